Source: an optimization exercise on an open RTL-to-GDS flow (aim: a short achievable clock period and few clock cycles per item). Production flows keep margins and buffers that such runs may drop. RTL that was checked went through simulation tests only; none was proved equivalent to the original. Runs are listed by start time; runs that overlapped did not see each other's results, and the first one shown may already differ from the original design. Not every run is shown, and edits may drop behaviour that the tests do not exercise. Function not checked in run 1: the RTL went through the layout flow alone. The clock cells of runs 2 to 9 come from the design's own scripts or RTL, not from TritonCTS. The clock input has no modelled driver; a real chip could not lean on it and would need a root buffer or a full tree. No activity file was given, so power comes from the tool's default toggle rates.

===== constraint.sdc =====
create_clock -name core_clock -period 5.0 [get_ports {clk}]
set_input_delay 1.0000 -clock core_clock [delete_from_list [all_inputs] [get_ports {clk}]]
set_output_delay 1.0000 -clock core_clock [all_outputs]
set_load 0.01 [all_outputs]

===== run.sh =====
#!/bin/bash
# synth_recipe.tcl (not shown) runs the flow's synth.tcl, then flattens the netlist and writes it again
# the make line also repeats each setting of config.mk as NAME=value (left out here)
make -C /OpenROAD-flow-scripts/flow DESIGN_CONFIG=/design/flow/config.mk WORK_HOME=/design/flow/orfs CLKGATE_MAP_FILE= SYNTH_SCRIPT=/design/flow/synth_recipe.tcl finish

===== design.v =====
package lib_cpu;
    localparam int CPU_XLEN   = 32;
    localparam int CPU_MEM_AW = 6;
    typedef struct packed {
        logic [CPU_XLEN-1:0] pc;
        logic                intr_en;
        logic [CPU_XLEN-1:0] intr_vec;
        logic [CPU_XLEN-1:0] intr_pc;
        logic                ack;
        logic                tx_req;
        logic [7:0]          tx_data;
    } SPECIAL_REG;
    typedef struct packed {
        logic                  w_rd;
        logic [CPU_XLEN-1:0]   x_rd;
        logic                  mem_r_req;
        logic                  mem_w_req;
        logic [CPU_MEM_AW-1:0] mem_addr;
        SPECIAL_REG            sr;
    } EXECUTE;
endpackage
package lib_mem;
    typedef enum logic [1:0] {
        S_IDLE   = 2'd0,
        S_LOAD   = 2'd1,
        S_COMMIT = 2'd2
    } MEM_STATE;
    localparam int MEM_WORDS = 64;
    localparam logic [106:0] SR_RESET = '0;   
endpackage
module lib_data_ram #(
    parameter int W  = 32,
    parameter int AW = 6
) (
    input  logic          clk,
    input  logic          we,
    input  logic          re,
    input  logic [AW-1:0] addr,
    input  logic [W-1:0]  wdata,
    output logic [W-1:0]  rdata
);
    logic [W-1:0] mem [1<<AW];
    always_ff @(posedge clk) begin
        if (we)
            mem[addr] <= wdata;
        if (re)
            rdata <= mem[addr];
    end
endmodule
module lib_mem_wb #(
    parameter int XLEN   = 32,
    parameter int MEM_AW = 6,
    parameter int RF_AW  = 4
) (
    input  logic             clk,
    input  logic             reset,
    input  logic             ex_valid,
    output logic             ex_ready,
    input  lib_cpu::EXECUTE  ex,
    input  logic [RF_AW-1:0] ex_rd,
    output logic             rf_we,
    output logic [RF_AW-1:0] rf_waddr,
    output logic [XLEN-1:0]  rf_wdata,
    output lib_cpu::SPECIAL_REG sr,
    output logic             commit,
    input  logic             intr_req,
    output logic             intr_pending
);
    lib_mem::MEM_STATE   state;
    logic                hold_we;
    lib_cpu::SPECIAL_REG hold_sr;
    logic        accept;
    logic        ram_we;
    logic        ram_re;
    logic [XLEN-1:0] ram_rdata;
    assign ex_ready = (state == lib_mem::S_IDLE);
    assign accept   = ex_valid && ex_ready;
    assign ram_re   = accept && ex.mem_r_req;
    assign ram_we   = accept && ex.mem_w_req && !ex.mem_r_req;
    lib_data_ram #(
        .W  (XLEN),
        .AW (MEM_AW)
    ) u_ram (
        .clk   (clk),
        .we    (ram_we),
        .re    (ram_re),
        .addr  (ex.mem_addr),
        .wdata (ex.x_rd),
        .rdata (ram_rdata)
    );
    always_ff @(posedge clk) begin
        if (reset) begin
            state    <= lib_mem::S_IDLE;
            hold_we  <= 1'b0;
            hold_sr  <= lib_mem::SR_RESET;
            sr       <= lib_mem::SR_RESET;
            rf_we    <= 1'b0;
            rf_waddr <= '0;
            rf_wdata <= '0;
            commit   <= 1'b0;
        end else begin
            case (state)
                lib_mem::S_IDLE: begin
                    if (ex_valid) begin
                        hold_we  <= ex.w_rd && (ex_rd != '0);
                        hold_sr  <= ex.sr;
                        rf_waddr <= ex_rd;
                        rf_wdata <= ex.x_rd;
                        if (ex.mem_r_req) begin
                            state <= lib_mem::S_LOAD;
                        end else begin
                            state  <= lib_mem::S_COMMIT;
                            commit <= 1'b1;
                            rf_we  <= ex.w_rd && (ex_rd != '0);
                        end
                    end
                end
                lib_mem::S_LOAD: begin
                    rf_wdata <= ram_rdata;
                    rf_we    <= hold_we;
                    commit   <= 1'b1;
                    state    <= lib_mem::S_COMMIT;
                end
                lib_mem::S_COMMIT: begin
                    sr     <= hold_sr;
                    rf_we  <= 1'b0;
                    commit <= 1'b0;
                    state  <= lib_mem::S_IDLE;
                end
                default: state <= lib_mem::S_IDLE;
            endcase
        end
    end
    always_ff @(posedge clk) begin
        if (reset)
            intr_pending <= 1'b0;
        else if (intr_req)
            intr_pending <= 1'b1;
        else if (state == lib_mem::S_COMMIT && hold_sr.ack)
            intr_pending <= 1'b0;
    end
endmodule
module mem_wb_top (
    input  logic         clk,
    input  logic         reset,
    input  logic         ex_valid,
    output logic         ex_ready,
    input  logic         ex_w_rd,
    input  logic [31:0]  ex_x_rd,
    input  logic         ex_mem_r_req,
    input  logic         ex_mem_w_req,
    input  logic [5:0]   ex_mem_addr,
    input  logic [106:0] ex_sr,
    input  logic [3:0]   ex_rd,
    output logic         rf_we,
    output logic [3:0]   rf_waddr,
    output logic [31:0]  rf_wdata,
    output logic [106:0] sr,
    output logic         commit,
    input  logic         intr_req,
    output logic         intr_pending
);
    lib_cpu::EXECUTE     ex;
    lib_cpu::SPECIAL_REG sr_s;
    assign ex.w_rd      = ex_w_rd;
    assign ex.x_rd      = ex_x_rd;
    assign ex.mem_r_req = ex_mem_r_req;
    assign ex.mem_w_req = ex_mem_w_req;
    assign ex.mem_addr  = ex_mem_addr;
    assign ex.sr        = ex_sr;
    assign sr           = sr_s;
    lib_mem_wb #(
        .XLEN   (32),
        .MEM_AW (6),
        .RF_AW  (4)
    ) u_mem_wb (
        .clk          (clk),
        .reset        (reset),
        .ex_valid     (ex_valid),
        .ex_ready     (ex_ready),
        .ex           (ex),
        .ex_rd        (ex_rd),
        .rf_we        (rf_we),
        .rf_waddr     (rf_waddr),
        .rf_wdata     (rf_wdata),
        .sr           (sr_s),
        .commit       (commit),
        .intr_req     (intr_req),
        .intr_pending (intr_pending)
    );
endmodule

===== config.mk =====
export PLATFORM = sky130hd
export DESIGN_NAME = mem_wb_top
export DESIGN_NICKNAME = mem_wb_top
export VERILOG_FILES = /design/flow/design.v
export SDC_FILE = /design/flow/constraint.sdc
export NUM_CORES = 4
export LEC_CHECK = 0
export CAP_MARGIN = 20
export CORE_MARGIN = 2
export CORE_UTILIZATION = 40
export SLEW_MARGIN = 20

==> results of run 1 <==
## final timing paths
path                        startpoint                          to  slack (ps)  cells after the start
setup reg to reg     u_mem_wb.state[0]  u_mem_wb.u_ram.mem[50][20]        1620                     10
setup / recovery        ex_mem_addr[3]    u_mem_wb.u_ram.rdata[26]         940                      8
hold reg to reg   u_mem_wb.hold_sr[63]        u_mem_wb.hold_sr[63]         460                      2
hold / removal    u_mem_wb.hold_sr[63]        u_mem_wb.hold_sr[63]         460                      2
## per-layer routing
layer | track usage | share of wire | up-vias
met2 | 0.384 | 0.45 | 3094
met5 | 0 | 0.00054 | -
met3 | 0.0632 | 0.10 | 502
li1 | - | - | 22600
met4 | 0.108 | 0.048 | 22
met1 | 0.332 | 0.39 | 27600
## layout make-up
type / count / area share
antenna: 12 / 0.000291
clock buffer: 288 / 0.0589
clock inverter: 143 / 0.0120
inverter: 6 / 0.000267
multi-input combinational: 2623 / 0.182
sequential: 2336 / 0.655
tap: 2854 / 0.0346
timing repair buffer: 639 / 0.0570
## cells in the final DEF, fill, tap and decap left out, types with 51 or more instances in the layout
cell / n
dfxtp_1: 256
a221oi_1: 279
clkdlybuf4s50_1: 264
edfxtp_1: 2080
o21ai_0: 139
nand2_1: 272
buf_4: 299
a21oi_1: 239
a211oi_1: 62
clkbuf_16: 233
nor2_1: 247
o22ai_1: 229
a22oi_1: 464
clkbuf_1: 51
nor2_4: 67
mux2i_1: 314
## stage by stage
| step | instances | instance area (um^2) | TNS, ps |
|---|---|---|---|
| CTS | 8888 | 103000 | 0 |
| global placement | 8457 | 95700 | 0 |
| finish | 8901 | 103000 | 0 |
| global route | 8889 | 103000 | 0 |
| floorplan | 5368 | 87600 | 0 |
| detailed placement | 8457 | 95800 | -41.6 |
## worst reg2reg max path, cell delays in order (launching register included)
cell and delay [ps]:
dfxtp_1 320, inv_1 140, ha_1 460, nand2_4 70, nor3b_1 200, buf_4 220, and2_1 190, nand2_1 280
buf_4 340, nor2_4 550, buf_4 330
## power breakdown
part           switching, W  total, W  internal, W
Sequential        0.0000997    0.0215       0.0214
Clock               0.00745    0.0169      0.00943
Combinational       0.00191   0.00279     0.000876
## synth_stat cells (all sizes together) (3+ instances only)
| library cell | count | area share |
|---|---|---|
| edfxtp | 2080 | 0.71 |
| a22oi | 464 | 0.040 |
| mux2i | 318 | 0.036 |
| nor2 | 315 | 0.014 |
| a221oi | 279 | 0.028 |
| nand2 | 277 | 0.012 |
| dfxtp | 256 | 0.059 |
| a21oi | 239 | 0.014 |
| o22ai | 229 | 0.016 |
| clkbuf | 209 | 0.0090 |
| buf | 194 | 0.013 |
| o21ai | 150 | 0.0086 |
| a211oi | 62 | 0.0053 |
| mux2 | 43 | 0.0055 |
| mux4 | 43 | 0.011 |
| nor4 | 27 | 0.0019 |
| nand3 | 22 | 0.0013 |
| nor3 | 21 | 0.0012 |
| nand4 | 16 | 0.0011 |
| and4 | 14 | 0.0014 |
| a21boi | 13 | 0.0011 |
| o31ai | 13 | 0.0011 |
| or4 | 13 | 0.0011 |
| nor2b | 7 | 0.00050 |
| and2 | 6 | 0.00043 |
| nor3b | 6 | 0.00051 |
| or3 | 6 | 0.00043 |
| inv | 5 | 0.00021 |
| and3 | 4 | 0.00029 |
| o211ai | 4 | 0.00034 |
| ha | 3 | 0.00043 |
| nand3b | 3 | 0.00026 |
| o221ai | 3 | 0.00030 |
## flip-flops by register name (all words and copies together), names as in the netlist, 2 cells and up
register and count:
u_mem_wb.u_ram.rdata 32, u_mem_wb.u_ram.mem 2048, u_mem_wb.hold_sr 107, u_mem_wb.state 2, u_mem_wb.rf_waddr 4, u_mem_wb.sr 107, u_mem_wb.rf_wdata 32
## cells by family after synthesis
group                    Yosys count  share of synthesized area
adder cells (fa/ha/maj)            3                   0.000429
multiplexers                     404                     0.0532
AND/OR/NAND/NOR                  744                     0.0368
buffers and inverters            409                     0.0219
flip-flops                      2336                      0.772
AO/OA/AOI/OAI                   1472                      0.116
==> metrics.cfg, run 1 <==
[run_status]
outcome = complete, no violations

[sta]
period_share = 0.812
rsz0062_at_grt = false
relSlewSlack = 0.193
fin_ws_ps = 941
clock.fmax_ghz = 0.246
holdWs_ps = 455
setup_viol = 0
finalHoldViolations = 0
drv_slew = 0
worstMarginPinSlew_ps = 1210
min_period_ps = 4060
clock_skew_ps = 44.0

[cells_and_area]
fill_cells = 18300
nets = 5995
seqCellArea_mm2 = 0.0676
drive_gt1_frac = 0.147
post-route-util = 0.474
multi_input_area_mm2 = 0.0187
syn_to_final_growth_pct = 17.7

[detailed_routing]
drtIter0Drc = 7022
vias = 53800
ant_nets = 0
first_pass_iters = 6
drc_errors = 0
routed_via_density = 6.05
drt_wl_total_um = 285000
wl_per_cell_um = 32.0

[yosys]
ys.flop_type = edfxtp_1
synth_nets = 5527
async_flop_share = 0
ys_seq_elements = 2336
syn_area_mm2 = 0.0876
synth_edf_count = 2080
synth_cells = 5368
seq_area_frac_synth = 0.772
avgSynthCellArea_um2 = 16.3
ys_warn_count = 2
synth.distinct_cells = 61

[worst_setup_path]
cp_slowest_cell = clkdlybuf4s50_1
cp-start-kind = primary input
max_stage_delay_ps = 800
path_cells = clkdlybuf4s50_1 -> nor3b_2 -> nand2_1 -> o22ai_1 -> nor4_1 -> buf_4 -> nand3_1 -> or4_1
crit_type = in -> reg
cp.arrival_ps = 4660
crit_path_end_kind = register
cpLargestDelayFamily = simple AND/OR/NAND/NOR gates
worstPathRequired_ps = 5600
path_max_fanout = 14
crit_buf_inv = 2

[cts]
cts_sinks = 2336
cts_resized = 0
post_cts_buffers = 0
clkTransAtPathRegs_ps = 60
cts_tree = done
ctsRootBufferMaster = clkbuf_16
ctsHoldBuffers = 0
clk_latency_ps = 880
cts_made_buffers = 230
cts.htree.levels = 4
cts_max_path_buffers = 3

[floorplanning]
core_mm2 = 0.217
fp-row-count = 171
start_util = 0.403
floorplan.die_area_mm2 = 0.223
dieWidth_um = 472
io_pins = 303
fp.dieH_um = 472

[power_and_ir_drop]
vdd.ir_drop.worst_mv = 0.306
power_per_cell_area_mw_per_mm2 = 399
p_leak_nw = 32.7
fin_total_pwr_w = 0.0412

[global_route]
track_usage = 0.248
overflow = 0
antenna_found_initial = 36
grt_pass1_wl_um = 395000
grt_max_degree = 119
grt_pass1_vias = 51100

[placement]
gp_congestion = 0.975
dp_slack_ps = -41.6
hpwl_um = 181000
portBuffers = 302

[run]
drv_cap = 0

[min_path]
min_path_type = reg -> reg

==> inputs of run 2 (changes only) <==
removed: run.sh
==> design.v (replaced) <==
package lib_cpu;
    localparam int CPU_XLEN   = 32;
    localparam int CPU_MEM_AW = 6;
    typedef struct packed {
        logic [CPU_XLEN-1:0] pc;
        logic                intr_en;
        logic [CPU_XLEN-1:0] intr_vec;
        logic [CPU_XLEN-1:0] intr_pc;
        logic                ack;
        logic                tx_req;
        logic [7:0]          tx_data;
    } SPECIAL_REG;
    typedef struct packed {
        logic                  w_rd;
        logic [CPU_XLEN-1:0]   x_rd;
        logic                  mem_r_req;
        logic                  mem_w_req;
        logic [CPU_MEM_AW-1:0] mem_addr;
        SPECIAL_REG            sr;
    } EXECUTE;
endpackage
package lib_mem;
    localparam int MEM_WORDS = 64;
    localparam logic [106:0] SR_RESET = '0;   
endpackage
module lib_data_ram #(
    parameter int W     = 32,
    parameter int AW    = 6,
    parameter int NBANK = 4
) (
    input  logic               clk,
    input  logic [(1<<AW)-1:0] wsel,
    input  logic [W-1:0]       wdata,
    input  logic [(1<<AW)-1:0] rsel,
    output logic [NBANK-1:0][W-1:0] rpart
);
    localparam int WORDS = 1 << AW;
    localparam int BANK  = WORDS / NBANK;
    logic [WORDS-1:0][W-1:0] mem;
    logic [NBANK-1:0][W-1:0] bank_or;
    always_ff @(posedge clk) begin
        for (int i = 0; i < WORDS; i++)
            if (wsel[i])
                mem[i] <= wdata;
    end
    always_comb begin
        for (int g = 0; g < NBANK; g++) begin
            bank_or[g] = '0;
            for (int j = 0; j < BANK; j++)
                bank_or[g] = bank_or[g] | (mem[g*BANK + j] & {W{rsel[g*BANK + j]}});
        end
    end
    always_ff @(posedge clk)
        rpart <= bank_or;
endmodule
module lib_mem_wb #(
    parameter int XLEN   = 32,
    parameter int MEM_AW = 6,
    parameter int RF_AW  = 4
) (
    input  logic             clk,
    input  logic             reset,
    input  logic             ex_valid,
    output logic             ex_ready,
    input  lib_cpu::EXECUTE  ex,
    input  logic [RF_AW-1:0] ex_rd,
    output logic             rf_we,
    output logic [RF_AW-1:0] rf_waddr,
    output logic [XLEN-1:0]  rf_wdata,
    output lib_cpu::SPECIAL_REG sr,
    output logic             commit,
    input  logic             intr_req,
    output logic             intr_pending
);
    localparam int WORDS = 1 << MEM_AW;
    localparam int NBANK = 4;
    logic                s1_valid;
    logic                s1_rf_we;    
    logic [XLEN-1:0]     s1_x_rd;
    logic                s1_x_sel;    
    logic [WORDS-1:0]    s1_rsel;     
    logic [WORDS-1:0]    s1_wsel;     
    lib_cpu::SPECIAL_REG s1_sr;
    logic [RF_AW-1:0]    s1_rd;
    logic                s2_valid;
    logic                s2_rf_we;
    logic [XLEN-1:0]     s2_x_data;   
    lib_cpu::SPECIAL_REG s2_sr;
    logic [RF_AW-1:0]    s2_rd;
    lib_cpu::SPECIAL_REG s3_sr;
    logic [NBANK-1:0][XLEN-1:0] ram_rpart;
    logic [XLEN-1:0]            ram_rdata;
    assign ex_ready = 1'b1;
    always_ff @(posedge clk) begin
        s1_valid <= ex_valid && !reset;
        s1_rf_we <= ex.w_rd && (ex_rd != '0);
        s1_x_rd  <= ex.x_rd;
        s1_x_sel <= !ex.mem_r_req;
        for (int i = 0; i < WORDS; i++) begin
            s1_rsel[i] <= ex.mem_r_req && ex.mem_addr == MEM_AW'(i);
            s1_wsel[i] <= ex_valid && !reset && ex.mem_w_req && !ex.mem_r_req
                          && ex.mem_addr == MEM_AW'(i);
        end
        s1_sr    <= ex.sr;
        s1_rd    <= ex_rd;
    end
    lib_data_ram #(
        .W     (XLEN),
        .AW    (MEM_AW),
        .NBANK (NBANK)
    ) u_ram (
        .clk   (clk),
        .wsel  (s1_wsel),
        .wdata (s1_x_rd),
        .rsel  (s1_rsel),
        .rpart (ram_rpart)
    );
    always_ff @(posedge clk) begin
        s2_valid  <= s1_valid && !reset;
        s2_rf_we  <= s1_rf_we;
        s2_x_data <= s1_x_rd & {XLEN{s1_x_sel}};
        s2_sr     <= s1_sr;
        s2_rd     <= s1_rd;
    end
    always_comb begin
        ram_rdata = s2_x_data;
        for (int g = 0; g < NBANK; g++)
            ram_rdata = ram_rdata | ram_rpart[g];
    end
    always_ff @(posedge clk) begin
        rf_waddr <= s2_rd;
        rf_wdata <= ram_rdata;
        if (reset) begin
            commit <= 1'b0;
            rf_we  <= 1'b0;
            s3_sr  <= lib_mem::SR_RESET;
        end else begin
            commit <= s2_valid;
            rf_we  <= s2_valid && s2_rf_we;
            if (s2_valid)
                s3_sr <= s2_sr;
        end
    end
    always_ff @(posedge clk) begin
        if (reset)
            sr <= lib_mem::SR_RESET;
        else
            sr <= s3_sr;
    end
    always_ff @(posedge clk) begin
        if (reset)
            intr_pending <= 1'b0;
        else if (intr_req)
            intr_pending <= 1'b1;
        else if (commit && s3_sr.ack)
            intr_pending <= 1'b0;
    end
endmodule
module mem_wb_top (
    input  logic         clk,
    input  logic         reset,
    input  logic         ex_valid,
    output logic         ex_ready,
    input  logic         ex_w_rd,
    input  logic [31:0]  ex_x_rd,
    input  logic         ex_mem_r_req,
    input  logic         ex_mem_w_req,
    input  logic [5:0]   ex_mem_addr,
    input  logic [106:0] ex_sr,
    input  logic [3:0]   ex_rd,
    output logic         rf_we,
    output logic [3:0]   rf_waddr,
    output logic [31:0]  rf_wdata,
    output logic [106:0] sr,
    output logic         commit,
    input  logic         intr_req,
    output logic         intr_pending
);
    lib_cpu::EXECUTE     ex;
    lib_cpu::SPECIAL_REG sr_s;
    assign ex.w_rd      = ex_w_rd;
    assign ex.x_rd      = ex_x_rd;
    assign ex.mem_r_req = ex_mem_r_req;
    assign ex.mem_w_req = ex_mem_w_req;
    assign ex.mem_addr  = ex_mem_addr;
    assign ex.sr        = ex_sr;
    assign sr           = sr_s;
    lib_mem_wb #(
        .XLEN   (32),
        .MEM_AW (6),
        .RF_AW  (4)
    ) u_mem_wb (
        .clk          (clk),
        .reset        (reset),
        .ex_valid     (ex_valid),
        .ex_ready     (ex_ready),
        .ex           (ex),
        .ex_rd        (ex_rd),
        .rf_we        (rf_we),
        .rf_waddr     (rf_waddr),
        .rf_wdata     (rf_wdata),
        .sr           (sr_s),
        .commit       (commit),
        .intr_req     (intr_req),
        .intr_pending (intr_pending)
    );
endmodule
==> flow/run.sh (new file) <==
#!/bin/bash
# Own flow: the standard layout (standard.sh, standard synthesis), with
#  - a fixed two-level clock tree (flow/pre_cts.tcl replaces TritonCTS's tree),
#  - port buffers of sky130_fd_sc_hd__buf_4 instead of the default choice,
#  - cell sizing not limited to cells of the same footprint.
# Each tool's full output stays in orfs/logs; make's own output goes to flow_make.log.
set -euo pipefail
WORK=$(pwd)
bash standard.sh \
  MATCH_CELL_FOOTPRINT=0 \
  "BUFFER_PORTS_ARGS=-buffer_cell sky130_fd_sc_hd__buf_4" \
  PRE_CTS_TCL="$WORK/flow/pre_cts.tcl" \
  finish > "$WORK/flow_make.log" 2>&1
==> flow/pre_cts.tcl (new file) <==
# Replaces TritonCTS with a fixed two-level clock tree built here: the clock port
# drives NMID clkbuf_16 mid buffers (the port feeds only those NMID pins), each mid
# drives NLEAF_PER_MID clkbuf_16 leaf buffers, and each leaf drives an equal share
# of the flip-flop clock pins. Sinks are grouped by recursive bisection of their
# positions, so every group is compact and every sink sees the same two buffers.
# The rest of ORFS's cts.tcl (legalisation, timing repair) runs unchanged after it.

if { ![info exists ::env(FLOW_NMID)] } { set ::env(FLOW_NMID) 4 }
if { ![info exists ::env(FLOW_NLEAF_PER_MID)] } { set ::env(FLOW_NLEAF_PER_MID) 22 }

proc my_split { items k } {
  # items: list of {x y obj}; returns k groups of near-equal size, spatially compact
  if { $k <= 1 } { return [list $items] }
  set xs [lmap it $items { lindex $it 0 }]
  set ys [lmap it $items { lindex $it 1 }]
  set dx [expr { [tcl::mathfunc::max {*}$xs] - [tcl::mathfunc::min {*}$xs] }]
  set dy [expr { [tcl::mathfunc::max {*}$ys] - [tcl::mathfunc::min {*}$ys] }]
  set idx [expr { $dx >= $dy ? 0 : 1 }]
  set sorted [lsort -real -index $idx $items]
  set k1 [expr { $k / 2 }]
  set k2 [expr { $k - $k1 }]
  set n [llength $sorted]
  set n1 [expr { int(round(double($n) * $k1 / $k)) }]
  set a [lrange $sorted 0 [expr { $n1 - 1 }]]
  set b [lrange $sorted $n1 end]
  return [concat [my_split $a $k1] [my_split $b $k2]]
}

proc my_centroid { items } {
  set sx 0.0
  set sy 0.0
  foreach it $items {
    set sx [expr { $sx + [lindex $it 0] }]
    set sy [expr { $sy + [lindex $it 1] }]
  }
  set n [llength $items]
  return [list [expr { int($sx / $n) }] [expr { int($sy / $n) }]]
}

proc my_add_buf { block master name x y innet outnet } {
  set inst [odb::dbInst_create $block $master $name]
  set w [[$inst getMaster] getWidth]
  set h [[$inst getMaster] getHeight]
  $inst setLocation [expr { $x - $w / 2 }] [expr { $y - $h / 2 }]
  $inst setPlacementStatus PLACED
  [$inst findITerm A] connect $innet
  [$inst findITerm X] connect $outnet
  return $inst
}

proc clock_tree_synthesis { args } {
  set db [ord::get_db]
  set block [ord::get_db_block]
  set master [$db findMaster sky130_fd_sc_hd__clkbuf_16]
  set bterm [$block findBTerm clk]
  set clknet [$bterm getNet]
  $clknet setSigType CLOCK

  set sinks {}
  foreach it [$clknet getITerms] {
    if { ![$it isInputSignal] } { continue }
    set box [[$it getInst] getBBox]
    set x [expr { ([$box xMin] + [$box xMax]) / 2 }]
    set y [expr { ([$box yMin] + [$box yMax]) / 2 }]
    lappend sinks [list $x $y $it]
  }
  set nmid $::env(FLOW_NMID)
  set nleaf $::env(FLOW_NLEAF_PER_MID)
  puts "bench cts: [llength $sinks] sinks, $nmid mid buffers, [expr {$nmid * $nleaf}] leaf buffers"

  set m 0
  set l 0
  foreach mgroup [my_split $sinks $nmid] {
    set lgroups [my_split $mgroup $nleaf]
    set leafpts {}
    foreach lg $lgroups { lappend leafpts [my_centroid $lg] }
    lassign [my_centroid $leafpts] mx my
    set midnet [odb::dbNet_create $block "clknet_mid_$m"]
    $midnet setSigType CLOCK
    my_add_buf $block $master "clkbuf_mid_$m" $mx $my $clknet $midnet
    foreach lg $lgroups pt $leafpts {
      set leafnet [odb::dbNet_create $block "clknet_leaf_$l"]
      $leafnet setSigType CLOCK
      lassign $pt lx ly
      my_add_buf $block $master "clkbuf_leaf_$l" $lx $ly $midnet $leafnet
      foreach s $lg {
        set it [lindex $s 2]
        $it disconnect
        $it connect $leafnet
      }
      incr l
    }
    incr m
  }
  set_propagated_clock [all_clocks]
  estimate_parasitics -placement
  report_clock_latency
}
==> standard.sh (new file) <==
#!/bin/bash
# synth_recipe.tcl (not shown) runs the flow's synth.tcl, then flattens the netlist and writes it again
# the make line also repeats each setting of config.mk as NAME=value (left out here)
make -C /OpenROAD-flow-scripts/flow DESIGN_CONFIG=/design/flow/config.mk WORK_HOME=/design/flow/orfs CLKGATE_MAP_FILE= SYNTH_SCRIPT=/design/flow/synth_recipe.tcl "${@:-finish}"
--- a/config.mk
+++ b/config.mk
@@ -8,4 +8,6 @@
 export CAP_MARGIN = 20
 export CORE_MARGIN = 2
-export CORE_UTILIZATION = 40
+export CORE_UTILIZATION = 60
+export PLACE_DENSITY = 0.7
+export SETUP_SLACK_MARGIN = 3
 export SLEW_MARGIN = 20
==> run 2 against run 1 <==
Cell count down 20%. Sequential power up about 20%. Area after synthesis up 4.7%. Combinational power down 65%. Hold slack worse by 130 ps. Clock power down 44%. First-iteration DRC count down 13%. Sequential cell count up 512. Synthesized cell count down 9.4%. Fmax up 94%. Global-route usage up 1.7 points. Final area down 3.4%.
==> metrics.cfg, run 2 <==
[run_status]
outcome = complete, no violations

[floorplanning]
fp-row-count = 143
dieWidth_um = 395
core_mm2 = 0.152
io_pins = 303
floorplan.die_area_mm2 = 0.156
fp.dieH_um = 395
start_util = 0.604

[detailed_routing]
drt_wl_total_um = 214000
wl_per_cell_um = 29.9
ant_nets = 0
vias = 46600
drtIter0Drc = 6127
routed_via_density = 6.51
met1_length_um = 85300
first_pass_iters = 5
highest_layer = met5
drc_errors = 0
wl_met2_um = 102000
wl_met3_um = 21800

[worst_setup_path]
crit_path_end_kind = primary output
path_max_fanout = 1
crit_type = reg -> out
cpLargestDelayFamily = flip-flops
cp_slowest_cell = dfxtp_4
cp.arrival_ps = 1090
worstPathRequired_ps = 4000
max_stage_delay_ps = 380
r2r_start = u_mem_wb.s1_rsel[36]
crit_buf_inv = 1
path_cells = buf_6
worstSetupStartpoint = u_mem_wb.sr[36]
cp-start-kind = register

[sta]
holdWs_ps = 321
drv_slew = 0
relSlewSlack = 0.214
min_period_ps = 2090
clock_skew_ps = 27.9
period_share = 0.418
rsz0062_at_grt = true
clock.fmax_ghz = 0.478
worstMarginPinSlew_ps = 1180
setup_viol = 0
fin_ws_ps = 2910
setup_tns_ps = 0
finalHoldViolations = 0

[yosys]
synth_top_cell_by_area = edfxtp_1
yosysMostFrequentCell = edfxtp_1
synth_area_leaders = edfxtp_1, dfxtp_1, a221oi_1
ys_seq_elements = 2848
ys.flop_type = edfxtp_1
async_flop_share = 0
seq_area_frac_synth = 0.845
synth.distinct_cells = 26
avgSynthCellArea_um2 = 18.9
ys_warn_count = 2
synth_nets = 5018
synth_cells = 4862
synth_edf_count = 2048
syn_area_mm2 = 0.0917
netlist.area_leader.share = 0.671
synth_commonest_cells = edfxtp_1, dfxtp_1, a221oi_1, a22o_1, nor2_1

[power_and_ir_drop]
power_per_cell_area_mw_per_mm2 = 363
p_leak_nw = 32.3
fin_total_pwr_w = 0.0361
vdd.ir_drop.worst_mv = 0.413

[cells_and_area]
drive_gt1_frac = 0.146
largestRegisters = u_mem_wb.u_ram.mem (2048), u_mem_wb.u_ram.rpart (128)
nets = 5271
multi_input_area_mm2 = 0.0132
seqCellArea_mm2 = 0.0778
fill_cells = 10100
final_common_cell = edfxtp_1
layout_common_cells = edfxtp_1, dfxtp_1, a22o_1, a221oi_1, nor2_1
largest_reg_flops = 2048
regMostFlops = u_mem_wb.u_ram.mem
syn_to_final_growth_pct = 8.58

[cts]
clkTransAtPathRegs_ps = 120
ctsHoldBuffers = 0
clk_latency_ps = 610

[min_path]
worstHoldStart = u_mem_wb.s2_rd[2]
min_path_type = reg -> reg

[placement]
dp_slack_ps = 2160
portBuffers = 301
gp_congestion = 0.785
hpwl_um = 110000

[global_route]
grt_pass1_vias = 44600
grt_max_degree = 97
overflow = 0
grt_pass1_wl_um = 303000
antenna_found_initial = 19
track_usage = 0.266

[run]
drv_cap = 0

## run 2: cell count changes after synthesis, sizes merged, moves of 62 or more
cell	change
dfxtp	+544
a22o	+510
a22oi	-464
a21oi	-238
a221oi	+233
nand2	-233
o22ai	-229
mux2i	-211
buf	-173
o21ai	-150
nand4	+113
nor2b	+108
a211oi	-62
## run 2: worst paths after layout
kind / endpoint / slack [ps] / cells after the start
setup / recovery: sr[36] / 2910 / 1
hold / removal: u_mem_wb.rf_waddr[2] / 320 / 0
setup reg to reg: u_mem_wb.u_ram.rpart[90] / 3160 / 4
hold reg to reg: u_mem_wb.rf_waddr[2] / 320 / 0
## run 2: cell families after synthesis
logic type / Yosys count / share of synthesized area
AOI/OAI and AO/OA: 1026 / 0.0980
buffers and inverters: 244 / 0.0103
DFF: 2848 / 0.845
muxes: 107 / 0.0117
other: 1 / 0.0000409
and+or+nand+nor: 636 / 0.0347
## run 2: timing repair
action | CTS | global route
endpoints found under the hold margin | 0 | 0
setup buffers | 1 | 1
pin swaps | 0 | 1
resized for setup | 260 | 32
setup endpoints to repair | 163 | 183
## run 2: final cells by class
cell class / instances / area share
Multi-Input combinational cell: 1770 / 0.133
Timing Repair Buffer: 402 / 0.0364
Buffer: 92 / 0.0231
Sequential cell: 2848 / 0.782
Antenna cell: 9 / 0.000226
Tap cell: 2030 / 0.0255
Inverter: 1 / 0.0000377
## run 2: through the flow
step                 util  std cells  cell area (um^2)
floorplan               -       4862             91700
global placement    0.635       7047             96400
detailed placement  0.635       7047             96400
CTS                 0.655       7140             99400
global route        0.655       7144             99500
finish              0.655       7152             99600
## run 2: power by group
group	internal, W	total [W]	switching [W]
Clock	0.00329	0.00946	0.00617
Combinational	0.000333	0.000965	0.000632
Sequential	0.0255	0.0257	0.000168
## run 2: metal layers
metal	vias up	GRT usage
met5	-	0
met4	16	0.0579
met3	289	0.0444
met2	2323	0.434
met1	24000	0.381
li1	20000	-
Testbench counts for the RTL of run 2, summed over its fixed seeds: cycles 16,024, items 16,000.
==> inputs of run 3 (changes only) <==
--- a/design.v
+++ b/design.v
@@ -30,7 +30,9 @@
 ) (
     input  logic               clk,
-    input  logic [(1<<AW)-1:0] wsel,
+    input  logic [7:0]         wlo,
+    input  logic [(1<<AW)/8-1:0] whi,
     input  logic [W-1:0]       wdata,
-    input  logic [(1<<AW)-1:0] rsel,
+    input  logic [7:0]         rlo,
+    input  logic [(1<<AW)/8-1:0] rhi,
     output logic [NBANK-1:0][W-1:0] rpart
 );
@@ -39,4 +41,12 @@
     logic [WORDS-1:0][W-1:0] mem;
     logic [NBANK-1:0][W-1:0] bank_or;
+    logic [WORDS-1:0]        wsel;
+    logic [WORDS-1:0]        rsel;
+    always_comb begin
+        for (int i = 0; i < WORDS; i++) begin
+            wsel[i] = wlo[i % 8] && whi[i / 8];
+            rsel[i] = rlo[i % 8] && rhi[i / 8];
+        end
+    end
     always_ff @(posedge clk) begin
         for (int i = 0; i < WORDS; i++)
@@ -79,6 +89,7 @@
     logic [XLEN-1:0]     s1_x_rd;
     logic                s1_x_sel;    
-    logic [WORDS-1:0]    s1_rsel;     
-    logic [WORDS-1:0]    s1_wsel;     
+    logic [7:0]          s1_rlo;      
+    logic [7:0]          s1_wlo;      
+    logic [WORDS/8-1:0]  s1_hi;       
     lib_cpu::SPECIAL_REG s1_sr;
     logic [RF_AW-1:0]    s1_rd;
@@ -97,9 +108,11 @@
         s1_x_rd  <= ex.x_rd;
         s1_x_sel <= !ex.mem_r_req;
-        for (int i = 0; i < WORDS; i++) begin
-            s1_rsel[i] <= ex.mem_r_req && ex.mem_addr == MEM_AW'(i);
-            s1_wsel[i] <= ex_valid && !reset && ex.mem_w_req && !ex.mem_r_req
-                          && ex.mem_addr == MEM_AW'(i);
-        end
+        for (int j = 0; j < 8; j++) begin
+            s1_rlo[j] <= ex.mem_r_req && ex.mem_addr[2:0] == 3'(j);
+            s1_wlo[j] <= ex_valid && !reset && ex.mem_w_req && !ex.mem_r_req
+                         && ex.mem_addr[2:0] == 3'(j);
+        end
+        for (int k = 0; k < WORDS / 8; k++)
+            s1_hi[k] <= ex.mem_addr[MEM_AW-1:3] == (MEM_AW-3)'(k);
         s1_sr    <= ex.sr;
         s1_rd    <= ex_rd;
@@ -111,7 +124,9 @@
     ) u_ram (
         .clk   (clk),
-        .wsel  (s1_wsel),
+        .wlo   (s1_wlo),
+        .whi   (s1_hi),
         .wdata (s1_x_rd),
-        .rsel  (s1_rsel),
+        .rlo   (s1_rlo),
+        .rhi   (s1_hi),
         .rpart (ram_rpart)
     );
==> flow/run.sh (replaced) <==
#!/bin/bash
# Own flow: the standard layout (standard.sh, standard synthesis), with
#  - a fixed, balanced three-level clock tree (flow/pre_cts.tcl replaces
#    TritonCTS's tree; the clock port feeds only the 4 top buffers),
#  - output flip-flops placed at their port buffers before detailed placement
#    (flow/pre_detail_place.tcl),
#  - port buffers of sky130_fd_sc_hd__buf_4 instead of the default choice,
#  - cell sizing not limited to cells of the same footprint.
# Each tool's full output stays in orfs/logs; make's own output goes to flow_make.log.
set -euo pipefail
WORK=$(pwd)
bash standard.sh \
  MATCH_CELL_FOOTPRINT=0 \
  "BUFFER_PORTS_ARGS=-buffer_cell sky130_fd_sc_hd__buf_4" \
  PRE_CTS_TCL="$WORK/flow/pre_cts.tcl" \
  PRE_DETAIL_PLACE_TCL="$WORK/flow/pre_detail_place.tcl" \
  finish > "$WORK/flow_make.log" 2>&1
==> flow/pre_cts.tcl (replaced) <==
# Replaces TritonCTS with a fixed, balanced clock tree built here. FLOW_TREE
# lists the fanout of each buffer level, from the clock port down: with
# "4 4 6" the port drives 4 clkbuf_16 (the port feeds only those 4 pins), each
# drives 4, each of those drives 6 leaf buffers, and each leaf drives an equal
# share of the flip-flop clock pins. Sinks are grouped by recursive bisection
# of their positions, so every group is compact and every sink sees the same
# number of buffers. The rest of ORFS's cts.tcl (legalisation, timing repair)
# runs unchanged after it.

if { ![info exists ::env(FLOW_TREE)] } { set ::env(FLOW_TREE) "4 4 7" }

proc my_split { items k } {
  # items: list of {x y obj}; returns k groups of near-equal size, spatially compact
  if { $k <= 1 } { return [list $items] }
  set xs [lmap it $items { lindex $it 0 }]
  set ys [lmap it $items { lindex $it 1 }]
  set dx [expr { [tcl::mathfunc::max {*}$xs] - [tcl::mathfunc::min {*}$xs] }]
  set dy [expr { [tcl::mathfunc::max {*}$ys] - [tcl::mathfunc::min {*}$ys] }]
  set idx [expr { $dx >= $dy ? 0 : 1 }]
  set sorted [lsort -real -index $idx $items]
  set k1 [expr { $k / 2 }]
  set k2 [expr { $k - $k1 }]
  set n [llength $sorted]
  set n1 [expr { int(round(double($n) * $k1 / $k)) }]
  set a [lrange $sorted 0 [expr { $n1 - 1 }]]
  set b [lrange $sorted $n1 end]
  return [concat [my_split $a $k1] [my_split $b $k2]]
}

proc my_centroid { items } {
  set sx 0.0
  set sy 0.0
  foreach it $items {
    set sx [expr { $sx + [lindex $it 0] }]
    set sy [expr { $sy + [lindex $it 1] }]
  }
  set n [llength $items]
  return [list [expr { int($sx / $n) }] [expr { int($sy / $n) }]]
}

proc my_build { block master items fanouts innet level } {
  global my_nbuf
  if { [llength $fanouts] == 0 } {
    foreach s $items {
      set it [lindex $s 2]
      $it disconnect
      $it connect $innet
    }
    return
  }
  set k [lindex $fanouts 0]
  foreach g [my_split $items $k] {
    set n $my_nbuf
    incr my_nbuf
    lassign [my_centroid $g] x y
    set net [odb::dbNet_create $block "clknet_${level}_$n"]
    $net setSigType CLOCK
    set inst [odb::dbInst_create $block $master "clkbuf_${level}_$n"]
    set w [$master getWidth]
    set h [$master getHeight]
    $inst setLocation [expr { $x - $w / 2 }] [expr { $y - $h / 2 }]
    $inst setPlacementStatus PLACED
    [$inst findITerm A] connect $innet
    [$inst findITerm X] connect $net
    my_build $block $master $g [lrange $fanouts 1 end] $net [expr { $level + 1 }]
  }
}

proc clock_tree_synthesis { args } {
  global my_nbuf
  set my_nbuf 0
  set db [ord::get_db]
  set block [ord::get_db_block]
  set master [$db findMaster sky130_fd_sc_hd__clkbuf_16]
  set clknet [[$block findBTerm clk] getNet]
  $clknet setSigType CLOCK
  set sinks {}
  foreach it [$clknet getITerms] {
    if { ![$it isInputSignal] } { continue }
    set box [[$it getInst] getBBox]
    set x [expr { ([$box xMin] + [$box xMax]) / 2 }]
    set y [expr { ([$box yMin] + [$box yMax]) / 2 }]
    lappend sinks [list $x $y $it]
  }
  puts "bench cts: [llength $sinks] sinks, tree $::env(FLOW_TREE)"
  my_build $block $master $sinks $::env(FLOW_TREE) $clknet 0
  puts "bench cts: $my_nbuf buffers"
  set_propagated_clock [all_clocks]
}
==> flow/pre_detail_place.tcl (new file) <==
# Before detailed placement: put each flip-flop that drives an output port's
# buffer at that buffer's location (detailed placement then legalises both),
# so the flip-flop's output wire to the port buffer is short.
set my_block [ord::get_db_block]
set my_moved 0
foreach bterm [$my_block getBTerms] {
  if { [$bterm getIoType] != "OUTPUT" } { continue }
  set net [$bterm getNet]
  if { $net == "NULL" } { continue }
  set buf ""
  foreach it [$net getITerms] {
    if { [$it isOutputSignal] } { set buf [$it getInst] }
  }
  if { $buf == "" } { continue }
  set innet ""
  foreach it [$buf getITerms] {
    if { [$it isInputSignal] } { set innet [$it getNet] }
  }
  if { $innet == "" || $innet == "NULL" } { continue }
  set drv ""
  foreach it [$innet getITerms] {
    if { [$it isOutputSignal] } { set drv [$it getInst] }
  }
  if { $drv == "" } { continue }
  if { ![string match "*__df*" [[$drv getMaster] getName]] } { continue }
  lassign [$buf getLocation] bx by
  $drv setLocation $bx $by
  incr my_moved
}
puts "flow: moved $my_moved output flip-flops to their port buffers"
==> run 3 against run 2 <==
Highest routed layer unchanged. Fmax up 0.48%. First-iteration DRC count grew 29%. Critical path type is now reg -> reg. Final area about the same. Sequential cell count down 104. Power is 3.1% higher. Critical path depth unchanged. Die area fell by 1.1%. Still clean. Largest power group unchanged. Hold slack better by 5.1 ps.
==> metrics.cfg, run 3 <==
[run_status]
outcome = complete, no violations

[worst_setup_path]
cp-start-kind = register
crit_buf_inv = 0
worstPathRequired_ps = 5180
crit_cells = 1
reg2reg_depth = 1
r2r_start = u_mem_wb.s1_wlo[5]
path_cells = and2_2
regToRegEndpoint = u_mem_wb.u_ram.mem[172]
critPathCapture = u_mem_wb.u_ram.mem[172]
cp.arrival_ps = 2270
max_stage_delay_ps = 900
cpLargestDelayFamily = simple AND/OR/NAND/NOR gates
worstSetupStartpoint = u_mem_wb.s1_wlo[5]
crit_type = reg -> reg
crit_path_end_kind = register
path_max_fanout = 32
cp_slowest_cell = and2_2
r2r_setup_slack_ps = 2920

[yosys]
synth_edf_count = 2048
ys_seq_elements = 2744
ys_warn_count = 2
yosysMostFrequentCell = edfxtp_1
async_flop_share = 0
ys.flop_type = edfxtp_1
synth.distinct_cells = 32
avgSynthCellArea_um2 = 18.5
syn_area_mm2 = 0.0907
synth_nets = 5071
synth_top_cell_by_area = edfxtp_1
synth_commonest_cells = edfxtp_1, dfxtp_1, a22oi_1
synth_cells = 4915
synth_area_leaders = edfxtp_1, dfxtp_1, a22oi_1
seq_area_frac_synth = 0.832
netlist.area_leader.share = 0.678

[sta]
setup_tns_ps = 0
drv_slew = 0
clock_skew_ps = 31.1
setup_viol = 0
period_share = 0.416
relSlewSlack = 0.299
worstMarginPinSlew_ps = 1040
finalHoldViolations = 0
clock.fmax_ghz = 0.480
min_period_ps = 2080
fin_ws_ps = 2920
rsz0062_at_grt = true

[detailed_routing]
routed_via_density = 6.70
wl_per_cell_um = 31.7
drtIter0Drc = 7922
drt_wl_total_um = 227000
ant_nets = 0
first_pass_iters = 8
vias = 48000
drc_errors = 0

[global_route]
overflow = 0
grt_pass1_wl_um = 317000
grt_max_degree = 117
grt_pass1_vias = 44900
track_usage = 0.284
antenna_found_initial = 14

[cells_and_area]
nets = 5311
drive_gt1_frac = 0.158
largest_reg_flops = 2048
final_common_cell = edfxtp_1
regMostFlops = u_mem_wb.u_ram.mem
layout_common_cells = edfxtp_1, dfxtp_1, a22oi_1
finalNonFillerCells = 7174
syn_to_final_growth_pct = 9.72
largestRegisters = u_mem_wb.u_ram.mem (2048), u_mem_wb.u_ram.rpart (128)
fill_cells = 9826

[cts]
clk_latency_ps = 570
clkTransAtPathRegs_ps = 90

[min_path]
whs_path_depth = 0
min_path_type = reg -> reg
worstHoldStart = u_mem_wb.s1_sr[69]

[run]
drv_cap = 0

[power_and_ir_drop]
power_per_cell_area_mw_per_mm2 = 374
vdd.ir_drop.worst_mv = 0.292
p_leak_nw = 32.1
fin_total_pwr_w = 0.0372

[placement]
portBuffers = 301
dp_cells = 7012
gp_congestion = 0.812
dp_slack_ps = 2370
hpwl_um = 118000

[floorplanning]
core_mm2 = 0.150
dieWidth_um = 393
fp.dieH_um = 393
fp-row-count = 142
floorplan.die_area_mm2 = 0.154
start_util = 0.605
io_pins = 303

-- run 3: layout make-up --
cell class | count | area, um^2 | area share
inverter | 5 | 22.5 | 0.000226
sequential | 2744 | 75700 | 0.761
timing repair buffer | 411 | 4000 | 0.0401
antenna | 5 | 12.5 | 0.000126
tap | 2016 | 2520 | 0.0253
buffer | 132 | 3300 | 0.0332
multi-input combinational | 1861 | 14000 | 0.140
-- run 3: report_power, final --
group,leakage (nW),internal [W],total [W],switching [W]
logic,6.21,0.000427,0.00125,0.000819
registers,24.2,0.0247,0.0249,0.000180
clock network,1.63,0.00476,0.0111,0.00637
-- run 3: worst min-delay path by stage --
stage	endpoint	slack, ps
after detailed placement	u_mem_wb.s2_rd[2]	310
after CTS	u_mem_wb.s2_sr[69]	330
after global placement	u_mem_wb.s2_sr[105]	310
final	u_mem_wb.s2_sr[69]	330
after floorplan	u_mem_wb.rf_waddr[0]	310
after global routing	u_mem_wb.s2_sr[98]	330
-- run 3: logic make-up after synthesis --
kind of cell | after synthesis | synth area share
buf+inv | 312 | 0.0166
mux | 107 | 0.0118
flops | 2744 | 0.832
other cells | 1 | 0.0000413
simple gates | 597 | 0.0356
compound gates | 1154 | 0.104
-- run 3: metrics by stage --
stage               hold WS [ps]  instance area [um^2]   util
floorplan                    310                 90700      -
global route                 334                 99500  0.664
CTS                          331                 99300  0.662
finish                       326                 99500  0.664
global placement             310                 94900  0.633
detailed placement           312                 94900  0.633
-- run 3: timing repair --
item / in CTS / in global routing
hold buffers: 0 / 0
gates resized for setup: 317 / 76
endpoints found under the setup margin: 1807 / 731
setup buffers: 17 / 5
pin swaps: 2 / 2
cloned: 1 / 2
-- run 3: layer usage --
layer	vias up	wire length, um	global-route usage
met4	8	6450	0.0644
li1	20200	-	-
met3	336	28000	0.0509
met2	3011	104000	0.445
met1	24500	88400	0.422
met5	-	46	0
Testbench counts for the RTL of run 3, summed over its fixed seeds: cycles 16,024, items 16,000.
==> inputs of run 4 (changes only) <==
--- a/design.v
+++ b/design.v
@@ -30,9 +30,7 @@
 ) (
     input  logic               clk,
-    input  logic [7:0]         wlo,
-    input  logic [(1<<AW)/8-1:0] whi,
+    input  logic [(1<<AW)-1:0] wsel,
     input  logic [W-1:0]       wdata,
-    input  logic [7:0]         rlo,
-    input  logic [(1<<AW)/8-1:0] rhi,
+    input  logic [(1<<AW)-1:0] rsel,
     output logic [NBANK-1:0][W-1:0] rpart
 );
@@ -41,12 +39,4 @@
     logic [WORDS-1:0][W-1:0] mem;
     logic [NBANK-1:0][W-1:0] bank_or;
-    logic [WORDS-1:0]        wsel;
-    logic [WORDS-1:0]        rsel;
-    always_comb begin
-        for (int i = 0; i < WORDS; i++) begin
-            wsel[i] = wlo[i % 8] && whi[i / 8];
-            rsel[i] = rlo[i % 8] && rhi[i / 8];
-        end
-    end
     always_ff @(posedge clk) begin
         for (int i = 0; i < WORDS; i++)
@@ -89,7 +79,6 @@
     logic [XLEN-1:0]     s1_x_rd;
     logic                s1_x_sel;    
-    logic [7:0]          s1_rlo;      
-    logic [7:0]          s1_wlo;      
-    logic [WORDS/8-1:0]  s1_hi;       
+    logic [WORDS-1:0]    s1_rsel;     
+    logic [WORDS-1:0]    s1_wsel;     
     lib_cpu::SPECIAL_REG s1_sr;
     logic [RF_AW-1:0]    s1_rd;
@@ -108,11 +97,9 @@
         s1_x_rd  <= ex.x_rd;
         s1_x_sel <= !ex.mem_r_req;
-        for (int j = 0; j < 8; j++) begin
-            s1_rlo[j] <= ex.mem_r_req && ex.mem_addr[2:0] == 3'(j);
-            s1_wlo[j] <= ex_valid && !reset && ex.mem_w_req && !ex.mem_r_req
-                         && ex.mem_addr[2:0] == 3'(j);
+        for (int i = 0; i < WORDS; i++) begin
+            s1_rsel[i] <= ex.mem_r_req && ex.mem_addr == MEM_AW'(i);
+            s1_wsel[i] <= ex_valid && !reset && ex.mem_w_req && !ex.mem_r_req
+                          && ex.mem_addr == MEM_AW'(i);
         end
-        for (int k = 0; k < WORDS / 8; k++)
-            s1_hi[k] <= ex.mem_addr[MEM_AW-1:3] == (MEM_AW-3)'(k);
         s1_sr    <= ex.sr;
         s1_rd    <= ex_rd;
@@ -124,9 +111,7 @@
     ) u_ram (
         .clk   (clk),
-        .wlo   (s1_wlo),
-        .whi   (s1_hi),
+        .wsel  (s1_wsel),
         .wdata (s1_x_rd),
-        .rlo   (s1_rlo),
-        .rhi   (s1_hi),
+        .rsel  (s1_rsel),
         .rpart (ram_rpart)
     );
==> run 4 against run 3 <==
Fmax is 2.8% higher. Die area is 1.1% higher. Sequential share of layout area is 1.4 points higher. Core utilization is 0.19 points lower. Largest cell class unchanged. Largest power group unchanged.
==> metrics.cfg, run 4 <==
[yosys]
syn_area_mm2 = 0.0917
synth_xor_area_frac = 0
synth_cells = 4862
muxShareOfSynthArea = 0.0117
synth_top_cell_by_area = edfxtp_1
synth_compound_area_frac = 0.0980
synth_comb_area_leader = compound AO/OA/AOI/OAI gates
ys_seq_elements = 2848
synth_nets = 5018
synth-simple-area-share = 0.0347
synth_area_leaders = edfxtp_1, dfxtp_1, a221oi_1
seq_area_frac_synth = 0.845
netlist.area_leader.share = 0.671
async_flop_share = 0
yosys.area_share.adder = 0
avgSynthCellArea_um2 = 18.9
synth_commonest_cells = edfxtp_1, dfxtp_1, a221oi_1, a22o_1, nor2_1
yosysMostFrequentCell = edfxtp_1
ys_warn_count = 2
synth_edf_count = 2048
synth.distinct_cells = 26
ys.flop_type = edfxtp_1

[worst_setup_path]
cpLargestDelayFamily = flip-flops
worstPathRequired_ps = 4000
crit_buf_inv = 1
regToRegEndpoint = u_mem_wb.u_ram.rpart[90]
cp-start-kind = register
path_cells = buf_6
r2r_setup_slack_ps = 3160
cp_slowest_cell = dfxtp_2
cp.arrival_ps = 1030
max_stage_delay_ps = 340
path_max_fanout = 1
crit_type = reg -> out
r2r_start = u_mem_wb.s1_rsel[36]
reg2reg_depth = 4
crit_path_end_kind = primary output

[cts]
clk_latency_ps = 570
clkTransAtPathRegs_ps = 90
ctsHoldBuffers = 0

[power_and_ir_drop]
p_int_w = 0.0306
power_switching_w = 0.00734
fin_total_pwr_w = 0.0380
power_per_cell_area_mw_per_mm2 = 378
clockPowerShare = 0.298
p_leak_nw = 32.8
p_seq_frac = 0.677
sw_frac_of_total = 0.193
pwr-share-comb = 0.026
vdd.ir_drop.worst_mv = 0.297

[floorplanning]
io_pins = 303
floorplan.die_area_mm2 = 0.156
dieWidth_um = 395
fp.dieH_um = 395
start_util = 0.604
fp-row-count = 143
core_mm2 = 0.152

[detailed_routing]
first_pass_iters = 6
wl_per_cell_um = 30.3
drt_wl_total_um = 217000
routed_via_density = 6.55
vias = 47000
drtIter0Drc = 6168
ant_nets = 0
drc_errors = 0

[cells_and_area]
final_common_cell = edfxtp_1
fill_cells = 9932
regMostFlops = u_mem_wb.u_ram.mem
drive_gt1_frac = 0.151
largestRegisters = u_mem_wb.u_ram.mem (2048), u_mem_wb.u_ram.rpart (128)
multi_input_area_mm2 = 0.0132
largest_reg_flops = 2048
post-route-util = 0.662
syn_to_final_growth_pct = 9.61
layout_common_cells = edfxtp_1, dfxtp_1, a22o_1, a221oi_1, nor2_1
nets = 5308
seqCellArea_mm2 = 0.0778

[min_path]
worstHoldStart = u_mem_wb.s1_sr[103]
min_path_type = reg -> reg
whs_path_depth = 0
min_to = u_mem_wb.s2_sr[103]

[sta]
relSlewSlack = 0.197
clock_skew_ps = 31.2
worstMarginPinSlew_ps = 1200
fin_ws_ps = 2970
setup_tns_ps = 0
drv_slew = 0
clock.fmax_ghz = 0.494
holdWs_ps = 329
setup_viol = 0
finalHoldViolations = 0
rsz0062_at_grt = true
min_period_ps = 2030
period_share = 0.405

[placement]
dp_slack_ps = 2140
gp_congestion = 0.785
hpwl_um = 110000
portBuffers = 301

[global_route]
antenna_found_initial = 21
grt_max_degree = 97
grt_pass1_vias = 45200
overflow = 0
grt_pass1_wl_um = 308000
track_usage = 0.270

[run]
drv_cap = 0

[run_status]
outcome = complete, no violations

-- run 4: cell types whose count changed after synthesis, sizes merged, moves of 174 or more --
| cell | change |
|---|---|
| a221oi | +508 |
| a22oi | -384 |
| buf | -174 |
| a22o | +256 |
| a222oi | -252 |
-- run 4: layer usage --
layer	vias to the layer above	global-route usage	wire (um)
li1	20000	-	-
met1	24100	0.390	85400
met2	2570	0.436	103000
met3	329	0.0465	23100
met4	20	0.0629	5790
met5	-	0	122
-- run 4: timing repair --
| action | CTS | global route |
|---|---|---|
| setup buffers | 0 | 1 |
| resized for setup | 255 | 35 |
| endpoints found under the setup margin | 255 | 213 |
-- run 4: power by group through the flow --
stage	Sequential [W]	Combinational (W)	Clock, W
after floorplan	0.0263	0.000258	0
after CTS	0.0257	0.000966	0.0115
after global placement	0.0262	0.000898	0
after detailed placement	0.0262	0.000928	0
final	0.0257	0.000973	0.0113
after global routing	0.0257	0.00103	0.0123
-- run 4: cells by family after synthesis --
group                  Yosys count
multiplexers                   107
flip-flops                    2848
AND/OR/NAND/NOR                636
buffers and inverters          244
AO/OA/AOI/OAI                 1026
other                            1
-- run 4: final cells by class --
cell class | count | area share
flip-flops and latches | 2848 | 0.774
multi-input cells | 1770 | 0.132
repair buffers | 399 | 0.0356
plain buffers | 132 | 0.0329
well taps | 2030 | 0.0253
diodes | 3 | 0.0000747
inverters | 1 | 0.0000373
-- run 4: worst max path at each step --
stage	start	to	slack, ps	cells after the start
floorplan	ex_mem_r_req	u_mem_wb.s1_wsel[7]	2950	5
global placement	reset	u_mem_wb.s1_wsel[13]	2210	4
detailed placement	reset	u_mem_wb.s1_wsel[12]	2140	4
CTS	reset	u_mem_wb.s1_wsel[17]	2930	4
global route	u_mem_wb.sr[33]	sr[33]	2940	1
finish	u_mem_wb.sr[33]	sr[33]	2970	1
-- run 4: metrics by stage --
stage	area (um^2)	std cells
global route	101000	7180
CTS	100000	7179
finish	101000	7183
detailed placement	96400	7047
floorplan	91700	4862
global placement	96400	7047
Testbench counts for the RTL of run 4, summed over its fixed seeds: cycles 16,024, items 16,000.
==> inputs of run 5 (changes only) <==
--- a/design.v
+++ b/design.v
@@ -89,9 +89,10 @@
     logic [RF_AW-1:0]    s2_rd;
     lib_cpu::SPECIAL_REG s3_sr;
+    logic                s3_any;
     logic [NBANK-1:0][XLEN-1:0] ram_rpart;
     logic [XLEN-1:0]            ram_rdata;
     assign ex_ready = 1'b1;
     always_ff @(posedge clk) begin
-        s1_valid <= ex_valid && !reset;
+        s1_valid <= ex_valid;
         s1_rf_we <= ex.w_rd && (ex_rd != '0);
         s1_x_rd  <= ex.x_rd;
@@ -99,5 +100,5 @@
         for (int i = 0; i < WORDS; i++) begin
             s1_rsel[i] <= ex.mem_r_req && ex.mem_addr == MEM_AW'(i);
-            s1_wsel[i] <= ex_valid && !reset && ex.mem_w_req && !ex.mem_r_req
+            s1_wsel[i] <= ex_valid && ex.mem_w_req && !ex.mem_r_req
                           && ex.mem_addr == MEM_AW'(i);
         end
@@ -131,13 +132,14 @@
         rf_waddr <= s2_rd;
         rf_wdata <= ram_rdata;
+        if (s2_valid)
+            s3_sr <= s2_sr;
         if (reset) begin
             commit <= 1'b0;
             rf_we  <= 1'b0;
-            s3_sr  <= lib_mem::SR_RESET;
+            s3_any <= 1'b0;
         end else begin
             commit <= s2_valid;
             rf_we  <= s2_valid && s2_rf_we;
-            if (s2_valid)
-                s3_sr <= s2_sr;
+            s3_any <= s3_any || s2_valid;
         end
     end
@@ -146,5 +148,5 @@
             sr <= lib_mem::SR_RESET;
         else
-            sr <= s3_sr;
+            sr <= s3_any ? s3_sr : lib_mem::SR_RESET;
     end
     always_ff @(posedge clk) begin
==> run 5 against run 4 <==
Cell count shrank 2.7%. Final area fell by 0.23%. Core utilization hardly changed. Clock power about the same. Synthesized cell count decreased by 4.9%. Power increased by 0.39%. Critical path type unchanged. Largest cell class unchanged.
==> metrics.cfg, run 5 <==
[detailed_routing]
ant_nets = 0
drtIter0Drc = 5981
drt_wl_total_um = 219000
wl_per_cell_um = 31.3
routed_via_density = 6.56
vias = 45800
first_pass_iters = 5
drc_errors = 0

[floorplanning]
fp-row-count = 143
fp.dieH_um = 394
io_pins = 303
dieWidth_um = 394
floorplan.die_area_mm2 = 0.155
start_util = 0.602
core_mm2 = 0.152

[yosys]
synth_nets = 4782
async_flop_share = 0
avgSynthCellArea_um2 = 19.7
ys_seq_elements = 2849
synth_commonest_cells = edfxtp_1, dfxtp_1, a221oi_1, a22o_1, clkbuf_1
synth_top_cell_by_area = edfxtp_1
ys_warn_count = 2
syn_area_mm2 = 0.0913
synth_area_leaders = edfxtp_1, dfxtp_1, a221oi_1
netlist.area_leader.share = 0.709
yosysMostFrequentCell = edfxtp_1
seq_area_frac_synth = 0.861
synth_cells = 4626
synth.distinct_cells = 25
synth_edf_count = 2155
ys.flop_type = edfxtp_1

[worst_setup_path]
worstPathRequired_ps = 4000
path_max_fanout = 2
cpLargestDelayFamily = flip-flops
cp-start-kind = register
crit_path_end_kind = primary output
path_cells = buf_6
cp_slowest_cell = dfxtp_2
crit_buf_inv = 1
cp.arrival_ps = 1030
crit_type = reg -> out
max_stage_delay_ps = 360

[sta]
setup_tns_ps = 0
clock_skew_ps = 23.1
min_period_ps = 2030
rsz0062_at_grt = true
drv_slew = 0
relSlewSlack = 0.211
worstMarginPinSlew_ps = 1180
clock.fmax_ghz = 0.493
period_share = 0.405
finalHoldViolations = 0
setup_viol = 0

[cells_and_area]
regMostFlops = u_mem_wb.u_ram.mem
nets = 5100
largestRegisters = u_mem_wb.u_ram.mem (2048), u_mem_wb.u_ram.rpart (128)
layout_common_cells = edfxtp_1, a22o_1, a221oi_1
final_common_cell = edfxtp_1
fill_cells = 9798
syn_to_final_growth_pct = 9.87
drive_gt1_frac = 0.160
largest_reg_flops = 2048

[power_and_ir_drop]
vdd.ir_drop.worst_mv = 0.335
fin_total_pwr_w = 0.0381
p_leak_nw = 32.6
power_per_cell_area_mw_per_mm2 = 380

[cts]
clk_latency_ps = 570
clkTransAtPathRegs_ps = 90
ctsHoldBuffers = 0

[placement]
hpwl_um = 112000
gp_congestion = 0.803
portBuffers = 301

[run]
drv_cap = 0

[global_route]
track_usage = 0.274
grt_pass1_vias = 43900
grt_max_degree = 70
overflow = 0
antenna_found_initial = 13
grt_pass1_wl_um = 308000

[run_status]
outcome = complete, no violations

[min_path]
min_path_type = reg -> reg

run 5: cell types whose count changed after synthesis, sizes merged, moves of 16 or more:
cell	before	now
dfxtp	800	694
and2	33	140
mux2i	107	0
nor2	270	163
buf	21	5
nor2b	115	8
edfxtp	2048	2155
run 5: path summary, 6_finish.rpt:
check | startpoint | end | slack, ps | depth (start not counted)
hold / removal | u_mem_wb.s1_sr[62] | u_mem_wb.s2_sr[62] | 320 | 0
setup reg to reg | u_mem_wb.s1_rsel[4] | u_mem_wb.u_ram.rpart[5] | 3210 | 4
hold reg to reg | u_mem_wb.s1_sr[62] | u_mem_wb.s2_sr[62] | 320 | 0
setup / recovery | u_mem_wb.commit | commit | 2970 | 1
run 5: layer usage:
metal  track usage  up-vias  share of wire
met5             0        -        0.00050
li1              -    19400              -
met4        0.0716       20          0.030
met1         0.396    23500           0.40
met3        0.0563      362           0.11
met2         0.431     2494           0.46
run 5: cells by family after synthesis:
kind of cell	Yosys count	synth area share
other	1	0.0000411
AND/OR/NAND/NOR	530	0.0310
AO/OA/AOI/OAI	1026	0.0984
buffers and inverters	220	0.00931
flip-flops	2849	0.861
run 5: cell type report:
type                    instances  area (um^2)  area share
flip-flops and latches       2849        78900       0.787
multi-input cells            1558        11800       0.118
repair buffers                402         3620      0.0361
plain buffers                 132         3300      0.0329
well taps                    2030         2540      0.0253
diodes                         19         47.5    0.000474
inverters                       1         3.75   0.0000374
run 5: through the flow:
stage / instances / hold WS [ps] / instance area, um^2 / worst slack [ps] / utilization
2_1_floorplan: 4626 / 310 / 91300 / 2990 / -
6_report: 6991 / 324 / 100000 / 2970 / 0.662
5_1_grt: 6972 / 333 / 100000 / 2940 / 0.661
3_3_place_gp: 6835 / 310 / 96100 / 2270 / 0.634
4_1_cts: 6969 / 329 / 100000 / 2940 / 0.660
3_5_place_dp: 6836 / 312 / 96100 / 2340 / 0.634
run 5: power breakdown:
| part | internal (W) | switching, W | leakage, nW |
|---|---|---|---|
| logic | 0.000313 | 0.000614 | 5.76 |
| clock network | 0.00476 | 0.00656 | 1.63 |
| registers | 0.0257 | 0.000184 | 25.2 |
| total | 0.0308 | 0.00735 | 32.6 |
run 5: repair_timing:
action | in CTS | in global routing
gates cloned | 1 | 0
resized for setup | 243 | 48
setup endpoints to repair | 210 | 161
setup buffers | 0 | 1
Testbench counts for the RTL of run 5, summed over its fixed seeds: cycles 16,024, items 16,000.
==> inputs of run 6 (changes only) <==
--- a/config.mk
+++ b/config.mk
@@ -8,6 +8,6 @@
 export CAP_MARGIN = 20
 export CORE_MARGIN = 2
-export CORE_UTILIZATION = 60
-export PLACE_DENSITY = 0.7
+export CORE_UTILIZATION = 66
+export PLACE_DENSITY = 0.76
 export SETUP_SLACK_MARGIN = 3
 export SLEW_MARGIN = 20
==> run 6 against run 5 <==
Still clean on timing, DRC and antenna. Clock power hardly changed. Global-route usage is 2.9 points higher. Hold slack better by 0.63 ps. Power is 0.26% lower. Critical path type unchanged.
==> metrics.cfg, run 6 <==
[sta]
relSlewSlack = 0.176
clock.fmax_ghz = 0.495
setup_viol = 0
fin_ws_ps = 2980
min_period_ps = 2020
drv_slew = 0
worstMarginPinSlew_ps = 1240
finalHoldViolations = 0
clock_skew_ps = 33.6
setup_tns_ps = 0
period_share = 0.404
rsz0062_at_grt = true

[yosys]
synth_commonest_cells = edfxtp_1, dfxtp_1, a221oi_1, a22o_1, clkbuf_1
netlist.area_leader.share = 0.709
synth_area_leaders = edfxtp_1, dfxtp_1, a221oi_1
seq_area_frac_synth = 0.861
synth.distinct_cells = 25
ys_seq_elements = 2849
avgSynthCellArea_um2 = 19.7
synth_edf_count = 2155
ys_warn_count = 2
syn_area_mm2 = 0.0913
synth_top_cell_by_area = edfxtp_1
async_flop_share = 0
synth_cells = 4626
ys.flop_type = edfxtp_1
synth_nets = 4782
yosysMostFrequentCell = edfxtp_1

[worst_setup_path]
cp.arrival_ps = 1020
crit_type = reg -> out
crit_path_end_kind = primary output
cp-start-kind = register
max_stage_delay_ps = 360
crit_buf_inv = 1
cp_slowest_cell = dfxtp_2
path_max_fanout = 2
worstPathRequired_ps = 4000
cpLargestDelayFamily = flip-flops
path_cells = buf_6

[cells_and_area]
nets = 5098
largest_reg_flops = 2048
seqCellArea_mm2 = 0.0789
regMostFlops = u_mem_wb.u_ram.mem
final_common_cell = edfxtp_1
largestRegisters = u_mem_wb.u_ram.mem (2048), u_mem_wb.u_ram.rpart (128)
fill_cells = 7635
syn_to_final_growth_pct = 9.48
drive_gt1_frac = 0.158
layout_common_cells = edfxtp_1, a22o_1, a221oi_1
multi_input_area_mm2 = 0.0118

[global_route]
grt_pass1_vias = 45500
grt_max_degree = 66
track_usage = 0.302
antenna_found_initial = 17
overflow = 0
grt_pass1_wl_um = 307000

[floorplanning]
start_util = 0.665
core_mm2 = 0.137
fp-row-count = 136
dieWidth_um = 376
io_pins = 303
fp.dieH_um = 376
floorplan.die_area_mm2 = 0.141

[power_and_ir_drop]
clockPowerShare = 0.296
vdd.ir_drop.worst_mv = 0.409
p_int_w = 0.0307
power_per_cell_area_mw_per_mm2 = 380
power_switching_w = 0.00726
p_seq_frac = 0.680
p_leak_nw = 32.6
pwr-share-comb = 0.024
sw_frac_of_total = 0.191

[detailed_routing]
drtIter0Drc = 5927
drc_errors = 0
wl_per_cell_um = 32.3
first_pass_iters = 5
vias = 46400
routed_via_density = 6.89
drt_wl_total_um = 218000
ant_nets = 0

[placement]
hpwl_um = 112000
gp_congestion = 0.857
portBuffers = 301
dp_slack_ps = 2300

[run_status]
outcome = complete, no violations

[cts]
ctsHoldBuffers = 0
clkTransAtPathRegs_ps = 90
clk_latency_ps = 570

[run]
drv_cap = 0

[min_path]
min_path_type = reg -> reg

==> run 6: changes by cell type in the layout (fill, tap and decap cells not counted) <==
cell / delta
dfxtp_2: -10
nand3_2: +1
nand3_1: -1
dfxtp_1: +9
buf_12: -1
dfxtp_4: +1
diode_2: -12
buf_4: -1
==> run 6: kinds of logic (layout without fill, tap and decap cells) <==
| logic type | after synthesis | in the layout | synth area share |
|---|---|---|---|
| buf+inv | 220 | 533 | 0.00931 |
| flops | 2849 | 2849 | 0.861 |
| simple gates | 530 | 531 | 0.0310 |
| other cells | 1 | 8 | 0.0000411 |
| compound gates | 1026 | 1026 | 0.0984 |
==> run 6: layout make-up <==
type | count | area share
Tap cell | 1794 | 0.0225
Multi-Input combinational cell | 1558 | 0.119
Antenna cell | 7 | 0.000175
Sequential cell | 2849 | 0.790
Timing Repair Buffer | 400 | 0.0359
Inverter | 1 | 0.0000376
Buffer | 132 | 0.0331
==> run 6: final timing paths <==
| path | start | endpoint | slack [ps] | cells past startpoint |
|---|---|---|---|---|
| setup / recovery | u_mem_wb.commit | commit | 2980 | 1 |
| hold / removal | u_mem_wb.s1_sr[42] | u_mem_wb.s2_sr[42] | 320 | 0 |
| setup reg to reg | u_mem_wb.s1_rsel[5] | u_mem_wb.u_ram.rpart[22] | 3200 | 4 |
| hold reg to reg | u_mem_wb.s1_sr[42] | u_mem_wb.s2_sr[42] | 320 | 0 |
==> run 6: what timing repair did <==
item,CTS,global route
setup endpoints to repair,203,206
setup buffers,1,0
resized for setup,231,53
cloned,1,0
==> run 6: metal layers <==
layer,vias to the layer above,part of all wire,track usage,routed length [um]
li1,19400,-,-,-
met1,23600,0.36,0.399,78800
met2,2844,0.48,0.491,104000
met3,526,0.11,0.0673,23900
met4,22,0.052,0.130,11200
met5,-,0.00061,0,134
==> run 6: stage by stage <==
stage	util	cell area, um^2	std cells	hold slack [ps]	total power [W]
4_1_cts	0.726	99700	6732	332	0.0381
3_5_place_dp	0.698	95800	6598	312	0.0272
2_1_floorplan	-	91300	4626	310	0.0266
6_report	0.728	99900	6741	324	0.0380
3_3_place_gp	0.697	95800	6597	310	0.0272
5_1_grt	0.728	99900	6736	334	0.0389
==> run 6: power groups by stage <==
| stage | registers (W) | clock network, W | logic (W) |
|---|---|---|---|
| final | 0.0259 | 0.0112 | 0.000912 |
| after floorplan | 0.0265 | 0 | 0.000185 |
| after detailed placement | 0.0264 | 0 | 0.000849 |
| after global placement | 0.0264 | 0 | 0.000813 |
| after global routing | 0.0259 | 0.0120 | 0.000965 |
| after CTS | 0.0259 | 0.0113 | 0.000895 |
==> inputs of run 7 (changes only) <==
--- a/flow/run.sh
+++ b/flow/run.sh
@@ -3,5 +3,6 @@
 #  - a fixed, balanced three-level clock tree (flow/pre_cts.tcl replaces
 #    TritonCTS's tree; the clock port feeds only the 4 top buffers),
-#  - output flip-flops placed at their port buffers before detailed placement
+#  - output port buffers placed at their pins, and the flip-flops driving them
+#    beside them, before detailed placement
 #    (flow/pre_detail_place.tcl),
 #  - port buffers of sky130_fd_sc_hd__buf_4 instead of the default choice,
==> flow/pre_detail_place.tcl (replaced) <==
# Before detailed placement: put each output port's buffer at the core edge
# next to its pin, and the flip-flop that drives that buffer right beside it
# (detailed placement then legalises them), so the wires from the flip-flop to
# the buffer and from the buffer to the pin are short.
set my_block [ord::get_db_block]
set my_core [$my_block getCoreArea]
set my_moved 0
proc my_clamp { v lo hi } {
  if { $v < $lo } { return $lo }
  if { $v > $hi } { return $hi }
  return $v
}
foreach bterm [$my_block getBTerms] {
  if { [$bterm getIoType] != "OUTPUT" } { continue }
  set net [$bterm getNet]
  if { $net == "NULL" } { continue }
  set buf ""
  foreach it [$net getITerms] {
    if { [$it isOutputSignal] } { set buf [$it getInst] }
  }
  if { $buf == "" } { continue }
  set innet ""
  foreach it [$buf getITerms] {
    if { [$it isInputSignal] } { set innet [$it getNet] }
  }
  if { $innet == "" || $innet == "NULL" } { continue }
  set drv ""
  foreach it [$innet getITerms] {
    if { [$it isOutputSignal] } { set drv [$it getInst] }
  }
  if { $drv == "" } { continue }
  if { ![string match "*__df*" [[$drv getMaster] getName]] } { continue }
  set pbox [$bterm getBBox]
  set px [expr { ([$pbox xMin] + [$pbox xMax]) / 2 }]
  set py [expr { ([$pbox yMin] + [$pbox yMax]) / 2 }]
  set bw [[$buf getMaster] getWidth]
  set bh [[$buf getMaster] getHeight]
  set fw [[$drv getMaster] getWidth]
  set fh [[$drv getMaster] getHeight]
  set bx [my_clamp [expr { $px - $bw / 2 }] [$my_core xMin] [expr { [$my_core xMax] - $bw }]]
  set by [my_clamp [expr { $py - $bh / 2 }] [$my_core yMin] [expr { [$my_core yMax] - $bh }]]
  $buf setLocation $bx $by
  # the flip-flop goes one cell further in from the pin's edge
  set cx [expr { ([$my_core xMin] + [$my_core xMax]) / 2 }]
  set cy [expr { ([$my_core yMin] + [$my_core yMax]) / 2 }]
  set fx $bx
  set fy $by
  if { $px <= [$my_core xMin] || $px >= [$my_core xMax] } {
    set fx [expr { $bx < $cx ? $bx + $bw : $bx - $fw }]
  } else {
    set fy [expr { $by < $cy ? $by + $bh : $by - $fh }]
  }
  $drv setLocation $fx $fy
  incr my_moved
}
puts "flow: moved $my_moved output buffers and flip-flops next to their pins"
==> run 7 against run 6 <==
Die area stayed put. Clock skew is 13 ps higher. Critical path depth stayed put. Sequential power hardly changed. Synthesized cell count stayed put. Wire length is 1.1% higher. Combinational power is 0.4% higher. First-iteration DRC count is 9.2% higher. Power is 0.20% higher. Largest cell class unchanged. Highest routed layer unchanged.
==> metrics.cfg, run 7 <==
[run_status]
outcome = complete, no violations

[detailed_routing]
drt_wl_total_um = 220000
wl_per_cell_um = 32.6
first_pass_iters = 8
routed_via_density = 6.85
vias = 46300
drtIter0Drc = 6472
ant_nets = 0
drc_errors = 0

[floorplanning]
floorplan.die_area_mm2 = 0.141
fp-row-count = 136
fp.dieH_um = 376
io_pins = 303
start_util = 0.665
dieWidth_um = 376
core_mm2 = 0.137

[yosys]
ys_warn_count = 2
netlist.area_leader.share = 0.709
ys_seq_elements = 2849
async_flop_share = 0
synth_top_cell_by_area = edfxtp_1
synth_cells = 4626
ys.flop_type = edfxtp_1
synth_commonest_cells = edfxtp_1, dfxtp_1, a221oi_1, a22o_1, clkbuf_1
yosysMostFrequentCell = edfxtp_1
avgSynthCellArea_um2 = 19.7
synth_area_leaders = edfxtp_1, dfxtp_1, a221oi_1
synth.distinct_cells = 25
synth_nets = 4782
seq_area_frac_synth = 0.861
syn_area_mm2 = 0.0913
synth_edf_count = 2155

[placement]
gp_congestion = 0.857
hpwl_um = 113000
portBuffers = 301

[sta]
relSlewSlack = 0.169
setup_tns_ps = 0
setup_viol = 0
period_share = 0.412
finalHoldViolations = 0
clock.fmax_ghz = 0.485
drv_slew = 0
min_period_ps = 2060
clock_skew_ps = 46.5
rsz0062_at_grt = true
worstMarginPinSlew_ps = 1240

[cells_and_area]
syn_to_final_growth_pct = 9.48
regMostFlops = u_mem_wb.u_ram.mem
nets = 5098
largestRegisters = u_mem_wb.u_ram.mem (2048), u_mem_wb.u_ram.rpart (128)
drive_gt1_frac = 0.157
final_common_cell = edfxtp_1
largest_reg_flops = 2048
layout_common_cells = edfxtp_1, a22o_1, a221oi_1

[worst_setup_path]
crit_cells = 1
cp-start-kind = register
reg2reg_depth = 2
max_stage_delay_ps = 380
regToRegEndpoint = u_mem_wb.rf_wdata[19]
crit_type = reg -> out
path_max_fanout = 1
cpLargestDelayFamily = flip-flops
crit_buf_inv = 1
worstPathRequired_ps = 4000
r2r_setup_slack_ps = 3140
critPathCapture = sr[69]
cp_slowest_cell = dfxtp_4
cp.arrival_ps = 1060
path_cells = buf_6
r2r_start = u_mem_wb.u_ram.rpart[19]
worstSetupStartpoint = u_mem_wb.sr[69]
crit_path_end_kind = primary output

[global_route]
track_usage = 0.304
overflow = 0
grt_pass1_vias = 45000
met1_usage = 0.407
antenna_found_initial = 20
met2_usage = 0.493
busiest_layer = met2
met3_usage = 0.0621
grt_pass1_wl_um = 307000
grt_max_degree = 66

[run]
drv_cap = 0

[min_path]
min_path_type = reg -> reg

[power_and_ir_drop]
fin_total_pwr_w = 0.0381
vdd.ir_drop.worst_mv = 0.413
p_leak_nw = 32.6
power_per_cell_area_mw_per_mm2 = 381

[cts]
clkTransAtPathRegs_ps = 100
clk_latency_ps = 580

## run 7: cell types whose count changed in the layout (fill, tap and decap cells not counted), sizes merged
| cell | delta |
|---|---|
| diode | +9 |
## run 7: area by class of cell
type / instances / area (um^2)
Antenna cell: 16 / 40.0
Buffer: 132 / 3300
Fill cell: 7599 / 37400
Inverter: 1 / 3.75
Multi-Input combinational cell: 1558 / 11800
Sequential cell: 2849 / 78900
Tap cell: 1794 / 2240
Timing Repair Buffer: 400 / 3570
## run 7: per-layer routing
layer | share of wire | vias to the layer above | wire [um]
met5 | 0.00042 | - | 93
met4 | 0.047 | 16 | 10400
met3 | 0.11 | 504 | 24600
met2 | 0.48 | 2888 | 106000
met1 | 0.36 | 23400 | 79000
li1 | - | 19400 | -
## run 7: worst min-delay path by stage
stage / depth (start not counted) / slack, ps / endpoint / startpoint
after global placement: 0 / 310 / u_mem_wb.s2_sr[43] / u_mem_wb.s1_sr[43]
final: 0 / 320 / u_mem_wb.s2_sr[22] / u_mem_wb.s1_sr[22]
after CTS: 0 / 330 / u_mem_wb.s2_sr[32] / u_mem_wb.s1_sr[32]
after floorplan: 0 / 310 / u_mem_wb.rf_waddr[0] / u_mem_wb.s2_rd[0]
after global routing: 0 / 330 / u_mem_wb.s2_sr[22] / u_mem_wb.s1_sr[22]
after detailed placement: 0 / 310 / u_mem_wb.s2_sr[12] / u_mem_wb.s1_sr[12]
## run 7: cells by family after synthesis
logic type	Yosys count	share of synthesized area
flops	2849	0.861
compound gates	1026	0.0984
simple gates	530	0.0310
buf+inv	220	0.00931
other cells	1	0.0000411
## run 7: metrics by stage
step / cell area (um^2) / worst slack, ps / hold slack [ps] / util / std cells
floorplan: 91300 / 2990 / 310 / - / 4626
global placement: 95800 / 2360 / 310 / 0.697 / 6597
detailed placement: 95800 / 2280 / 312 / 0.698 / 6598
CTS: 99600 / 2970 / 332 / 0.726 / 6733
global route: 99900 / 2920 / 333 / 0.727 / 6738
finish: 99900 / 2940 / 325 / 0.728 / 6750
## run 7: timing repair
| action | CTS | global route |
|---|---|---|
| gates resized for setup | 194 | 86 |
| pin swaps | 0 | 0 |
| setup endpoints to repair | 182 | 198 |
| setup buffers | 2 | 0 |
| gates cloned | 1 | 0 |
| hold buffers | 0 | 0 |
| endpoints found under the hold margin | 0 | 0 |
## run 7: report_power, final
part	leakage, nW	switching [W]	internal (W)	total (W)
Combinational	5.75	0.000605	0.000311	0.000916
Clock	1.63	0.00653	0.00476	0.0113
Sequential	25.2	0.000197	0.0257	0.0259
==> inputs of run 8 (changes only) <==
--- a/flow/run.sh
+++ b/flow/run.sh
@@ -3,6 +3,5 @@
 #  - a fixed, balanced three-level clock tree (flow/pre_cts.tcl replaces
 #    TritonCTS's tree; the clock port feeds only the 4 top buffers),
-#  - output port buffers placed at their pins, and the flip-flops driving them
-#    beside them, before detailed placement
+#  - output flip-flops placed at their port buffers before detailed placement
 #    (flow/pre_detail_place.tcl),
 #  - port buffers of sky130_fd_sc_hd__buf_4 instead of the default choice,
==> flow/pre_detail_place.tcl (replaced) <==
# Before detailed placement: put each flip-flop that drives an output port's
# buffer at that buffer's location (detailed placement then legalises both),
# so the flip-flop's output wire to the port buffer is short.
set my_block [ord::get_db_block]
set my_moved 0
foreach bterm [$my_block getBTerms] {
  if { [$bterm getIoType] != "OUTPUT" } { continue }
  set net [$bterm getNet]
  if { $net == "NULL" } { continue }
  set buf ""
  foreach it [$net getITerms] {
    if { [$it isOutputSignal] } { set buf [$it getInst] }
  }
  if { $buf == "" } { continue }
  set innet ""
  foreach it [$buf getITerms] {
    if { [$it isInputSignal] } { set innet [$it getNet] }
  }
  if { $innet == "" || $innet == "NULL" } { continue }
  set drv ""
  foreach it [$innet getITerms] {
    if { [$it isOutputSignal] } { set drv [$it getInst] }
  }
  if { $drv == "" } { continue }
  if { ![string match "*__df*" [[$drv getMaster] getName]] } { continue }
  lassign [$buf getLocation] bx by
  $drv setLocation $bx $by
  incr my_moved
}
puts "flow: moved $my_moved output flip-flops to their port buffers"
--- a/config.mk
+++ b/config.mk
@@ -8,6 +8,6 @@
 export CAP_MARGIN = 20
 export CORE_MARGIN = 2
-export CORE_UTILIZATION = 66
-export PLACE_DENSITY = 0.76
+export CORE_UTILIZATION = 74
+export PLACE_DENSITY = 0.84
 export SETUP_SLACK_MARGIN = 3
 export SLEW_MARGIN = 20
==> run 8 against run 7 <==
The layout now fails its checks (antenna rules). Critical endpoint is now rf_wdata[20]. Power grew 0.27%. Via count rose by 6.5%. Worst setup slack got worse by 1.1 ps. Sequential share of layout area increased by 0.11 points. Area after synthesis did not move. Final area down 0.15%.
==> metrics.cfg, run 8 <==
[worst_setup_path]
crit_path_end_kind = primary output
cpLargestDelayFamily = flip-flops
crit_cells = 1
crit_type = reg -> out
path_cells = buf_6
r2r_start = u_mem_wb.s1_rsel[36]
worstPathRequired_ps = 4000
cp.arrival_ps = 1060
reg2reg_depth = 3
cp_slowest_cell = dfxtp_2
r2r_setup_slack_ps = 3040
path_max_fanout = 1
worstSetupStartpoint = u_mem_wb.rf_wdata[20]
cp-start-kind = register
max_stage_delay_ps = 370
crit_buf_inv = 1

[sta]
holdWs_ps = 328
min_period_ps = 2060
setup_tns_ps = 0
worstMarginPinSlew_ps = 1250
clock.fmax_ghz = 0.485
drv_slew = 0
finalHoldViolations = 0
rsz0062_at_grt = true
period_share = 0.412
setup_viol = 0
clock_skew_ps = 31.7
relSlewSlack = 0.168

[power_and_ir_drop]
vdd.ir_drop.worst_mv = 0.438
p_leak_nw = 32.7
power_per_cell_area_mw_per_mm2 = 383

[yosys]
synth_commonest_cells = edfxtp_1, dfxtp_1, a221oi_1, a22o_1, clkbuf_1
ys_seq_elements = 2849
synth_edf_count = 2155
synth_area_leaders = edfxtp_1, dfxtp_1, a221oi_1
ys_warn_count = 2
syn_area_mm2 = 0.0913
synth.distinct_cells = 25
synth_cells = 4626
async_flop_share = 0
yosysMostFrequentCell = edfxtp_1
seq_area_frac_synth = 0.861
synth_nets = 4782
ys.flop_type = edfxtp_1
synth_top_cell_by_area = edfxtp_1
avgSynthCellArea_um2 = 19.7
netlist.area_leader.share = 0.709

[cts]
clk_latency_ps = 580
clkTransAtPathRegs_ps = 100
ctsHoldBuffers = 0

[detailed_routing]
vias = 49300
drtIter0Drc = 7992
routed_via_density = 7.48
drt_wl_total_um = 241000
drc_errors = 0
wl_per_cell_um = 36.5
first_pass_iters = 6
ant_nets = 1

[cells_and_area]
final_common_cell = edfxtp_1
regMostFlops = u_mem_wb.u_ram.mem
layout_common_cells = edfxtp_1, a22o_1, a221oi_1
largestRegisters = u_mem_wb.u_ram.mem (2048), u_mem_wb.u_ram.rpart (128)
drive_gt1_frac = 0.160
syn_to_final_growth_pct = 9.32
fill_cells = 5212
fin_area_mm2 = 0.0998
largest_reg_flops = 2048
nets = 5111

[placement]
placed_area_mm2 = 0.0957
hpwl_um = 120000
portBuffers = 301
gp_congestion = 0.823

[global_route]
antenna_found_initial = 13
overflow = 0
grt_pass1_wl_um = 334000
grt_pass1_vias = 48700
grt_max_degree = 69
track_usage = 0.372

[run_status]
violations = antenna rules
outcome = finished with violations

[run]
drv_cap = 0

[floorplanning]
dieWidth_um = 355
core_mm2 = 0.122
fp.dieH_um = 355
start_util = 0.748
io_pins = 303
fp-row-count = 128
floorplan.die_area_mm2 = 0.126

[min_path]
min_path_type = reg -> reg
whs_path_depth = 0
worstHoldStart = u_mem_wb.s1_sr[72]

## run 8: cell counts after synthesis
No cell type changed its count.
## run 8: power by group
part | switching (W) | internal, W
Combinational | 0.000607 | 0.000311
Clock | 0.00660 | 0.00477
Sequential | 0.000230 | 0.0257
## run 8: what timing repair did
action / 4_1_cts / 5_1_grt
endpoints found under the setup margin: 213 / 262
setup buffers: 1 / 2
resized for setup: 233 / 56
gates cloned: 1 / 0
## run 8: per-layer routing
metal  part of all wire  track usage  vias to the layer above
met2               0.48        0.596                     4452
met4              0.067        0.203                       16
li1                   -            -                    19400
met5            0.00046            0                        -
met1               0.32        0.484                    24500
met3               0.13       0.0826                      865
## run 8: stage by stage
| stage | std cells | total power (W) | worst slack [ps] | utilization |
|---|---|---|---|---|
| 3_5_place_dp | 6442 | 0.0272 | 2310 | 0.784 |
| 4_1_cts | 6576 | 0.0380 | 2960 | 0.816 |
| 6_report | 6590 | 0.0382 | 2940 | 0.818 |
| 3_3_place_gp | 6442 | 0.0272 | 2360 | 0.784 |
| 2_1_floorplan | 4626 | 0.0266 | 2990 | - |
| 5_1_grt | 6579 | 0.0389 | 2930 | 0.817 |
## run 8: final timing paths
kind / end
setup reg to reg: u_mem_wb.u_ram.rpart[84]
setup / recovery: rf_wdata[20]
hold / removal: u_mem_wb.s2_sr[72]
hold reg to reg: u_mem_wb.s2_sr[72]
## run 8: area by class of cell
cell class              instances  area, um^2  area share
diodes                         12        30.0    0.000301
plain buffers                 132        3300      0.0331
inverters                       1        3.75   0.0000376
multi-input cells            1558       11800       0.119
flip-flops and latches       2849       78900       0.791
well taps                    1625        2030      0.0204
repair buffers                413        3660      0.0367
## run 8: logic make-up after synthesis
logic type      count (synthesis)  share of synthesized area
flops                        2849                      0.861
compound gates               1026                     0.0984
simple gates                  530                     0.0310
buf+inv                       220                    0.00931
other cells                     1                  0.0000411
==> inputs of run 9 (changes only) <==
--- a/config.mk
+++ b/config.mk
@@ -8,6 +8,6 @@
 export CAP_MARGIN = 20
 export CORE_MARGIN = 2
-export CORE_UTILIZATION = 74
-export PLACE_DENSITY = 0.84
+export CORE_UTILIZATION = 70
+export PLACE_DENSITY = 0.8
 export SETUP_SLACK_MARGIN = 3
 export SLEW_MARGIN = 20
==> run 9 against run 8 <==
The run now finishes clean. Final area is essentially flat. Die area increased by 5.6%. Worst setup slack improved by 32 ps. Core utilization fell by 4.7 points. Synthesized cell count is the same. Clock power barely moved. Power is 0.39% lower. Via count decreased by 4.2%. Sequential cell count stayed put. Largest power group unchanged.
==> metrics.cfg, run 9 <==
[sta]
worstMarginPinSlew_ps = 1200
relSlewSlack = 0.197
clock_skew_ps = 33.5
drv_slew = 0
rsz0062_at_grt = true
min_period_ps = 2030
setup_viol = 0
finalHoldViolations = 0
fin_ws_ps = 2970
setup_tns_ps = 0
clock.fmax_ghz = 0.493
period_share = 0.406

[power_and_ir_drop]
p_leak_nw = 32.6
vdd.ir_drop.worst_mv = 0.364
power_per_cell_area_mw_per_mm2 = 381

[yosys]
synth_edf_count = 2155
avgSynthCellArea_um2 = 19.7
synth_cells = 4626
ys.flop_type = edfxtp_1
synth_area_leaders = edfxtp_1, dfxtp_1, a221oi_1
syn_area_mm2 = 0.0913
ys_warn_count = 2
ys_seq_elements = 2849
synth_compound_area_frac = 0.0984
netlist.area_leader.share = 0.709
synth-simple-area-share = 0.0310
async_flop_share = 0
yosysMostFrequentCell = edfxtp_1
synth.distinct_cells = 25
synth_xor_area_frac = 0
yosys.area_share.adder = 0
synth_top_cell_by_area = edfxtp_1
synth_nets = 4782
muxShareOfSynthArea = 0
synth_comb_area_leader = compound AO/OA/AOI/OAI gates
seq_area_frac_synth = 0.861
synth_commonest_cells = edfxtp_1, dfxtp_1, a221oi_1, a22o_1, clkbuf_1

[cells_and_area]
regMostFlops = u_mem_wb.u_ram.mem
final_common_cell = edfxtp_1
drive_gt1_frac = 0.159
largest_reg_flops = 2048
finalNonFillerCells = 6685
largestRegisters = u_mem_wb.u_ram.mem (2048), u_mem_wb.u_ram.rpart (128)
layout_common_cells = edfxtp_1, a22o_1, a221oi_1
syn_to_final_growth_pct = 9.36
fill_cells = 6525
nets = 5093

[min_path]
min_path_type = reg -> reg

[worst_setup_path]
critPathCapture = rf_we
max_stage_delay_ps = 370
regToRegEndpoint = u_mem_wb.u_ram.rpart[9]
crit_buf_inv = 1
worstPathRequired_ps = 4000
cp-start-kind = register
cp_slowest_cell = dfxtp_2
cp.arrival_ps = 1030
r2r_setup_slack_ps = 3030
crit_path_end_kind = primary output
cpLargestDelayFamily = flip-flops
crit_type = reg -> out
reg2reg_depth = 3
crit_cells = 1
path_max_fanout = 1
worstSetupStartpoint = u_mem_wb.rf_we
path_cells = buf_6
r2r_start = u_mem_wb.s1_rsel[7]

[placement]
dp_slack_ps = 2390
gp_congestion = 0.825
hpwl_um = 112000
dp_cells = 6542
portBuffers = 301

[floorplanning]
start_util = 0.705
dieWidth_um = 365
fp.dieH_um = 365
io_pins = 303
floorplan.die_area_mm2 = 0.133
fp-row-count = 132
core_mm2 = 0.129

[run]
drv_cap = 0

[cts]
clkTransAtPathRegs_ps = 100
ctsHoldBuffers = 0
clk_latency_ps = 560

[global_route]
grt_pass1_vias = 46300
track_usage = 0.323
grt_max_degree = 66
grt_pass1_wl_um = 308000
overflow = 0
antenna_found_initial = 14

[detailed_routing]
wl_per_cell_um = 33.1
drc_errors = 0
drtIter0Drc = 7075
first_pass_iters = 6
routed_via_density = 7.06
drt_wl_total_um = 221000
ant_nets = 0
vias = 47200

[run_status]
outcome = complete, no violations

-- run 9: cell types whose count changed in the layout (fill, tap and decap cells not counted), sizes merged --
cell,previous run,this run
buf,413,394
nor2b,9,10
diode,12,8
-- run 9: layer usage --
metal  GRT usage  vias to the layer above  part of all wire
li1            -                    19400                 -
met1       0.433                    23900              0.35
met2       0.525                     3371              0.48
met3      0.0602                      538              0.12
met4       0.148                       10             0.052
met5           0                        -           0.00027
-- run 9: how the worst min path moves through the flow --
stage	end	cells past startpoint	startpoint	slack, ps
final	u_mem_wb.s2_sr[59]	0	u_mem_wb.s1_sr[59]	310
after global routing	u_mem_wb.s2_sr[59]	0	u_mem_wb.s1_sr[59]	330
after CTS	u_mem_wb.s2_sr[59]	0	u_mem_wb.s1_sr[59]	330
after detailed placement	u_mem_wb.s2_sr[37]	0	u_mem_wb.s1_sr[37]	310
after global placement	u_mem_wb.s2_sr[55]	0	u_mem_wb.s1_sr[55]	310
after floorplan	u_mem_wb.rf_waddr[0]	0	u_mem_wb.s2_rd[0]	310
-- run 9: cell families after synthesis --
logic type,Yosys count
AO/OA/AOI/OAI,1026
buffers and inverters,220
flip-flops,2849
AND/OR/NAND/NOR,530
other,1
-- run 9: per-stage QoR --
stage | total power (W) | hold WS (ps) | utilization | instance area, um^2
after floorplan | 0.0266 | 310 | - | 91300
after global placement | 0.0272 | 309 | 0.739 | 95700
after detailed placement | 0.0272 | 312 | 0.739 | 95700
after CTS | 0.0380 | 328 | 0.770 | 99600
after global routing | 0.0389 | 332 | 0.771 | 99800
final | 0.0380 | 306 | 0.771 | 99800
-- run 9: where the power goes --
part / leakage [nW] / switching, W / internal, W
clock: 1.63 / 0.00650 / 0.00476
sequential: 25.2 / 0.000211 / 0.0257
combinational: 5.72 / 0.000583 / 0.000311
-- run 9: cell type report --
type                       count  area (um^2)  area share
sequential                  2849        78900       0.791
antenna                        8         20.0    0.000201
inverter                       1         3.75   0.0000376
multi-input combinational   1559        11900       0.119
timing repair buffer         394         3520      0.0352
buffer                       132         3300      0.0331
tap                         1742         2180      0.0218
-- run 9: what timing repair did --
action,in CTS,in global routing
endpoints found under the setup margin,198,190
resized for setup,237,54
gates cloned,1,1
setup buffers,0,1

-- separate check: timing with driven ports --
Ports are ideal in the flow. The routed layouts listed here were re-timed in OpenROAD.
Step 1 (the two cells are an assumption about what drives the block):
set clk [get_ports {clk}]
set_driving_cell -lib_cell sky130_fd_sc_hd__clkbuf_16 $clk
set_driving_cell -lib_cell sky130_fd_sc_hd__buf_2 [delete_from_list [all_inputs] $clk]
Step 2 moves the port delays by t, midway between the first and last clock arrival at a register: inputs arrive t later, outputs are due t later. That takes back most of the time a late clock gives input paths.
Slacks: ideal / step 1 / step 2; pairs: ideal / step 1.
run | shift t [ns] | setup slack, ns | worst setup path at the end | pins driven straight from the clock port
run 1 | 0.946 | 0.941 / 0.952 / 0.006 | input to register | 1
run 2 | 0.775 | 2.908 / 2.730 / 2.366 | input to register | 4
run 3 | 0.740 | 2.918 / 2.805 / 2.539 | input to register | 4
run 4 | 0.746 | 2.974 / 2.787 / 2.405 | input to register | 4
run 5 | 0.738 | 2.973 / 2.797 / 2.522 | input to register | 4
run 6 | 0.724 | 2.978 / 2.810 / 2.532 | input to register | 4
run 7 | 0.726 | 2.940 / 2.773 / 2.505 | input to register | 4
run 8 | 0.728 | 2.938 / 2.771 / 2.474 | input to register | 4
run 9 | 0.720 | 2.971 / 2.800 / 2.483 | input to register | 4
The setup slack of run 1, which loses most, moves by +0.011 ns with the drivers and by -0.935 ns with both steps.
